From an optimization exercise on the open Yosys and OpenROAD flow, aimed at small area; shortcuts taken in it are not production practice.
In this exercise RTL edits were held to simulation tests only and were not proved equivalent to the original.
The runs stand in the order in which they began. Some may have run side by side, so a run need not build on the results above it, and the first need not be the original design.
The series may have gaps, and a smaller design here may also do less where the tests do not look. No driver is modelled on the clock port, so clocking that relies on it looks cheaper here than on a real chip.

**config.mk**
```make
export PLATFORM = sky130hd
export DESIGN_NAME = kickerTrigger
export DESIGN_NICKNAME = kickerTrigger
export VERILOG_FILES = /design/flow/design.v
export SDC_FILE = /design/flow/constraint.sdc
export NUM_CORES = 4
export LEC_CHECK = 0
export CAP_MARGIN = 20
export CORE_MARGIN = 2
export CORE_UTILIZATION = 40
export SLEW_MARGIN = 20
```
**design.v**
```verilog
package kickerPkg;
	localparam int windowLog2 = 5;
	localparam int windowDepth = 1 << windowLog2;
	localparam int periodWidth = 19;
	localparam int offsetWidth = 18;
	typedef logic [periodWidth-1:0] periodT;
	typedef logic [offsetWidth-1:0] offsetT;
	typedef logic [23:0] sumT;
	typedef logic [6:0] ratioT;
	typedef enum logic [2:0]
	{
		idleState,
		waitAveragesState,
		kickerOffState,
		kickerOnState,
		faultState
	} kickerStateT;
endpackage
`timescale 1ns/1ps
module edgeIntervalTimer
(
	input  logic              CLOCK_80MHZ,
	input  logic              resetButton,
	input  logic              rawSignal,
	output logic              riseStrobe,
	output logic              fallStrobe,
	output logic              periodValid,
	output kickerPkg::periodT period,
	output kickerPkg::offsetT elapsed
);
	localparam int periodWidth = kickerPkg::periodWidth;
	localparam int offsetWidth = kickerPkg::offsetWidth;
	localparam kickerPkg::periodT countMax = '1;
	logic syncStage0;
	logic syncStage1;
	logic syncPrev;
	logic riseDetect;
	logic fallDetect;
	logic seenRise;
	kickerPkg::periodT count;
	kickerPkg::periodT countPlusOne;
	always_ff @(posedge CLOCK_80MHZ)
	begin
		syncStage0 <= rawSignal;
		syncStage1 <= syncStage0;
		syncPrev <= syncStage1;
	end
	assign riseDetect = syncStage1 & ~syncPrev;
	assign fallDetect = ~syncStage1 & syncPrev;
	assign countPlusOne = (count == countMax) ? countMax : count + kickerPkg::periodT'(1);
	always_ff @(posedge CLOCK_80MHZ)
	begin
		if (resetButton)
		begin
			riseStrobe <= 1'b0;
			fallStrobe <= 1'b0;
			periodValid <= 1'b0;
			seenRise <= 1'b0;
			count <= '0;
		end
		else
		begin
			riseStrobe <= riseDetect;
			fallStrobe <= fallDetect;
			periodValid <= riseDetect & seenRise;
			if (riseDetect)
				seenRise <= 1'b1;
			if (riseStrobe)
				count <= kickerPkg::periodT'(1);
			else if (seenRise)
				count <= countPlusOne;
		end
	end
	always_ff @(posedge CLOCK_80MHZ)
	begin
		if (riseDetect)
			period <= countPlusOne;
	end
	assign elapsed = (|count[periodWidth-1:offsetWidth]) ? '1 : count[offsetWidth-1:0];
endmodule
`timescale 1ns/1ps
module slidingWindowSum
#(
	parameter int sampleWidth = kickerPkg::periodWidth,
	parameter int depth = kickerPkg::windowDepth
)
(
	input  logic            CLOCK_80MHZ,
	input  logic            resetButton,
	input  logic            push,
	input  logic [sampleWidth-1:0] sample,
	output kickerPkg::sumT  sum,
	output logic [sampleWidth-1:0] mean,
	output logic            full
);
	localparam int indexWidth = $clog2(depth);
	localparam logic [indexWidth-1:0] lastIndex = indexWidth'(depth - 1);
	logic [sampleWidth-1:0] store [depth];
	logic [indexWidth-1:0] writeIndex;
	kickerPkg::sumT sampleWide;
	kickerPkg::sumT evictedWide;
	assign sampleWide = kickerPkg::sumT'(sample);
	assign evictedWide = full ? kickerPkg::sumT'(store[writeIndex]) : '0;
	always_ff @(posedge CLOCK_80MHZ)
	begin
		if (push)
			store[writeIndex] <= sample;
	end
	always_ff @(posedge CLOCK_80MHZ)
	begin
		if (resetButton)
		begin
			sum <= '0;
			writeIndex <= '0;
			full <= 1'b0;
		end
		else if (push)
		begin
			sum <= sum + sampleWide - evictedWide;
			writeIndex <= writeIndex + indexWidth'(1);
			if (writeIndex == lastIndex)
				full <= 1'b1;
		end
	end
	assign mean = sampleWidth'(sum >> indexWidth);
endmodule
`timescale 1ns/1ps
module kickerSequencer
(
	input  logic              CLOCK_80MHZ,
	input  logic              resetButton,
	input  logic              averagesReady,
	input  kickerPkg::offsetT offsetMean,
	input  kickerPkg::offsetT pulserElapsed,
	input  logic              pulserRise,
	input  logic              beamRise,
	input  logic              beamOn,
	input  kickerPkg::ratioT  onRatio,
	input  kickerPkg::ratioT  offRatio,
	output logic              kickTrigger,
	output logic              fault
);
	kickerPkg::kickerStateT state;
	kickerPkg::kickerStateT nextState;
	logic phaseMatch;
	kickerPkg::ratioT matchCount;
	logic signed [2:0] balance;
	logic balanceFault;
	assign phaseMatch = averagesReady && (pulserElapsed == offsetMean);
	assign balanceFault = (balance > 3'sd1) || (balance < -3'sd1);
	always_ff @(posedge CLOCK_80MHZ)
	begin
		if (resetButton)
			balance <= '0;
		else if (beamRise && !pulserRise && balance != 3'sd3)
			balance <= balance + 3'sd1;
		else if (pulserRise && !beamRise && balance != -3'sd4)
			balance <= balance - 3'sd1;
	end
	always_comb
	begin
		nextState = state;
		case (state)
			kickerPkg::idleState:
				nextState = kickerPkg::waitAveragesState;
			kickerPkg::waitAveragesState:
			begin
				if (averagesReady)
					nextState = kickerPkg::kickerOffState;
			end
			kickerPkg::kickerOffState:
			begin
				if (phaseMatch && matchCount == offRatio && beamOn)
					nextState = kickerPkg::kickerOnState;
			end
			kickerPkg::kickerOnState:
			begin
				if (phaseMatch && matchCount == onRatio)
					nextState = kickerPkg::kickerOffState;
			end
			kickerPkg::faultState:
				nextState = kickerPkg::faultState;
			default:
				nextState = kickerPkg::idleState;
		endcase
		if (balanceFault)
			nextState = kickerPkg::faultState;
	end
	always_ff @(posedge CLOCK_80MHZ)
	begin
		if (resetButton)
		begin
			state <= kickerPkg::idleState;
			matchCount <= kickerPkg::ratioT'(1);
			kickTrigger <= 1'b0;
		end
		else
		begin
			state <= nextState;
			kickTrigger <= (nextState == kickerPkg::kickerOnState);
			if (nextState != state)
				matchCount <= kickerPkg::ratioT'(1);
			else if (phaseMatch)
			begin
				if (state == kickerPkg::kickerOffState && matchCount == offRatio)
					matchCount <= kickerPkg::ratioT'(1);
				else if (state == kickerPkg::kickerOffState || state == kickerPkg::kickerOnState)
					matchCount <= matchCount + kickerPkg::ratioT'(1);
			end
		end
	end
	assign fault = (state == kickerPkg::faultState);
endmodule
`timescale 1ns/1ps
module kickerTrigger
#(
	parameter int depthLog2 = kickerPkg::windowLog2
)
(
	input  logic              CLOCK_80MHZ,
	input  logic              resetButton,
	input  logic              beamSignal,
	input  logic              pulserSignal,
	input  logic              beamOn,
	input  kickerPkg::ratioT  onRatio,
	input  kickerPkg::ratioT  offRatio,
	output logic              kickTrigger,
	output logic              fault,
	output logic              averagesReady,
	output kickerPkg::periodT meanBeamPeriod,
	output kickerPkg::periodT meanPulserPeriod
);
	localparam int windowSize = 1 << depthLog2;
	logic beamRise;
	logic beamFall;
	logic beamPeriodValid;
	kickerPkg::periodT beamPeriod;
	logic pulserRise;
	logic pulserPeriodValid;
	kickerPkg::periodT pulserPeriod;
	kickerPkg::offsetT pulserElapsed;
	logic offsetPush;
	logic beamFull;
	logic pulserFull;
	logic offsetFull;
	kickerPkg::offsetT offsetMean;
	edgeIntervalTimer beamTimer
	(
		.CLOCK_80MHZ (CLOCK_80MHZ),
		.resetButton (resetButton),
		.rawSignal   (beamSignal),
		.riseStrobe  (beamRise),
		.fallStrobe  (beamFall),
		.periodValid (beamPeriodValid),
		.period      (beamPeriod),
		.elapsed     ()
	);
	edgeIntervalTimer pulserTimer
	(
		.CLOCK_80MHZ (CLOCK_80MHZ),
		.resetButton (resetButton),
		.rawSignal   (pulserSignal),
		.riseStrobe  (pulserRise),
		.fallStrobe  (),
		.periodValid (pulserPeriodValid),
		.period      (pulserPeriod),
		.elapsed     (pulserElapsed)
	);
	assign offsetPush = beamFall && (pulserElapsed != '0);
	slidingWindowSum #(.sampleWidth(kickerPkg::periodWidth), .depth(windowSize)) beamWindow
	(
		.CLOCK_80MHZ (CLOCK_80MHZ),
		.resetButton (resetButton),
		.push        (beamPeriodValid),
		.sample      (beamPeriod),
		.sum         (),
		.mean        (meanBeamPeriod),
		.full        (beamFull)
	);
	slidingWindowSum #(.sampleWidth(kickerPkg::periodWidth), .depth(windowSize)) pulserWindow
	(
		.CLOCK_80MHZ (CLOCK_80MHZ),
		.resetButton (resetButton),
		.push        (pulserPeriodValid),
		.sample      (pulserPeriod),
		.sum         (),
		.mean        (meanPulserPeriod),
		.full        (pulserFull)
	);
	slidingWindowSum #(.sampleWidth(kickerPkg::offsetWidth), .depth(windowSize)) offsetWindow
	(
		.CLOCK_80MHZ (CLOCK_80MHZ),
		.resetButton (resetButton),
		.push        (offsetPush),
		.sample      (pulserElapsed),
		.sum         (),
		.mean        (offsetMean),
		.full        (offsetFull)
	);
	assign averagesReady = beamFull & pulserFull & offsetFull;
	kickerSequencer sequencer
	(
		.CLOCK_80MHZ   (CLOCK_80MHZ),
		.resetButton   (resetButton),
		.averagesReady (averagesReady),
		.offsetMean    (offsetMean),
		.pulserElapsed (pulserElapsed),
		.pulserRise    (pulserRise),
		.beamRise      (beamRise),
		.beamOn        (beamOn),
		.onRatio       (onRatio),
		.offRatio      (offRatio),
		.kickTrigger   (kickTrigger),
		.fault         (fault)
	);
endmodule
```
**constraint.sdc**
```tcl
create_clock -name core_clock -period 12.5 [get_ports {CLOCK_80MHZ}]
set_input_delay 2.5000 -clock core_clock [delete_from_list [all_inputs] [get_ports {CLOCK_80MHZ}]]
set_output_delay 2.5000 -clock core_clock [all_outputs]
set_load 0.01 [all_outputs]
```
**run.sh**
```bash
#!/bin/bash
# synth_recipe.tcl (not shown) runs the flow's synth.tcl, then flattens the netlist and writes it again
# the make line also repeats each setting of config.mk as NAME=value (left out here)
make -C /OpenROAD-flow-scripts/flow DESIGN_CONFIG=/design/flow/config.mk WORK_HOME=/design/flow/orfs CLKGATE_MAP_FILE= SYNTH_SCRIPT=/design/flow/synth_recipe.tcl finish
```
==> results of run 1 <==
-- cells in the mapped netlist (18+ instances only) --
master    instances  area (um^2)
a211oi_1         24        180.2
ha_1             94         1176
nand3_1          46        230.2
or2_2            20        125.1
buf_4            39        292.8
clkbuf_1        147        551.8
xnor2_1          59        516.8
mux4_2          560        12610
nand4_1          21        131.4
nand2b_1         21        131.4
fa_1             56         1121
o21ai_0          30        150.1
buf_1            48        180.2
inv_1           200        750.7
xor2_1           57        499.2
nor3_1           31        155.2
a21oi_1          89        445.4
a311oi_1         33        289.0
nor2b_1          56        350.3
nor2_1          242        908.4
mux2_2           18        202.7
mux2i_1          67        670.6
edfxtp_1       1830        54950
a21o_1           25        187.7
dfxtp_1         169         3383
nand2_1         185        694.4
-- worst max-delay path, stage by stage, from the launching register on --
cell	delay (ns)
dfxtp_4	0.79
buf_4	0.78
buf_4	0.68
mux4_2	0.60
mux4_2	0.49
mux2i_1	0.16
nor2b_1	0.07
fa_1	0.48
inv_1	0.04
ha_1	0.37
o21ai_1	0.14
nor4_1	0.27
or2_1	0.20
o21ai_1	0.15
o31ai_1	0.56
nor2_1	0.11
a221o_1	0.28
mux2_1	0.30
-- layout make-up --
| class | instances | area, um^2 |
|---|---|---|
| Sequential cell | 1999 | 58370 |
| Inverter | 201 | 754.5 |
| Multi-Input combinational cell | 1918 | 22510 |
| Fill cell | 17005 | 111300 |
| Clock buffer | 251 | 5276 |
| Timing Repair Buffer | 214 | 1808 |
| Clock inverter | 111 | 1231 |
| Tap cell | 2688 | 3363 |
| Antenna cell | 1 | 2.502 |
-- kinds of logic after synthesis --
logic type,count (synthesis),share of synthesized area (%)
AND/OR/NAND/NOR,704,4.015
adder cells (fa/ha/maj),150,2.788
XOR/XNOR,116,1.233
AO/OA/AOI/OAI,300,2.471
multiplexers,648,16.41
buffers and inverters,453,2.276
flip-flops,1999,70.81
-- sequential cells by signal, indices dropped and copies added (netlist names), 3 cells and up, named ones only --
signal	cells
beamTimer.count	19
beamTimer.period	19
beamWindow.store	608
beamWindow.sum	24
beamWindow.writeIndex	5
offsetWindow.store	576
offsetWindow.sum	23
offsetWindow.writeIndex	5
pulserTimer.count	19
pulserTimer.period	19
pulserWindow.store	608
pulserWindow.sum	24
pulserWindow.writeIndex	5
sequencer.balance	3
sequencer.matchCount	7
sequencer.state	3
-- worst max path at each step --
stage	startpoint	endpoint	slack (ns)	depth (start not counted)
floorplan	flip-flop	offsetWindow.sum[22]	7.21	17
global placement	flip-flop	pulserWindow.sum[23]	5.77	17
detailed placement	flip-flop	pulserWindow.sum[23]	5.76	17
CTS	flip-flop	pulserWindow.sum[23]	5.73	17
global route	flip-flop	pulserWindow.sum[23]	5.38	17
finish	flip-flop	pulserWindow.sum[23]	5.84	17
-- stage by stage --
step	util, %	cells	hold WS [ns]	worst slack (ns)
after floorplan	-	4370	0.3096	7.210
after detailed placement	42.37	7013	0.3121	5.758
after global placement	42.37	7013	0.3137	5.769
final	45.61	7383	0.3271	5.840
after global routing	45.61	7383	0.3378	5.381
after CTS	45.55	7375	0.3280	5.733
-- per-layer routing --
layer | wire, um | GRT usage, % | vias up | part of all wire, %
met5 | 0 | 0 | - | 0
li1 | - | - | 17662 | -
met4 | 4802 | 5.227 | 0 | 2.5
met3 | 9999 | 2.967 | 248 | 5.2
met2 | 94840 | 30.27 | 1057 | 50
met1 | 80840 | 24.70 | 21825 | 42
==> flow_summary.yaml, run 1 <==
outcome:
  status: "complete, no violations"
clocking:
  cts_resized: 0
  cts.sink_count: 1999
  htree_levels: 4
  holdBufCountCts: 0
  clkSlewWorstSetupHoldPaths_ns: 0.07
  clock_latency_ns: 0.88
  cts_root_buffer: "clkbuf_16"
  cts_tree: "done"
  cts_buffers: 197
  cts_setup_buffers: 0
  clock_path_buffers: 3
sta:
  max_freq_mhz: 150.2
  maxSlewHeadroom_pct: 27.50
  setup_tns_ns: 0
  setup_viol: 0
  hold_viol_final: 0
  skew_ns: 0.05198
  worst_pin_slew_ns: 1.088
  fin_crit_sh_pct: 53.28
  maxSlewViolCount: 0
  rsz0062_at_grt: "no"
  min_period_ns: 6.660
run:
  cap_violations: 0
placed_design:
  gp_congestion: 0.8200
  postPlaceCellArea_um2: 86690
  io_buffers: 59
  hpwl_mm: 108.5
grt:
  first_global_vias: 41743
  grt_pass1_wl_mm: 280.9
  antenna_found_initial: 2
  grtUsageTotal_pct: 18.17
  grt_max_degree: 68
  grt_overflow: 0
setup_path:
  cp_max_fo: 41
  critPathRequiredTime_ns: 13.23
  critPathLaunchType: "flip-flop"
  reg2reg_slack_ns: 5.84
  worst_setup_path_end_kind: "flip-flop"
  reg2reg_to: "pulserWindow.sum[23]"
  critPathArrivalTime_ns: 7.39
  crit_type: "reg -> reg"
  r2r_cells: 17
route:
  wl_mm: 190.5
  postRouteAntennaNets: 0
  wl_per_cell_um: 25.80
  viasPerCell: 5.525
  post-route-drc-count: 0
  drt_iter0_markers: 3810
  drt_first_pass_iters: 5
  num_vias: 40792
worst_hold_path:
  hold_start: "beamTimer.syncStage0"
  holdPathEnd: "beamTimer.syncStage1"
  hold_path.class: "reg -> reg"
  hold_depth: 0
synth:
  synth_edf_count: 1830
  synthesis.nets: 4539
  ys_ff_latch: 1999
  async_flop_share_pct: 0
  avgSynthCellArea_um2: 18.85
  yosysSeqAreaShare_pct: 70.81
  ys.warnings.count: 4
  syn_area_um2: 82390
  ys.flop_type: "edfxtp_1"
  ys_types: 74
  synth_cells: 4370
die:
  ios: 60
  start_util_pct: 40.27
  die_area_um2: 209600
  core-area_um2: 204600
  rows: 166
  die_w_um: 457.8
  dieHeight_um: 457.8
layout:
  final_common_cell: "edfxtp_1"
  fin_nets: 4700
  drive_gt1_share_pct: 24.93
  final_cell_mix: "edfxtp_1, mux4_2, inv_1, clkbuf_16, nand2_1"
  syn2layout_area_growth_pct: 13.27
  post-route-cell-area_um2: 93320
Power of run 1 is not shown: the default activity estimate is doubtful for this run.
==> run 2: changes to the inputs <==
--- a/design.v
+++ b/design.v
@@ -27,3 +27,3 @@
 	output logic              periodValid,
-	output kickerPkg::periodT period,
+	output kickerPkg::periodT count,
 	output kickerPkg::offsetT elapsed
@@ -39,3 +39,2 @@
 	logic seenRise;
-	kickerPkg::periodT count;
 	kickerPkg::periodT countPlusOne;
@@ -73,7 +72,2 @@
 	end
-	always_ff @(posedge CLOCK_80MHZ)
-	begin
-		if (riseDetect)
-			period <= countPlusOne;
-	end
 	assign elapsed = (|count[periodWidth-1:offsetWidth]) ? '1 : count[offsetWidth-1:0];
@@ -91,3 +85,2 @@
 	input  logic [sampleWidth-1:0] sample,
-	output kickerPkg::sumT  sum,
 	output logic [sampleWidth-1:0] mean,
@@ -96,9 +89,9 @@
 	localparam int indexWidth = $clog2(depth);
-	localparam logic [indexWidth-1:0] lastIndex = indexWidth'(depth - 1);
-	logic [sampleWidth-1:0] store [depth];
-	logic [indexWidth-1:0] writeIndex;
-	kickerPkg::sumT sampleWide;
-	kickerPkg::sumT evictedWide;
-	assign sampleWide = kickerPkg::sumT'(sample);
-	assign evictedWide = full ? kickerPkg::sumT'(store[writeIndex]) : '0;
+	localparam int sumWidth = sampleWidth + indexWidth;
+	logic [depth*sampleWidth-1:0] store;
+	logic [indexWidth:0] fill;
+	logic [sumWidth-1:0] sum;
+	logic [sampleWidth-1:0] evicted;
+	assign evicted = full ? store[depth*sampleWidth-1 -: sampleWidth] : '0;
+	assign full = fill[indexWidth];
 	always_ff @(posedge CLOCK_80MHZ)
@@ -106,3 +99,3 @@
 		if (push)
-			store[writeIndex] <= sample;
+			store <= {store[(depth-1)*sampleWidth-1:0], sample};
 	end
@@ -113,4 +106,3 @@
 			sum <= '0;
-			writeIndex <= '0;
-			full <= 1'b0;
+			fill <= '0;
 		end
@@ -118,9 +110,8 @@
 		begin
-			sum <= sum + sampleWide - evictedWide;
-			writeIndex <= writeIndex + indexWidth'(1);
-			if (writeIndex == lastIndex)
-				full <= 1'b1;
+			sum <= sum + sumWidth'(sample) - sumWidth'(evicted);
+			if (!full)
+				fill <= fill + 1'b1;
 		end
 	end
-	assign mean = sampleWidth'(sum >> indexWidth);
+	assign mean = sum[sumWidth-1:indexWidth];
 endmodule
@@ -254,3 +245,3 @@
 		.periodValid (beamPeriodValid),
-		.period      (beamPeriod),
+		.count       (beamPeriod),
 		.elapsed     ()
@@ -265,3 +256,3 @@
 		.periodValid (pulserPeriodValid),
-		.period      (pulserPeriod),
+		.count       (pulserPeriod),
 		.elapsed     (pulserElapsed)
@@ -275,3 +266,2 @@
 		.sample      (beamPeriod),
-		.sum         (),
 		.mean        (meanBeamPeriod),
@@ -285,3 +275,2 @@
 		.sample      (pulserPeriod),
-		.sum         (),
 		.mean        (meanPulserPeriod),
@@ -295,3 +284,2 @@
 		.sample      (pulserElapsed),
-		.sum         (),
 		.mean        (offsetMean),
==> run 2 against run 1 <==
Effect of this change:
- die area is 20% lower
- setup slack better by 1.2 ns
- global-route usage is 6.8 points lower
- clock skew is 0.031 ns lower
- clock-buffer cell count is 14 lower
- still clean
==> flow_summary.yaml, run 2 <==
synth:
  avgSynthCellArea_um2: 19.91
  synth_top_area_share_pct: 81.69
  ys.flop_type: "edfxtp_1"
  yosysMostFrequentCell: "edfxtp_1"
  synth_edf_count: 1792
  synth_cells: 3309
  yosysSeqAreaShare_pct: 86.37
  syn_area_um2: 65870
  ys_top_cells_by_count: "edfxtp_1, inv_1, dfxtp_1"
  async_flop_share_pct: 0
  yosysTopAreaCell: "edfxtp_1"
  synthesis.nets: 3466
  synth.area.top_cells: "edfxtp_1, dfxtp_1, fa_1"
  ys_ff_latch: 1946
  ys_types: 64
  ys.warnings.count: 4
setup_path:
  worstReg2RegStart: "pulserTimer.count[18]"
  cp_max_fo: 24
  r2r_cells: 8
  critPathLaunchType: "flip-flop"
  reg2reg_to: "offsetWindow.store[332]"
  worst_setup_path_end_kind: "output pin"
  critPathRequiredTime_ns: 10.00
  crit_type: "reg -> out"
  reg2reg_slack_ns: 7.65
  critPathArrivalTime_ns: 2.92
clocking:
  cts_root_buffer: "clkbuf_16"
  cts_setup_buffers: 0
  cts_resized: 0
  cts_tree: "done"
  clkSlewWorstSetupHoldPaths_ns: 0.06
  cts_buffers: 174
  clock_latency_ns: 0.79
  clock_path_buffers: 3
  htree_levels: 4
  holdBufCountCts: 0
  cts.sink_count: 1946
route:
  num_vias: 27186
  drt_iter0_markers: 2469
  postRouteAntennaNets: 0
  wl_mm: 96.06
  post-route-drc-count: 0
  viasPerCell: 4.684
  drt_first_pass_iters: 5
  wl_per_cell_um: 16.55
grt:
  grt_overflow: 0
  antenna_found_initial: 2
  grtUsageTotal_pct: 11.35
  first_global_vias: 26274
  grt_max_degree: 221
  grt_pass1_wl_mm: 149.7
die:
  die_area_um2: 167900
  start_util_pct: 40.38
  rows: 148
  ios: 60
  core-area_um2: 163100
  die_w_um: 409.8
  dieHeight_um: 409.8
layout:
  post-route-cell-area_um2: 74550
  fin_nets: 3643
  syn2layout_area_growth_pct: 13.18
  final_cell_mix: "edfxtp_1, inv_1, clkbuf_16"
  drive_gt1_share_pct: 7.883
  final_common_cell: "edfxtp_1"
  fillers: 13560
  reg_top3: "beamWindow.store x608, pulserWindow.store x608, offsetWindow.store x576"
  layoutNonFillerInstCount: 5804
sta:
  maxSlewHeadroom_pct: 22.67
  fin_crit_sh_pct: 43.37
  setup_tns_ns: 0
  max_freq_mhz: 184.5
  setup_viol: 0
  min_period_ns: 5.421
  maxSlewViolCount: 0
  rsz0062_at_grt: "no"
  hold_viol_final: 0
  worst_pin_slew_ns: 1.160
  skew_ns: 0.02145
placed_design:
  io_buffers: 59
  hpwl_mm: 53.47
  postPlaceCellArea_um2: 68970
  post-place-cells: 5484
  gp_congestion: 0.8445
outcome:
  status: "complete, no violations"
worst_hold_path:
  hold_path.class: "reg -> reg"
  hold_depth: 0
  hold_start: "pulserTimer.syncStage0"
  holdPathEnd: "pulserTimer.syncStage1"
run:
  cap_violations: 0
run 2: cell count changes after synthesis, moves of 40 or more:
cell	previous run	this run
a21oi_1	89	129
nor2b_1	56	13
and2_1	6	47
mux4_2	560	0
clkbuf_1	147	35
nor2_1	242	151
nand2_1	185	115
run 2: worst max path at each step:
stage	start	end	slack [ns]	cells past startpoint
after floorplan	beamTimer.periodValid	beamWindow.fill[4]	1.77	5
after global placement	offRatio[1]	sequencer.matchCount[0]	7.60	10
after detailed placement	pulserTimer.count[18]	offsetWindow.store[415]	7.47	8
after CTS	beamWindow.fill[5]	averagesReady	7.00	3
after global routing	beamWindow.fill[5]	averagesReady	6.86	3
final	beamWindow.fill[5]	averagesReady	7.08	3
run 2: logic make-up (layout without fill, tap and decap cells):
family / Yosys count / count (layout) / share of synthesized area [%]
adder cells (fa/ha/maj): 138 / 138 / 3.260
multiplexers: 32 / 32 / 0.4863
XOR/XNOR: 123 / 123 / 1.635
flip-flops: 1946 / 1946 / 86.37
buffers and inverters: 275 / 594 / 1.786
AND/OR/NAND/NOR: 489 / 489 / 3.567
other: 0 / 1 / 0
AO/OA/AOI/OAI: 306 / 306 / 2.891
run 2: per-layer routing:
| layer | GRT usage (%) | part of all wire, % |
|---|---|---|
| met2 | 14.82 | 41 |
| met3 | 3.475 | 6.4 |
| met4 | 3.892 | 2.3 |
| met5 | 0 | 0 |
| met1 | 17.73 | 51 |
run 2: final cells by class:
cell class                 count  area, um^2  share of cell area (%)
sequential                  1946       56900                   76.33
multi-input combinational   1088        7802                   10.47
clock buffer                 237        4787                   6.421
tap                         2175        2721                   3.650
timing repair buffer          84       849.6                   1.140
clock inverter                81       750.7                   1.007
inverter                     192       733.2                  0.9835
antenna                        1       2.502                0.003357
run 2: per-stage QoR:
stage          util [%]  worst slack (ns)  hold WS [ns]
3_3_place_gp      42.28             7.598        0.3184
4_1_cts           45.67             7.000        0.3525
6_report          45.70             7.079        0.3406
3_5_place_dp      42.28             7.469        0.3205
5_1_grt           45.69             6.859        0.3533
2_1_floorplan         -             1.768        0.3096
run 2: critical path, stage by stage, from the launching register on:
cell and delay [ns]:
dfxtp_1 0.85, nand3_1 0.26, inv_1 0.39, clkdlybuf4s50_1 0.62
Power of run 2 is not shown: the default activity estimate is doubtful for this run.
==> run 3: changes to the inputs <==
--- a/design.v
+++ b/design.v
@@ -28,3 +28,4 @@
 	output kickerPkg::periodT count,
-	output kickerPkg::offsetT elapsed
+	output kickerPkg::offsetT elapsed,
+	output logic              counting
 );
@@ -38,4 +39,5 @@
 	logic fallDetect;
-	logic seenRise;
-	kickerPkg::periodT countPlusOne;
+	kickerPkg::periodT countNext;
+	logic [periodWidth:0] carry;
+	logic saturated;
 	always_ff @(posedge CLOCK_80MHZ)
@@ -48,3 +50,9 @@
 	assign fallDetect = ~syncStage1 & syncPrev;
-	assign countPlusOne = (count == countMax) ? countMax : count + kickerPkg::periodT'(1);
+	assign carry[0] = counting;
+	for (genvar i = 0; i < periodWidth; i++)
+	begin : inc
+		assign countNext[i] = count[i] ^ carry[i];
+		assign carry[i+1] = count[i] & carry[i];
+	end
+	assign saturated = carry[periodWidth];
 	always_ff @(posedge CLOCK_80MHZ)
@@ -55,4 +63,3 @@
 			fallStrobe <= 1'b0;
-			periodValid <= 1'b0;
-			seenRise <= 1'b0;
+			counting <= 1'b0;
 			count <= '0;
@@ -63,11 +70,11 @@
 			fallStrobe <= fallDetect;
-			periodValid <= riseDetect & seenRise;
-			if (riseDetect)
-				seenRise <= 1'b1;
+			if (riseStrobe)
+				counting <= 1'b1;
 			if (riseStrobe)
 				count <= kickerPkg::periodT'(1);
-			else if (seenRise)
-				count <= countPlusOne;
+			else if (!saturated)
+				count <= countNext;
 		end
 	end
+	assign periodValid = riseStrobe & counting;
 	assign elapsed = (|count[periodWidth-1:offsetWidth]) ? '1 : count[offsetWidth-1:0];
@@ -93,5 +100,20 @@
 	logic [sumWidth-1:0] sum;
-	logic [sampleWidth-1:0] evicted;
-	assign evicted = full ? store[depth*sampleWidth-1 -: sampleWidth] : '0;
+	logic [sumWidth-1:0] notEvicted;
+	logic [sumWidth-1:0] csaSum;
+	logic [sumWidth:0]   csaCarry;
+	logic [sumWidth:0]   rippleCarry;
+	logic [sumWidth-1:0] sumNext;
 	assign full = fill[indexWidth];
+	assign notEvicted = {{indexWidth{1'b1}}, ~(store[depth*sampleWidth-1 -: sampleWidth] & {sampleWidth{full}})};
+	assign csaCarry[0] = 1'b1;
+	assign rippleCarry[0] = 1'b0;
+	for (genvar i = 0; i < sumWidth; i++)
+	begin : adder
+		logic sampleBit;
+		assign sampleBit = (i < sampleWidth) ? sample[i] : 1'b0;
+		assign csaSum[i] = sum[i] ^ sampleBit ^ notEvicted[i];
+		assign csaCarry[i+1] = (sum[i] & sampleBit) | (sum[i] & notEvicted[i]) | (sampleBit & notEvicted[i]);
+		assign sumNext[i] = csaSum[i] ^ csaCarry[i] ^ rippleCarry[i];
+		assign rippleCarry[i+1] = (csaSum[i] & csaCarry[i]) | (csaSum[i] & rippleCarry[i]) | (csaCarry[i] & rippleCarry[i]);
+	end
 	always_ff @(posedge CLOCK_80MHZ)
@@ -110,3 +132,3 @@
 		begin
-			sum <= sum + sumWidth'(sample) - sumWidth'(evicted);
+			sum <= sumNext;
 			if (!full)
@@ -232,2 +254,3 @@
 	kickerPkg::offsetT pulserElapsed;
+	logic pulserCounting;
 	logic offsetPush;
@@ -246,3 +269,4 @@
 		.count       (beamPeriod),
-		.elapsed     ()
+		.elapsed     (),
+		.counting    ()
 	);
@@ -257,5 +281,6 @@
 		.count       (pulserPeriod),
-		.elapsed     (pulserElapsed)
+		.elapsed     (pulserElapsed),
+		.counting    (pulserCounting)
 	);
-	assign offsetPush = beamFall && (pulserElapsed != '0);
+	assign offsetPush = beamFall && pulserCounting;
 	slidingWindowSum #(.sampleWidth(kickerPkg::periodWidth), .depth(windowSize)) beamWindow
--- a/config.mk
+++ b/config.mk
@@ -9,3 +9,5 @@
 export CORE_MARGIN = 2
-export CORE_UTILIZATION = 40
+export CORE_UTILIZATION = 70
+export CTS_BUF_LIST = sky130_fd_sc_hd__clkbuf_4 sky130_fd_sc_hd__clkbuf_8
+export PLACE_DENSITY = 0.8
 export SLEW_MARGIN = 20
==> run 3 against run 2 <==
Effect of this change:
- die area fell by 44%
- utilization grew 34 points
- sequential share of layout area is 3.0 points higher
- critical path depth increased by 27
- cell area shrank 3.9%
- critical endpoint is now beamWindow.sum[23]
- via count shrank 7.2%
- register-to-register slack lost 5.6 ns
- hold slack lost 0.012 ns
- clock-buffer cell count up 181
- non-clock buffer count down 5
- first-iteration DRC count is 6.1% lower
- clock skew rose by 0.053 ns
==> flow_summary.yaml, run 3 <==
outcome:
  status: "complete, no violations"
grt:
  grtUsageTotal_pct: 20.06
  grt_overflow: 0
  first_global_vias: 25836
  antenna_found_initial: 11
  grt_max_degree: 211
  grt_pass1_wl_mm: 141.7
die:
  die_w_um: 306.6
  die_area_um2: 94020
  core-area_um2: 90420
  dieHeight_um: 306.6
  ios: 60
  start_util_pct: 70.90
  rows: 110
clocking:
  cts.sink_count: 1944
  clock_path_buffers: 4
  clkSlewWorstSetupHoldPaths_ns: 0.06
  cts_resized: 0
  cts_root_buffer: "clkbuf_8"
  cts_tree: "done"
  htree_levels: 5
  clock_latency_ns: 0.93
  cts_setup_buffers: 0
  holdBufCountCts: 0
  cts_buffers: 299
sta:
  max_freq_mhz: 95.69
  maxSlewHeadroom_pct: 24.24
  skew_ns: 0.07399
  rsz0062_at_grt: "no"
  maxSlewViolCount: 0
  min_period_ns: 10.45
  hold_viol_final: 0
  worst_pin_slew_ns: 1.136
  fin_crit_sh_pct: 83.61
  setup_viol: 0
route:
  drt_first_pass_iters: 5
  wl_per_cell_um: 19.98
  viasPerCell: 5.471
  drt_iter0_markers: 2319
  num_vias: 25240
  postRouteAntennaNets: 0
  post-route-drc-count: 0
  wl_mm: 92.16
worst_hold_path:
  hold_start: "beamTimer.syncStage0"
  hold_path.class: "reg -> reg"
setup_path:
  cp_max_fo: 25
  crit_path_start: "beamWindow.fill[5]"
  critPathMaxStageDelay_ns: 0.86
  critPathRequiredTime_ns: 13.34
  cpMaxStageDelayCell: "dfxtp_1"
  crit_path_frequent_cell: "fa_1"
  crit_type: "reg -> reg"
  critPathLaunchType: "flip-flop"
  worst_setup_path_end_kind: "flip-flop"
  worstReg2RegStart: "beamWindow.fill[5]"
  critPathArrivalTime_ns: 11.29
layout:
  syn2layout_area_growth_pct: 11.74
  utilization_pct: 79.22
  reg_top3: "beamWindow.store x608, pulserWindow.store x608, offsetWindow.store x576"
  fin_nets: 3418
  drive_gt1_share_pct: 14.32
  fillers: 4093
  multi_input_area_um2: 6153
  seq_area_um2: 56850
  final_cell_mix: "edfxtp_1, clkbuf_8, inv_1"
  final_common_cell: "edfxtp_1"
placed_design:
  io_buffers: 59
  gp_congestion: 0.8432
  hpwl_mm: 49.71
run:
  cap_violations: 0
synth:
  yosysSeqAreaShare_pct: 88.68
  ys_ff_latch: 1944
  ys.flop_type: "edfxtp_1"
  ys_types: 54
  synth.area.top_cells: "edfxtp_1, dfxtp_1, fa_1"
  ys_top_cells_by_count: "edfxtp_1, inv_1, nand2_1"
  ys.warnings.count: 4
  yosysMostFrequentCell: "edfxtp_1"
  synth_edf_count: 1792
  avgSynthCellArea_um2: 21.87
  async_flop_share_pct: 0
  synth_top_area_share_pct: 83.94
  syn_area_um2: 64110
  synthesis.nets: 3118
  yosysTopAreaCell: "edfxtp_1"
  synth_cells: 2932
-- run 3: cell types whose count changed after synthesis, moves of 36 or more --
cell | previous run | this run
xnor2_1 | 90 | 21
fa_1 | 56 | 121
nor2_1 | 151 | 86
a21oi_1 | 129 | 73
nand2_1 | 115 | 166
ha_1 | 82 | 46
-- run 3: path summary, 6_finish.rpt --
kind	depth (start not counted)	endpoint	slack, ns
min	0	beamTimer.syncStage1	0.33
max reg2reg	30	beamWindow.sum[23]	2.05
min reg2reg	0	beamTimer.syncStage1	0.33
max	30	beamWindow.sum[23]	2.05
-- run 3: kinds of logic after synthesis --
kind of cell	Yosys count	share of synthesized area [%]
adder cells (fa/ha/maj)	167	4.676
AND/OR/NAND/NOR	366	2.639
multiplexers	39	0.6109
flip-flops	1944	88.68
AO/OA/AOI/OAI	124	1.163
XOR/XNOR	37	0.5055
buffers and inverters	255	1.721
-- run 3: stage by stage --
stage	std cells	setup slack, ns	setup TNS, ns	cell area [um^2]	hold WS, ns
6_report	4613	2.049	0	71630	0.3286
5_1_grt	4613	1.507	0	71630	0.3339
4_1_cts	4610	1.929	0	71570	0.3329
3_5_place_dp	4105	2.076	0	65920	0.3206
3_3_place_gp	4105	2.238	0	65920	0.3160
2_1_floorplan	2932	-4.901	-2863.60	64110	0.3096
-- run 3: final cells by class --
type | count | share of cell area (%)
flip-flops and latches | 1944 | 79.37
multi-input cells | 733 | 8.590
clock buffers | 418 | 7.202
diodes | 1 | 0.003493
well taps | 1176 | 2.054
inverters | 175 | 0.9485
repair buffers | 79 | 1.144
clock inverters | 87 | 0.6882
-- run 3: per-layer routing --
layer	global-route usage, %	share of wire, %	vias up
li1	-	-	11543
met1	30.08	45	12812
met2	28.63	45	691
met3	5.906	7.0	194
met4	7.855	2.5	0
met5	0	0	-
-- run 3: critical path, delay by kind of cell, from the launching register on --
family | cells | cell delay (ns)
adder cells (fa/ha/maj) | 23 | 8.54
flip-flops | 1 | 0.86
AND/OR/NAND/NOR | 2 | 0.50
buffers and inverters | 3 | 0.27
AO/OA/AOI/OAI | 1 | 0.13
XOR/XNOR | 1 | 0.08
Power of run 3 is not shown: the default activity estimate is doubtful for this run.
==> run 4: changes to the inputs <==
--- a/design.v
+++ b/design.v
@@ -25,4 +25,5 @@
 	output logic              riseStrobe,
-	output logic              fallStrobe,
+	output logic              fallDetect,
 	output logic              periodValid,
+	output logic              periodHold,
 	output kickerPkg::periodT count,
@@ -33,3 +34,2 @@
 	localparam int offsetWidth = kickerPkg::offsetWidth;
-	localparam kickerPkg::periodT countMax = '1;
 	logic syncStage0;
@@ -38,3 +38,3 @@
 	logic riseDetect;
-	logic fallDetect;
+	logic periodNext;
 	kickerPkg::periodT countNext;
@@ -57,2 +57,8 @@
 	assign saturated = carry[periodWidth];
+	assign periodNext = riseDetect & counting & ~resetButton;
+	always_ff @(posedge CLOCK_80MHZ)
+	begin
+		periodValid <= periodNext;
+		periodHold <= ~periodNext;
+	end
 	always_ff @(posedge CLOCK_80MHZ)
@@ -62,3 +68,2 @@
 			riseStrobe <= 1'b0;
-			fallStrobe <= 1'b0;
 			counting <= 1'b0;
@@ -69,3 +74,2 @@
 			riseStrobe <= riseDetect;
-			fallStrobe <= fallDetect;
 			if (riseStrobe)
@@ -78,4 +82,3 @@
 	end
-	assign periodValid = riseStrobe & counting;
-	assign elapsed = (|count[periodWidth-1:offsetWidth]) ? '1 : count[offsetWidth-1:0];
+	assign elapsed = count[periodWidth-1] ? '1 : count[offsetWidth-1:0];
 endmodule
@@ -91,2 +94,3 @@
 	input  logic            push,
+	input  logic            hold,
 	input  logic [sampleWidth-1:0] sample,
@@ -97,27 +101,33 @@
 	localparam int sumWidth = sampleWidth + indexWidth;
-	logic [depth*sampleWidth-1:0] store;
+	localparam int storeWidth = depth * sampleWidth;
+	logic [storeWidth-1:0] store;
+	logic [storeWidth-1:0] shifted;
 	logic [indexWidth:0] fill;
 	logic [sumWidth-1:0] sum;
-	logic [sumWidth-1:0] notEvicted;
-	logic [sumWidth-1:0] csaSum;
-	logic [sumWidth:0]   csaCarry;
-	logic [sumWidth:0]   rippleCarry;
-	logic [sumWidth-1:0] sumNext;
+	logic [sampleWidth-1:0] evicted;
+	logic [sampleWidth:0]   borrow;
+	logic [sampleWidth:0]   delta;
+	logic [sumWidth-1:0]    deltaWide;
+	logic [sumWidth:0]      carry;
+	logic [sumWidth-1:0]    sumNext;
 	assign full = fill[indexWidth];
-	assign notEvicted = {{indexWidth{1'b1}}, ~(store[depth*sampleWidth-1 -: sampleWidth] & {sampleWidth{full}})};
-	assign csaCarry[0] = 1'b1;
-	assign rippleCarry[0] = 1'b0;
+	assign evicted = store[storeWidth-1 -: sampleWidth] & {sampleWidth{full}};
+	assign borrow[0] = 1'b0;
+	for (genvar i = 0; i < sampleWidth; i++)
+	begin : subtract
+		assign delta[i] = sample[i] ^ evicted[i] ^ borrow[i];
+		assign borrow[i+1] = (~sample[i] & evicted[i]) | (~sample[i] & borrow[i]) | (evicted[i] & borrow[i]);
+	end
+	assign delta[sampleWidth] = borrow[sampleWidth];
+	assign deltaWide = {{(sumWidth-sampleWidth-1){delta[sampleWidth]}}, delta};
+	assign carry[0] = 1'b0;
 	for (genvar i = 0; i < sumWidth; i++)
-	begin : adder
-		logic sampleBit;
-		assign sampleBit = (i < sampleWidth) ? sample[i] : 1'b0;
-		assign csaSum[i] = sum[i] ^ sampleBit ^ notEvicted[i];
-		assign csaCarry[i+1] = (sum[i] & sampleBit) | (sum[i] & notEvicted[i]) | (sampleBit & notEvicted[i]);
-		assign sumNext[i] = csaSum[i] ^ csaCarry[i] ^ rippleCarry[i];
-		assign rippleCarry[i+1] = (csaSum[i] & csaCarry[i]) | (csaSum[i] & rippleCarry[i]) | (csaCarry[i] & rippleCarry[i]);
+	begin : accumulate
+		assign sumNext[i] = sum[i] ^ deltaWide[i] ^ carry[i];
+		assign carry[i+1] = (sum[i] & deltaWide[i]) | (sum[i] & carry[i]) | (deltaWide[i] & carry[i]);
 	end
+	assign shifted = {store[storeWidth-sampleWidth-1:0], sample};
 	always_ff @(posedge CLOCK_80MHZ)
 	begin
-		if (push)
-			store <= {store[(depth-1)*sampleWidth-1:0], sample};
+		store <= (store & {storeWidth{hold}}) | (shifted & {storeWidth{push}});
 	end
@@ -247,4 +257,5 @@
 	logic beamRise;
-	logic beamFall;
+	logic beamFallDetect;
 	logic beamPeriodValid;
+	logic beamPeriodHold;
 	kickerPkg::periodT beamPeriod;
@@ -252,2 +263,3 @@
 	logic pulserPeriodValid;
+	logic pulserPeriodHold;
 	kickerPkg::periodT pulserPeriod;
@@ -255,3 +267,5 @@
 	logic pulserCounting;
+	logic offsetNext;
 	logic offsetPush;
+	logic offsetHold;
 	logic beamFull;
@@ -266,4 +280,5 @@
 		.riseStrobe  (beamRise),
-		.fallStrobe  (beamFall),
+		.fallDetect  (beamFallDetect),
 		.periodValid (beamPeriodValid),
+		.periodHold  (beamPeriodHold),
 		.count       (beamPeriod),
@@ -278,4 +293,5 @@
 		.riseStrobe  (pulserRise),
-		.fallStrobe  (),
+		.fallDetect  (),
 		.periodValid (pulserPeriodValid),
+		.periodHold  (pulserPeriodHold),
 		.count       (pulserPeriod),
@@ -284,3 +300,8 @@
 	);
-	assign offsetPush = beamFall && pulserCounting;
+	assign offsetNext = beamFallDetect & (pulserRise | pulserCounting) & ~resetButton;
+	always_ff @(posedge CLOCK_80MHZ)
+	begin
+		offsetPush <= offsetNext;
+		offsetHold <= ~offsetNext;
+	end
 	slidingWindowSum #(.sampleWidth(kickerPkg::periodWidth), .depth(windowSize)) beamWindow
@@ -290,2 +311,3 @@
 		.push        (beamPeriodValid),
+		.hold        (beamPeriodHold),
 		.sample      (beamPeriod),
@@ -299,2 +321,3 @@
 		.push        (pulserPeriodValid),
+		.hold        (pulserPeriodHold),
 		.sample      (pulserPeriod),
@@ -308,2 +331,3 @@
 		.push        (offsetPush),
+		.hold        (offsetHold),
 		.sample      (pulserElapsed),
==> run 4 against run 3 <==
Effect of this change:
- still clean
- area after synthesis shrank 1.1%
- cell area down 2.2%
- routed wire length is 17% higher
- clock-buffer cell count up 48
- via count is 51% higher
- sequential share of layout area fell by 24 points
- critical path depth decreased by 1
- setup slack worse by 0.93 ns
- non-clock buffer count grew 16
- register-to-register slack worse by 0.93 ns
- flip-flop and latch count rose by 5
- critical endpoint unchanged
==> flow_summary.yaml, run 4 <==
setup_path:
  r2r_cells: 29
  critPathArrivalTime_ns: 12.15
  crit_type: "reg -> reg"
  worst_setup_path_end_kind: "flip-flop"
  cp_max_fo: 18
  crit_path_start: "beamWindow.fill[5]"
  cpMaxStageDelayCell: "dfxtp_1"
  critPathRequiredTime_ns: 13.27
  crit_path_frequent_cell: "fa_1"
  critPathLaunchType: "flip-flop"
  critPathMaxStageDelay_ns: 0.54
  worstReg2RegStart: "beamWindow.fill[5]"
synth:
  avgSynthCellArea_um2: 12.56
  yosysTopAreaCell: "dfxtp_1"
  yosysMostFrequentCell: "dfxtp_1"
  synth_top_area_share_pct: 61.54
  synthesis.nets: 5238
  ys.warnings.count: 5
  synth_edf_count: 0
  yosysSeqAreaShare_pct: 61.54
  async_flop_share_pct: 0
  ys_top_cells_by_count: "dfxtp_1, a22o_1, clkbuf_1"
  ys_ff_latch: 1949
  synth_cells: 5049
  ys.flop_type: "dfxtp_1"
  ys_types: 46
  synth.area.top_cells: "dfxtp_1, a22o_1, fa_1"
  syn_area_um2: 63400
clocking:
  cts_resized: 0
  clock_path_buffers: 4
  clock_latency_ns: 0.92
  holdBufCountCts: 0
  cts_tree: "done"
  cts_root_buffer: "clkbuf_8"
  cts.sink_count: 1949
  cts_buffers: 302
  htree_levels: 5
  cts_setup_buffers: 0
  clkSlewWorstSetupHoldPaths_ns: 0.06
route:
  drt_iter0_markers: 2846
  post-route-drc-count: 0
  viasPerCell: 6.030
  num_vias: 38211
  wl_per_cell_um: 17.06
  wl_mm: 108.1
  postRouteAntennaNets: 0
  drt_first_pass_iters: 5
grt:
  grt_overflow: 0
  grt_max_degree: 266
  antenna_found_initial: 2
  grtUsageTotal_pct: 22.93
  grt_pass1_wl_mm: 183.1
  first_global_vias: 36698
die:
  die_w_um: 304.9
  ios: 60
  start_util_pct: 70.54
  rows: 110
  core-area_um2: 89870
  die_area_um2: 92990
  dieHeight_um: 304.9
sta:
  maxSlewViolCount: 0
  setup_viol: 0
  hold_viol_final: 0
  skew_ns: 0.05215
  max_freq_mhz: 87.88
  worst_pin_slew_ns: 1.111
  rsz0062_at_grt: "no"
  maxSlewHeadroom_pct: 25.91
  fin_crit_sh_pct: 91.03
  min_period_ns: 11.38
  setup_tns_ns: 0
  fin_hold_ws_ns: 0.3531
placed_design:
  hpwl_mm: 58.77
  io_buffers: 59
  gp_congestion: 0.8517
worst_hold_path:
  hold_path.class: "reg -> reg"
  hold_depth: 0
  hold_start: "pulserTimer.syncStage0"
layout:
  final_common_cell: "dfxtp_1"
  reg_top3: "beamWindow.store x608, pulserWindow.store x608, offsetWindow.store x576"
  drive_gt1_share_pct: 10.82
  syn2layout_area_growth_pct: 10.49
  final_cell_mix: "dfxtp_1, a22o_1, clkbuf_8"
  fin_nets: 5150
outcome:
  status: "complete, no violations"
run:
  cap_violations: 0
run 4: cell types whose count changed after synthesis, moves of 58 or more:
cell / previous run / this run
dfxtp_1: 152 / 1949
nor2_1: 86 / 157
nand2_1: 166 / 59
inv_1: 173 / 115
a22o_1: 0 / 1777
a21oi_1: 73 / 15
edfxtp_1: 1792 / 0
clkbuf_1: 33 / 404
run 4: per-stage QoR:
stage / util (%) / instance area, um^2 / worst slack (ns) / std cells
after floorplan: - / 63400 / 1.187 / 5049
after global placement: 70.98 / 63800 / 1.177 / 5827
after detailed placement: 70.98 / 63800 / 1.048 / 5827
after CTS: 77.75 / 69880 / 1.023 / 6329
after global routing: 77.94 / 70040 / 0.5670 / 6337
final: 77.94 / 70040 / 1.121 / 6337
run 4: final timing paths:
kind / endpoint / slack, ns
min: pulserTimer.syncStage1 / 0.35
max reg2reg: beamWindow.sum[23] / 1.12
min reg2reg: pulserTimer.syncStage1 / 0.35
max: beamWindow.sum[23] / 1.12
run 4: layer usage:
metal	GRT usage, %	part of all wire [%]	vias to the layer above
met5	0	0	-
met3	4.728	4.2	211
met4	8.542	2.2	0
li1	-	-	18677
met1	34.65	51	18746
met2	32.42	43	577
run 4: logic make-up after synthesis:
group,Yosys count,share of synthesized area [%]
compound gates,1868,25.51
xor+xnor,41,0.5664
fa+ha+maj,170,4.752
buf+inv,602,3.791
flops,1949,61.54
mux,88,1.389
simple gates,331,2.443
run 4: critical path: cells and delay by family, from the launching register on:
family / cells / cell delay [ns]
adder cells (fa/ha/maj): 23 / 9.82
flip-flops: 1 / 0.54
XOR/XNOR: 2 / 0.31
buffers and inverters: 1 / 0.32
AND/OR/NAND/NOR: 3 / 0.24
run 4: area by class of cell:
cell class | count | area, um^2
Sequential cell | 1949 | 39040
Tap cell | 1176 | 1471
Timing Repair Buffer | 95 | 1037
Clock buffer | 466 | 5763
Antenna cell | 2 | 5.005
Inverter | 115 | 431.7
Multi-Input combinational cell | 2498 | 21980
Fill cell | 5520 | 19830
Clock inverter | 36 | 316.6
Power of run 4 is not shown: the default activity estimate is doubtful for this run.
==> run 5: changes to the inputs <==
--- a/design.v
+++ b/design.v
@@ -69,3 +69,2 @@
 			counting <= 1'b0;
-			count <= '0;
 		end
@@ -76,8 +75,10 @@
 				counting <= 1'b1;
-			if (riseStrobe)
-				count <= kickerPkg::periodT'(1);
-			else if (!saturated)
-				count <= countNext;
 		end
 	end
+	always_ff @(posedge CLOCK_80MHZ)
+	begin
+		count[0] <= ~resetButton & (riseStrobe | countNext[0] | saturated);
+		count[periodWidth-1:1] <= {(periodWidth-1){~resetButton & ~riseStrobe}}
+			& (countNext[periodWidth-1:1] | {(periodWidth-1){saturated}});
+	end
 	assign elapsed = count[periodWidth-1] ? '1 : count[offsetWidth-1:0];
@@ -104,3 +105,2 @@
 	logic [storeWidth-1:0] shifted;
-	logic [indexWidth:0] fill;
 	logic [sumWidth-1:0] sum;
@@ -112,4 +112,8 @@
 	logic [sumWidth-1:0]    sumNext;
-	assign full = fill[indexWidth];
-	assign evicted = store[storeWidth-1 -: sampleWidth] & {sampleWidth{full}};
+	logic load;
+	logic keep;
+	assign load = push & ~resetButton;
+	assign keep = hold & ~resetButton;
+	assign evicted = store[storeWidth-1 -: sampleWidth];
+	assign full = |evicted;
 	assign borrow[0] = 1'b0;
@@ -131,17 +135,4 @@
 	begin
-		store <= (store & {storeWidth{hold}}) | (shifted & {storeWidth{push}});
-	end
-	always_ff @(posedge CLOCK_80MHZ)
-	begin
-		if (resetButton)
-		begin
-			sum <= '0;
-			fill <= '0;
-		end
-		else if (push)
-		begin
-			sum <= sumNext;
-			if (!full)
-				fill <= fill + 1'b1;
-		end
+		store <= (store & {storeWidth{keep}}) | (shifted & {storeWidth{load}});
+		sum <= (sum & {sumWidth{keep}}) | (sumNext & {sumWidth{load}});
 	end
@@ -165,10 +156,18 @@
 );
-	kickerPkg::kickerStateT state;
-	kickerPkg::kickerStateT nextState;
+	logic waitState;
+	logic offState;
+	logic idleState;
+	logic faultNext;
 	logic phaseMatch;
+	logic ratioMatch;
+	logic intervalEnd;
 	kickerPkg::ratioT matchCount;
-	logic signed [2:0] balance;
+	logic [1:0] balance;
 	logic balanceFault;
-	assign phaseMatch = averagesReady && (pulserElapsed == offsetMean);
-	assign balanceFault = (balance > 3'sd1) || (balance < -3'sd1);
+	assign phaseMatch = (pulserElapsed == offsetMean);
+	assign ratioMatch = (matchCount == (kickTrigger ? onRatio : offRatio));
+	assign intervalEnd = phaseMatch & ratioMatch;
+	assign balanceFault = balance[1] & ~balance[0];
+	assign idleState = ~(waitState | offState | kickTrigger | fault);
+	assign faultNext = fault | balanceFault;
 	always_ff @(posedge CLOCK_80MHZ)
@@ -176,36 +175,12 @@
 		if (resetButton)
-			balance <= '0;
-		else if (beamRise && !pulserRise && balance != 3'sd3)
-			balance <= balance + 3'sd1;
-		else if (pulserRise && !beamRise && balance != -3'sd4)
-			balance <= balance - 3'sd1;
-	end
-	always_comb
-	begin
-		nextState = state;
-		case (state)
-			kickerPkg::idleState:
-				nextState = kickerPkg::waitAveragesState;
-			kickerPkg::waitAveragesState:
-			begin
-				if (averagesReady)
-					nextState = kickerPkg::kickerOffState;
-			end
-			kickerPkg::kickerOffState:
-			begin
-				if (phaseMatch && matchCount == offRatio && beamOn)
-					nextState = kickerPkg::kickerOnState;
-			end
-			kickerPkg::kickerOnState:
-			begin
-				if (phaseMatch && matchCount == onRatio)
-					nextState = kickerPkg::kickerOffState;
-			end
-			kickerPkg::faultState:
-				nextState = kickerPkg::faultState;
-			default:
-				nextState = kickerPkg::idleState;
-		endcase
-		if (balanceFault)
-			nextState = kickerPkg::faultState;
+			balance <= 2'b00;
+		else if (beamRise != pulserRise && !balanceFault)
+		begin
+			if (balance == 2'b00)
+				balance <= beamRise ? 2'b01 : 2'b11;
+			else if (balance[1] == beamRise)
+				balance <= 2'b00;
+			else
+				balance <= 2'b10;
+		end
 	end
@@ -215,5 +190,7 @@
 		begin
-			state <= kickerPkg::idleState;
-			matchCount <= kickerPkg::ratioT'(1);
+			fault <= 1'b0;
+			waitState <= 1'b0;
+			offState <= 1'b0;
 			kickTrigger <= 1'b0;
+			matchCount <= kickerPkg::ratioT'(1);
 		end
@@ -221,16 +198,16 @@
 		begin
-			state <= nextState;
-			kickTrigger <= (nextState == kickerPkg::kickerOnState);
-			if (nextState != state)
+			fault <= faultNext;
+			waitState <= ~faultNext & (idleState | (waitState & ~averagesReady));
+			offState <= ~faultNext & ((waitState & averagesReady)
+				| (offState & ~(intervalEnd & beamOn))
+				| (kickTrigger & intervalEnd));
+			kickTrigger <= ~faultNext & ((offState & intervalEnd & beamOn)
+				| (kickTrigger & ~intervalEnd));
+			if ((balanceFault & ~fault) | idleState | (waitState & averagesReady)
+				| ((offState | kickTrigger) & intervalEnd))
 				matchCount <= kickerPkg::ratioT'(1);
-			else if (phaseMatch)
-			begin
-				if (state == kickerPkg::kickerOffState && matchCount == offRatio)
-					matchCount <= kickerPkg::ratioT'(1);
-				else if (state == kickerPkg::kickerOffState || state == kickerPkg::kickerOnState)
-					matchCount <= matchCount + kickerPkg::ratioT'(1);
-			end
+			else if ((offState | kickTrigger) & phaseMatch)
+				matchCount <= matchCount + kickerPkg::ratioT'(1);
 		end
 	end
-	assign fault = (state == kickerPkg::faultState);
 endmodule
==> flow/run.sh (new file) <==
#!/bin/bash
# Own layout flow: the standard flow (standard synthesis unchanged), with
#  - clock tree synthesis without dummy loads and with larger sink clusters,
#  - port buffers of the smallest buffer cell.
# Each tool's full output stays in orfs/logs/ (ORFS per-step logs) and in
# flow_make.log in the work folder.
set -euo pipefail
CTS="-sink_clustering_enable -repair_clock_nets -dont_use_dummy_load"
CTS="$CTS -sink_clustering_size 30 -sink_clustering_max_diameter 80"
CTS="$CTS -buf_list sky130_fd_sc_hd__clkbuf_16"
bash standard.sh "CTS_ARGS=$CTS" \
	"BUFFER_PORTS_ARGS=-buffer_cell sky130_fd_sc_hd__buf_1" \
	finish > flow_make.log 2>&1
==> standard.sh (new file) <==
#!/bin/bash
# synth_recipe.tcl (not shown) runs the flow's synth.tcl, then flattens the netlist and writes it again
# the make line also repeats each setting of config.mk as NAME=value (left out here)
make -C /OpenROAD-flow-scripts/flow DESIGN_CONFIG=/design/flow/config.mk WORK_HOME=/design/flow/orfs CLKGATE_MAP_FILE= SYNTH_SCRIPT=/design/flow/synth_recipe.tcl "${@:-finish}"
--- a/config.mk
+++ b/config.mk
@@ -10,3 +10,2 @@
 export CORE_UTILIZATION = 70
-export CTS_BUF_LIST = sky130_fd_sc_hd__clkbuf_4 sky130_fd_sc_hd__clkbuf_8
 export PLACE_DENSITY = 0.8
removed: run.sh
==> run 5 against run 4 <==
Effect of this change:
- still clean on timing, DRC and antenna
- critical path depth increased by 1
- first-iteration DRC count increased by 6.3%
- clock skew decreased by 0.0043 ns
- die area decreased by 2.6%
- maximum frequency increased by 1.8%
- non-clock buffer count decreased by 8
- register-to-register slack improved by 0.20 ns
- clock-buffer cell count decreased by 391
- synthesized cell count decreased by 4.8%
- via count decreased by 7.7%
- setup slack improved by 0.20 ns
- cell area decreased by 8.9%
- critical endpoint is now pulserWindow.sum[23]
==> flow_summary.yaml, run 5 <==
clocking:
  cts.sink_count: 1930
  cts_resized: 0
  cts_setup_buffers: 0
  holdBufCountCts: 0
  cts_root_buffer: "clkbuf_16"
  clock_latency_ns: 0.65
  cts_buffers: 75
  clkSlewWorstSetupHoldPaths_ns: 0.11
  clock_path_buffers: 3
  cts_tree: "done"
  htree_levels: 3
route:
  postRouteAntennaNets: 0
  viasPerCell: 6.242
  wl_per_cell_um: 17.47
  post-route-drc-count: 0
  wl_mm: 98.72
  drt_iter0_markers: 3024
  drt_first_pass_iters: 7
  num_vias: 35275
setup_path:
  crit_type: "reg -> reg"
  cpMaxStageDelayCell: "dfxtp_1"
  critPathArrivalTime_ns: 11.72
  critPathRequiredTime_ns: 13.04
  crit_path_frequent_cell: "fa_1"
  cp_max_fo: 6
  critPathMaxStageDelay_ns: 0.47
  worst_setup_path_end_kind: "flip-flop"
  critPathLaunchType: "flip-flop"
sta:
  min_period_ns: 11.18
  setup_viol: 0
  setup_tns_ns: 0
  skew_ns: 0.04786
  max_freq_mhz: 89.48
  fin_crit_sh_pct: 89.40
  rsz0062_at_grt: "no"
  maxSlewHeadroom_pct: 23.37
  hold_viol_final: 0
  worst_pin_slew_ns: 1.149
  maxSlewViolCount: 0
die:
  die_w_um: 301.0
  core-area_um2: 87160
  ios: 60
  rows: 108
  die_area_um2: 90620
  start_util_pct: 70.86
  dieHeight_um: 301.0
synth:
  yosysMostFrequentCell: "dfxtp_1"
  synth.area.top_cells: "dfxtp_1, a22o_1, fa_1"
  yosysTopAreaCell: "dfxtp_1"
  yosysSeqAreaShare_pct: 62.56
  ys_ff_latch: 1930
  ys.flop_type: "dfxtp_1"
  syn_area_um2: 61760
  avgSynthCellArea_um2: 12.85
  synth_edf_count: 0
  async_flop_share_pct: 0
  ys_top_cells_by_count: "dfxtp_1, a22o_1, clkbuf_1"
  synth_cells: 4805
  ys.warnings.count: 5
  synth_top_area_share_pct: 62.56
  synthesis.nets: 4985
  ys_types: 56
grt:
  grtUsageTotal_pct: 21.46
  grt_overflow: 0
  antenna_found_initial: 2
  first_global_vias: 32092
  grt_pass1_wl_mm: 166.8
  grt_max_degree: 276
outcome:
  status: "complete, no violations"
placed_design:
  io_buffers: 59
  postPlaceCellArea_um2: 61870
  hpwl_mm: 56.50
  gp_congestion: 0.8233
layout:
  reg_top3: "beamWindow.store x608, pulserWindow.store x608, offsetWindow.store x576"
  final_cell_mix: "dfxtp_1, a22o_1, fa_1"
  antennaDiodeCount: 0
  syn2layout_area_growth_pct: 3.274
  drive_gt1_share_pct: 2.714
  fillers: 5866
  post-route-cell-area_um2: 63780
  fin_nets: 4678
  final_common_cell: "dfxtp_1"
worst_hold_path:
  hold_path.class: "reg -> reg"
run:
  cap_violations: 0
-- run 5: cell types whose count changed after synthesis, sizes merged, moves of 11 or more --
cell and change:
dfxtp -19, clkbuf -12, inv -26, and2 -47, nor2 -124, a211oi -23, mux2i -81, o21ai +17
xor2 -13, a22o +49, nor4 +11, o21a +37
-- run 5: path summary, 6_finish.rpt --
path                                      startpoint              endpoint  slack (ns)  cells past startpoint
worst min register to register  beamTimer.syncStage0  beamTimer.syncStage1        0.34                      0
worst min-delay path            beamTimer.syncStage0  beamTimer.syncStage1        0.34                      0
worst max register to register  pulserTimer.count[0]  pulserWindow.sum[23]        1.32                     30
worst max-delay path            pulserTimer.count[0]  pulserWindow.sum[23]        1.32                     30
-- run 5: routing by layer --
metal | track usage, % | up-vias | part of all wire (%)
met5 | 0 | - | 0
met4 | 4.466 | 0 | 1.4
met3 | 2.958 | 95 | 3.7
met2 | 29.82 | 438 | 42
met1 | 35.33 | 17322 | 53
li1 | - | 17420 | -
-- run 5: logic make-up (layout without fill, tap and decap cells) --
family | Yosys count | in the layout | synth area share [%]
adders and majority gates | 161 | 161 | 4.696
and+or+nand+nor | 173 | 173 | 1.434
DFF | 1930 | 1930 | 62.56
muxes | 7 | 7 | 0.1135
xor gates and xnor gates | 18 | 18 | 0.2674
buffers and inverters | 560 | 251 | 3.667
AOI/OAI and AO/OA | 1956 | 1956 | 27.26
-- run 5: area by class of cell --
cell class,instances,area [um^2],share of cell area (%)
Clock buffer,75,1877,2.943
Timing Repair Buffer,87,585.6,0.9181
Multi-Input combinational cell,2315,20900,32.77
Inverter,89,334.1,0.5238
Tap cell,1155,1445,2.266
Sequential cell,1930,38640,60.58
-- run 5: metrics by stage --
step	instances	hold slack (ns)	worst slack (ns)	utilization [%]
2_1_floorplan	4805	0.3096	1.770	-
3_3_place_gp	5575	0.3158	1.463	70.98
3_5_place_dp	5575	0.3121	1.266	70.98
4_1_cts	5650	0.3349	1.285	73.14
5_1_grt	5651	0.3562	0.7662	73.18
6_report	5651	0.3394	1.325	73.18
-- run 5: worst max-delay path, delay by kind of cell (launching register included) --
| kind | cells | cell delay [ns] |
|---|---|---|
| fa+ha+maj | 24 | 9.92 |
| flops | 1 | 0.47 |
| compound gates | 2 | 0.24 |
| xor+xnor | 1 | 0.23 |
| buf+inv | 2 | 0.18 |
| simple gates | 1 | 0.06 |
Power of run 5 is not shown: the default activity estimate is doubtful for this run.
==> run 6: changes to the inputs <==
--- a/design.v
+++ b/design.v
@@ -96,2 +96,3 @@
 	input  logic            hold,
+	input  logic            phase,
 	input  logic [sampleWidth-1:0] sample,
@@ -105,2 +106,5 @@
 	logic [storeWidth-1:0] shifted;
+	logic [sampleWidth-1:0] sampleCoded;
+	logic storeShift;
+	logic storeKeep;
 	logic [sumWidth-1:0] sum;
@@ -116,3 +120,3 @@
 	assign keep = hold & ~resetButton;
-	assign evicted = store[storeWidth-1 -: sampleWidth];
+	assign evicted = store[storeWidth-1 -: sampleWidth] ^ {sampleWidth{phase}};
 	assign full = |evicted;
@@ -132,6 +136,9 @@
 	end
-	assign shifted = {store[storeWidth-sampleWidth-1:0], sample};
+	assign sampleCoded = sample ^ {sampleWidth{phase}};
+	assign shifted = {store[storeWidth-sampleWidth-1:0], sampleCoded};
+	assign storeShift = push | resetButton;
+	assign storeKeep = hold | resetButton;
 	always_ff @(posedge CLOCK_80MHZ)
 	begin
-		store <= (store & {storeWidth{keep}}) | (shifted & {storeWidth{load}});
+		store <= ~((store | {storeWidth{storeShift}}) & (shifted | {storeWidth{storeKeep}}));
 		sum <= (sum & {sumWidth{keep}}) | (sumNext & {sumWidth{load}});
@@ -247,2 +254,3 @@
 	logic offsetHold;
+	logic phase;
 	logic beamFull;
@@ -282,2 +290,3 @@
 		offsetHold <= ~offsetNext;
+		phase <= ~phase & ~resetButton;
 	end
@@ -289,2 +298,3 @@
 		.hold        (beamPeriodHold),
+		.phase       (phase),
 		.sample      (beamPeriod),
@@ -299,2 +309,3 @@
 		.hold        (pulserPeriodHold),
+		.phase       (phase),
 		.sample      (pulserPeriod),
@@ -309,2 +320,3 @@
 		.hold        (offsetHold),
+		.phase       (phase),
 		.sample      (pulserElapsed),
==> run 6 against run 5 <==
Effect of this change:
- non-clock buffer count grew 6
- register-to-register slack lost 0.099 ns
- clock-buffer cell count is the same
- utilization shrank 0.59 points
- global-route usage grew 0.49 points
- cell area shrank 5.2%
- still clean on timing, DRC and antenna
- hold slack lost 0.0041 ns
- flip-flop and latch count grew 1
- synthesized cell count grew 2.9%
- clock skew shrank 0.0052 ns
- first-iteration DRC count shrank 21%
==> flow_summary.yaml, run 6 <==
layout:
  reg_top3: "beamWindow.store x608, pulserWindow.store x608, offsetWindow.store x576"
  final_cell_mix: "dfxtp_1, o22ai_1, fa_1"
  drive_gt1_share_pct: 2.809
  multi_input_area_um2: 17610
  utilization_pct: 72.59
  fin_nets: 4810
  antennaDiodeCount: 0
  post-route-cell-area_um2: 60460
  syn2layout_area_growth_pct: 3.175
  fillers: 5735
  seq_area_um2: 38660
  final_common_cell: "dfxtp_1"
setup_path:
  cpMaxStageDelayCell: "dfxtp_4"
  critPathRequiredTime_ns: 13.04
  worst_setup_path_end_kind: "flip-flop"
  path_depth: 32
  crit_type: "reg -> reg"
  path_buf_inv: 3
  critPathLaunchType: "flip-flop"
  r2r_cells: 32
  crit_path_frequent_cell: "fa_1"
  critPathMaxStageDelay_ns: 0.52
  cp_max_fo: 15
  critPathArrivalTime_ns: 11.82
  critPathTopFamily: "adder cells"
worst_hold_path:
  hold_path.class: "reg -> reg"
  hold_depth: 0
grt:
  grt_overflow: 0
  grt_max_degree: 291
  grtUsageTotal_pct: 21.94
  first_global_vias: 33436
  antenna_found_initial: 2
  grt_pass1_wl_mm: 162.1
route:
  post-route-drc-count: 0
  wl_per_cell_um: 17.00
  drt_iter0_markers: 2399
  num_vias: 35855
  viasPerCell: 6.282
  wl_mm: 97.06
  postRouteAntennaNets: 0
  drt_first_pass_iters: 5
clocking:
  cts_tree: "done"
  cts_root_buffer: "clkbuf_16"
  cts.sink_count: 1931
  cts_setup_buffers: 0
  clkSlewWorstSetupHoldPaths_ns: 0.11
  clock_path_buffers: 3
  htree_levels: 3
  cts_buffers: 75
  holdBufCountCts: 0
  clock_latency_ns: 0.65
  cts_resized: 0
synth:
  synthesis.nets: 5124
  ys_top_cells_by_count: "dfxtp_1, o22ai_1, clkbuf_1"
  ys.flop_type: "dfxtp_1"
  ys_types: 53
  synth.area.top_cells: "dfxtp_1, o22ai_1, fa_1"
  synth_cells: 4944
  ys.warnings.count: 5
  yosysSeqAreaShare_pct: 65.97
  syn_area_um2: 58600
  synth_top_area_share_pct: 65.97
  yosysMostFrequentCell: "dfxtp_1"
  synth_edf_count: 0
  ys_ff_latch: 1931
  avgSynthCellArea_um2: 11.85
  async_flop_share_pct: 0
  yosysTopAreaCell: "dfxtp_1"
placed_design:
  gp_congestion: 0.8722
  postPlaceCellArea_um2: 58530
  hpwl_mm: 57.67
  io_buffers: 59
sta:
  max_freq_mhz: 88.69
  rsz0062_at_grt: "no"
  worst_pin_slew_ns: 1.084
  maxSlewHeadroom_pct: 27.75
  skew_ns: 0.04268
  maxSlewViolCount: 0
  fin_crit_sh_pct: 90.20
  hold_viol_final: 0
  min_period_ns: 11.27
  setup_viol: 0
  setup_tns_ns: 0
die:
  start_util_pct: 70.36
  core-area_um2: 83290
  dieHeight_um: 293.3
  die_w_um: 293.3
  ios: 60
  rows: 106
  die_area_um2: 86050
run:
  cap_violations: 0
outcome:
  status: "complete, no violations"
run 6: cell types whose count changed after synthesis, sizes merged, moves of 10 or more:
cell,previous run,this run
mux2i,7,19
nand4,4,27
or4,2,15
xor2,5,95
xnor2,13,33
nor4,15,2
nand2,56,36
o21ai,43,18
a22o,1826,59
clkbuf,392,418
o22ai,0,1794
inv,89,99
buf,79,66
run 6: cell type report:
type / instances / share of cell area [%]
clock buffers: 75 / 3.104
inverters: 99 / 0.6146
multi-input cells: 2430 / 29.13
flip-flops and latches: 1931 / 63.94
well taps: 1080 / 2.235
repair buffers: 93 / 0.9747
run 6: logic make-up (layout without fill, tap and decap cells):
family | after synthesis | count (layout) | share of synthesized area [%]
AND/OR/NAND/NOR | 170 | 170 | 1.616
adder cells (fa/ha/maj) | 161 | 161 | 4.949
flip-flops | 1931 | 1931 | 65.97
buffers and inverters | 583 | 267 | 4.023
AO/OA/AOI/OAI | 1952 | 1952 | 21.21
multiplexers | 19 | 19 | 0.3245
XOR/XNOR | 128 | 128 | 1.913
run 6: stage by stage:
stage                     hold slack, ns  cells  worst slack (ns)
after CTS                         0.3429   5706             1.124
after global placement            0.3167   5630             1.369
after detailed placement          0.3168   5631             1.206
after global routing              0.3501   5708            0.6514
after floorplan                   0.3096   4944            0.7673
final                             0.3353   5708             1.225
run 6: worst paths after layout:
kind	start	endpoint	slack, ns
worst max register to register	phase	pulserWindow.sum[23]	1.23
worst max-delay path	phase	pulserWindow.sum[23]	1.23
worst min-delay path	pulserTimer.syncStage0	pulserTimer.syncStage1	0.34
worst min register to register	pulserTimer.syncStage0	pulserTimer.syncStage1	0.34
run 6: routing by layer:
metal / part of all wire (%) / global-route usage [%] / up-vias / wire, um
li1: - / - / 18085 / -
met1: 48 / 31.98 / 17145 / 46330
met2: 46 / 34.53 / 476 / 44720
met3: 3.7 / 3.275 / 145 / 3582
met4: 2.5 / 5.824 / 4 / 2408
met5: 0.022 / 0 / - / 21
Power of run 6 is not shown: the default activity estimate is doubtful for this run.
==> run 7: changes to the inputs <==
==> run.sh (new file) <==
#!/bin/bash
# synth_recipe.tcl (not shown) runs the flow's synth.tcl, then flattens the netlist and writes it again
# the make line also repeats each setting of config.mk as NAME=value (left out here)
make -C /OpenROAD-flow-scripts/flow DESIGN_CONFIG=/design/flow/config.mk WORK_HOME=/design/flow/orfs CLKGATE_MAP_FILE= SYNTH_SCRIPT=/design/flow/synth_recipe.tcl finish
--- a/config.mk
+++ b/config.mk
@@ -10,2 +10,5 @@
 export CORE_UTILIZATION = 70
+export CTS_BUF_LIST = sky130_fd_sc_hd__clkbuf_16
+export CTS_CLUSTER_DIAMETER = 80
+export CTS_CLUSTER_SIZE = 30
 export PLACE_DENSITY = 0.8
removed: flow/run.sh
removed: standard.sh
==> run 7 against run 6 <==
Effect of this change:
- highest routed layer unchanged
- maximum frequency decreased by 1.8%
- final cell count is 0.35% higher
- critical path type unchanged
- still clean
- clock skew shrank 0.021 ns
==> flow_summary.yaml, run 7 <==
synth:
  ys_top_cells_by_count: "dfxtp_1, o22ai_1, clkbuf_1"
  synth_edf_count: 0
  synth-compound-area-share_pct: 21.21
  yosysTopAreaCell: "dfxtp_1"
  async_flop_share_pct: 0
  synthesis.nets: 5124
  ys_ff_latch: 1931
  synthSimpleGateAreaFrac_pct: 1.616
  synthMuxAreaShare_pct: 0.3245
  synth_top_area_share_pct: 65.97
  yosysSeqAreaShare_pct: 65.97
  synth.area.top_cells: "dfxtp_1, o22ai_1, fa_1"
  synth_xor_xnor_area_share_pct: 1.913
  synth_cells: 4944
  yosysMostFrequentCell: "dfxtp_1"
  avgSynthCellArea_um2: 11.85
  synth_fa_ha_area_share_pct: 4.949
  syn_area_um2: 58600
  synth_comb_area_leader: "compound AO/OA/AOI/OAI gates"
  ys_types: 53
  ys.warnings.count: 5
  ys.flop_type: "dfxtp_1"
layout:
  utilization_pct: 73.43
  final_cell_mix: "dfxtp_1, o22ai_1, fa_1"
  antennaDiodeCount: 0
  drive_gt1_share_pct: 3.120
  final_common_cell: "dfxtp_1"
  fin_nets: 4814
  syn2layout_area_growth_pct: 4.366
  reg_top3: "beamWindow.store x608, pulserWindow.store x608, offsetWindow.store x576"
die:
  die_w_um: 293.3
  ios: 60
  start_util_pct: 70.36
  core-area_um2: 83290
  dieHeight_um: 293.3
  die_area_um2: 86050
  rows: 106
grt:
  grtUsageTotal_pct: 22.29
  grt_max_degree: 285
  first_global_vias: 33396
  grt_overflow: 0
  grt_pass1_wl_mm: 164.5
  antenna_found_initial: 1
clocking:
  cts_setup_buffers: 0
  htree_levels: 3
  cts_tree: "done"
  clkSlewWorstSetupHoldPaths_ns: 0.11
  cts_resized: 0
  clock_path_buffers: 3
  cts_root_buffer: "clkbuf_16"
  holdBufCountCts: 0
  cts_buffers: 75
  cts.sink_count: 1931
  clock_latency_ns: 0.66
sta:
  setup_viol: 0
  maxSlewViolCount: 0
  skew_ns: 0.02215
  max_freq_mhz: 87.10
  worst_pin_slew_ns: 1.113
  hold_viol_final: 0
  worst_slack_ns: 1.019
  min_period_ns: 11.48
  maxSlewHeadroom_pct: 25.46
  setup_tns_ns: 0
  fin_crit_sh_pct: 91.85
  rsz0062_at_grt: "no"
placed_design:
  hpwl_mm: 58.74
  io_buffers: 59
  place_ws_ns: 1.005
  gp_congestion: 0.8555
route:
  postRouteAntennaNets: 0
  wl_mm: 98.68
  num_vias: 35860
  drt_iter0_markers: 2276
  post-route-drc-count: 0
  wl_per_cell_um: 17.23
  viasPerCell: 6.260
  drt_first_pass_iters: 5
setup_path:
  crit_path_frequent_cell: "fa_1"
  critPathMaxStageDelay_ns: 0.51
  worst_setup_path_end_kind: "flip-flop"
  crit_type: "reg -> reg"
  cp_max_fo: 39
  cpMaxStageDelayCell: "buf_4"
  critPathArrivalTime_ns: 12.02
  critPathLaunchType: "flip-flop"
  reg2reg_slack_ns: 1.02
  critPathRequiredTime_ns: 13.04
worst_hold_path:
  hold_path.class: "reg -> reg"
run:
  cap_violations: 0
outcome:
  status: "complete, no violations"
[run 7: cell types whose count changed in the layout (fill, tap and decap cells not counted), moves of 2 or more]
cell / before / now
buf_1: 58 / 0
inv_1: 99 / 103
bufinv_16: 0 / 2
buf_6: 1 / 3
clkdlybuf4s50_1: 0 / 59
inv_6: 0 / 2
buf_16: 1 / 5
buf_12: 7 / 5
clkbuf_16: 75 / 79
[run 7: worst max-delay path: cells and delay by family, from the launching register on]
kind                     cells  cell delay (ns)
XOR/XNOR                     2             0.42
adder cells (fa/ha/maj)     22             9.50
flip-flops                   1             0.47
AND/OR/NAND/NOR              1             0.07
buffers and inverters        3             0.66
AO/OA/AOI/OAI                2             0.22
[run 7: cells by family (layout without fill, tap and decap cells)]
group,after synthesis,after routing
AOI/OAI and AO/OA,1952,1952
DFF,1931,1931
buffers and inverters,583,287
and+or+nand+nor,170,170
adders and majority gates,161,161
xor gates and xnor gates,128,128
muxes,19,19
[run 7: cell type report]
cell class / instances / area, um^2
Multi-Input combinational cell: 2430 / 17620
Timing Repair Buffer: 97 / 1050
Fill cell: 5632 / 22130
Clock buffer: 79 / 1977
Inverter: 99 / 371.6
Tap cell: 1080 / 1351
Clock inverter: 12 / 132.6
Sequential cell: 1931 / 38660
[run 7: stage by stage]
stage / instance area, um^2 / std cells / hold slack, ns
finish: 61160 / 5728 / 0.3603
global route: 61160 / 5728 / 0.3701
CTS: 61000 / 5723 / 0.3593
detailed placement: 58900 / 5632 / 0.3462
global placement: 58890 / 5631 / 0.3583
floorplan: 58600 / 4944 / 0.3096
[run 7: final timing paths]
path                            end              startpoint  cells past startpoint
max            offsetWindow.sum[22]                   phase                     30
min          pulserTimer.syncStage1  pulserTimer.syncStage0                      0
max reg2reg    offsetWindow.sum[22]                   phase                     30
min reg2reg  pulserTimer.syncStage1  pulserTimer.syncStage0                      0
[run 7: metal layers]
layer	wire (um)	vias to the layer above	track usage (%)
li1	-	18109	-
met1	47860	17201	32.38
met2	46050	415	35.71
met3	2866	133	3.147
met4	1890	2	5.077
met5	13	-	0
Power of run 7 is not shown: the default activity estimate is doubtful for this run.
==> run 8: changes to the inputs <==
--- a/design.v
+++ b/design.v
@@ -110,4 +110,4 @@
 	logic [sumWidth-1:0] sum;
-	logic [sampleWidth-1:0] evicted;
-	logic [sampleWidth:0]   borrow;
+	logic [sampleWidth-1:0] evictedLow;
+	logic [sampleWidth:0]   borrowLow;
 	logic [sampleWidth:0]   delta;
@@ -116,16 +116,12 @@
 	logic [sumWidth-1:0]    sumNext;
-	logic load;
-	logic keep;
-	assign load = push & ~resetButton;
-	assign keep = hold & ~resetButton;
-	assign evicted = store[storeWidth-1 -: sampleWidth] ^ {sampleWidth{phase}};
-	assign full = |evicted;
-	assign borrow[0] = 1'b0;
+	assign evictedLow = store[storeWidth-1 -: sampleWidth] ^ {sampleWidth{~phase}};
+	assign full = ~&evictedLow;
+	assign borrowLow[0] = 1'b1;
 	for (genvar i = 0; i < sampleWidth; i++)
 	begin : subtract
-		assign delta[i] = sample[i] ^ evicted[i] ^ borrow[i];
-		assign borrow[i+1] = (~sample[i] & evicted[i]) | (~sample[i] & borrow[i]) | (evicted[i] & borrow[i]);
+		assign delta[i] = sample[i] ^ evictedLow[i] ^ borrowLow[i];
+		assign borrowLow[i+1] = (sample[i] & evictedLow[i]) | (sample[i] & borrowLow[i]) | (evictedLow[i] & borrowLow[i]);
 	end
-	assign delta[sampleWidth] = borrow[sampleWidth];
-	assign deltaWide = {{(sumWidth-sampleWidth-1){delta[sampleWidth]}}, delta};
+	assign delta[sampleWidth] = ~borrowLow[sampleWidth];
+	assign deltaWide = {{(sumWidth-sampleWidth-1){delta[sampleWidth]}}, delta} & {sumWidth{push}};
 	assign carry[0] = 1'b0;
@@ -143,3 +139,3 @@
 		store <= ~((store | {storeWidth{storeShift}}) & (shifted | {storeWidth{storeKeep}}));
-		sum <= (sum & {sumWidth{keep}}) | (sumNext & {sumWidth{load}});
+		sum <= sumNext & {sumWidth{~resetButton}};
 	end
==> flow/run.sh (new file) <==
#!/bin/bash
# Own layout flow: the standard flow (standard synthesis unchanged), with
#  - clock tree synthesis without dummy loads and with larger sink clusters,
#  - port buffers of the smallest buffer cell.
# Each tool's full output stays in orfs/logs/ (ORFS per-step logs) and in
# flow_make.log in the work folder.
set -euo pipefail
CTS="-sink_clustering_enable -repair_clock_nets -dont_use_dummy_load"
CTS="$CTS -sink_clustering_size 30 -sink_clustering_max_diameter 80"
CTS="$CTS -buf_list sky130_fd_sc_hd__clkbuf_16"
bash standard.sh "CTS_ARGS=$CTS" \
	"BUFFER_PORTS_ARGS=-buffer_cell sky130_fd_sc_hd__buf_1" \
	finish > flow_make.log 2>&1
==> standard.sh (new file) <==
#!/bin/bash
# synth_recipe.tcl (not shown) runs the flow's synth.tcl, then flattens the netlist and writes it again
# the make line also repeats each setting of config.mk as NAME=value (left out here)
make -C /OpenROAD-flow-scripts/flow DESIGN_CONFIG=/design/flow/config.mk WORK_HOME=/design/flow/orfs CLKGATE_MAP_FILE= SYNTH_SCRIPT=/design/flow/synth_recipe.tcl "${@:-finish}"
--- a/config.mk
+++ b/config.mk
@@ -10,5 +10,2 @@
 export CORE_UTILIZATION = 70
-export CTS_BUF_LIST = sky130_fd_sc_hd__clkbuf_16
-export CTS_CLUSTER_DIAMETER = 80
-export CTS_CLUSTER_SIZE = 30
 export PLACE_DENSITY = 0.8
removed: run.sh
==> run 8 against run 7 <==
Effect of this change:
- critical path depth down 3
- final cell count up 0.31%
- via count down 0.27%
- flip-flop and latch count unchanged
- register-to-register slack worse by 0.02 ns
- setup slack worse by 0.023 ns
- first-iteration DRC count down 8.4%
- utilization down 0.85 points
- clock-buffer cell count down 4
- global-route usage down 0.42 points
- routed wire length down 2.5%
- cell area down 1.3%
- critical path type unchanged
==> flow_summary.yaml, run 8 <==
synth:
  ys.flop_type: "dfxtp_1"
  async_flop_share_pct: 0
  ys_types: 49
  synth.area.top_cells: "dfxtp_1, o22ai_1, fa_1"
  synth_cells: 4983
  ys_top_cells_by_count: "dfxtp_1, o22ai_1, clkbuf_1"
  yosysSeqAreaShare_pct: 66.07
  synth_top_area_share_pct: 66.07
  syn_area_um2: 58510
  yosysMostFrequentCell: "dfxtp_1"
  ys_ff_latch: 1931
  yosysTopAreaCell: "dfxtp_1"
  synthesis.nets: 5163
  ys.warnings.count: 5
  avgSynthCellArea_um2: 11.74
  synth_edf_count: 0
clocking:
  holdBufCountCts: 0
  cts.sink_count: 1931
  htree_levels: 3
  clkSlewWorstSetupHoldPaths_ns: 0.11
  cts_resized: 0
  clock_latency_ns: 0.66
  cts_setup_buffers: 0
  cts_buffers: 75
  cts_root_buffer: "clkbuf_16"
  cts_tree: "done"
  clock_path_buffers: 3
sta:
  hold_viol_final: 0
  worst_pin_slew_ns: 1.150
  setup_viol: 0
  maxSlewViolCount: 0
  max_freq_mhz: 86.93
  min_period_ns: 11.50
  skew_ns: 0.03710
  rsz0062_at_grt: "no"
  maxSlewHeadroom_pct: 23.34
  fin_crit_sh_pct: 92.03
  setup_tns_ns: 0
grt:
  antenna_found_initial: 0
  first_global_vias: 33373
  grtUsageTotal_pct: 21.87
  grt_max_degree: 272
  grt_overflow: 0
  grt_pass1_wl_mm: 161.4
setup_path:
  crit_path_frequent_cell: "fa_1"
  critPathArrivalTime_ns: 12.03
  r2r_cells: 27
  cpMaxStageDelayCell: "buf_4"
  critPathMaxStageDelay_ns: 0.64
  critPathLaunchType: "flip-flop"
  critPathRequiredTime_ns: 13.03
  worst_setup_path_end_kind: "flip-flop"
  cp_max_fo: 49
  path_buf_inv: 1
  path_depth: 27
  critPathTopFamily: "adder cells"
  crit_type: "reg -> reg"
layout:
  post-route-cell-area_um2: 60350
  final_common_cell: "dfxtp_1"
  fin_nets: 4848
  layoutNonFillerInstCount: 5746
  antennaDiodeCount: 0
  final_cell_mix: "dfxtp_1, o22ai_1, fa_1"
  fillers: 5767
  drive_gt1_share_pct: 2.700
  syn2layout_area_growth_pct: 3.154
  reg_top3: "beamWindow.store x608, pulserWindow.store x608, offsetWindow.store x576"
die:
  start_util_pct: 70.36
  die_w_um: 293.1
  die_area_um2: 85910
  core-area_um2: 83160
  dieHeight_um: 293.1
  rows: 106
  ios: 60
run:
  cap_violations: 0
worst_hold_path:
  hold_depth: 0
  hold_path.class: "reg -> reg"
placed_design:
  post-place-cells: 5670
  io_buffers: 59
  postPlaceCellArea_um2: 58440
  gp_congestion: 0.8449
  hpwl_mm: 57.24
route:
  drt_iter0_markers: 2084
  postRouteAntennaNets: 0
  num_vias: 35763
  viasPerCell: 6.224
  wl_mm: 96.17
  drt_first_pass_iters: 6
  post-route-drc-count: 0
  wl_per_cell_um: 16.74
outcome:
  status: "complete, no violations"
-- run 8: worst reg2reg max path, cell delays in order (launching register included) --
cell and delay (ns):
dfxtp_4 0.53, buf_4 0.65, xor2_1 0.20, fa_1 0.45
fa_1 0.46, fa_1 0.47, fa_1 0.47, fa_1 0.46
fa_1 0.46, fa_1 0.46, fa_1 0.46, fa_1 0.48
fa_1 0.46, fa_1 0.47, fa_1 0.46, fa_1 0.46
fa_1 0.46, fa_1 0.47, nand2b_1 0.17, fa_1 0.42
fa_1 0.42, fa_1 0.42, fa_1 0.43, fa_1 0.43
fa_1 0.41, xnor2_1 0.15, xnor2_1 0.12, nor2b_1 0.13
-- run 8: path summary, 6_finish.rpt --
check	slack (ns)	endpoint	from
max	1.0	offsetWindow.sum[22]	phase
min	0.33	pulserTimer.syncStage1	pulserTimer.syncStage0
max reg2reg	1.0	offsetWindow.sum[22]	phase
min reg2reg	0.33	pulserTimer.syncStage1	pulserTimer.syncStage0
-- run 8: routing by layer --
metal / global-route usage (%) / up-vias / wire length (um)
met5: 0 / - / 0
met4: 6.216 / 0 / 2351
met3: 2.564 / 148 / 2437
met2: 35.39 / 343 / 45160
met1: 31.32 / 17156 / 46230
li1: - / 18116 / -
-- run 8: logic make-up after synthesis --
logic type	share of synthesized area, %
compound gates	20.35
xor+xnor	1.991
fa+ha+maj	4.957
buf+inv	3.961
flops	66.07
mux	0.3080
simple gates	2.359
-- run 8: final cells by class --
type,instances,area [um^2],area share (%)
Tap cell,1080,1351,2.239
Timing Repair Buffer,91,564.3,0.9350
Clock buffer,75,1877,3.110
Multi-Input combinational cell,2478,17560,29.09
Inverter,91,341.6,0.5660
Sequential cell,1931,38660,64.06
-- run 8: metrics by stage --
stage	setup WS, ns	hold slack, ns	util, %
final	0.9960	0.3298	72.58
after global routing	0.5689	0.3467	72.58
after CTS	0.9440	0.3385	72.53
after detailed placement	0.9428	0.3154	70.27
after global placement	1.114	0.3153	70.27
after floorplan	0.2413	0.3096	-
Power of run 8 is not shown: the default activity estimate is doubtful for this run.

==> afterwards: timing with drivers on the ports <==
Ports are ideal in the flow. The routed layouts listed here were re-timed in OpenROAD.
Step 1, drivers: a clkbuf_16 drives CLOCK_80MHZ and a buf_2 each remaining input, both assumed.
Step 2 also shifts input and output timing later by t, the mid clock arrival at the registers, as if the neighbouring blocks saw the same clock.
a / b / c = ideal ports / drivers / drivers and shift; a / b = the first two.
| run | t, ns | setup WS [ns] | latest minus earliest clock arrival (ns) |
|---|---|---|---|
| run 1 | 0.934 | 5.840 / 5.840 / 5.840 | 0.065 / 0.065 |
| run 2 | 0.853 | 7.079 / 7.006 / 7.563 | 0.025 / 0.025 |
| run 3 | 0.950 | 2.049 / 2.049 / 2.049 | 0.083 / 0.083 |
| run 4 | 0.959 | 1.121 / 1.121 / 1.121 | 0.058 / 0.058 |
| run 5 | 0.692 | 1.325 / 1.325 / 1.325 | 0.053 / 0.052 |
| run 6 | 0.693 | 1.225 / 1.225 / 1.225 | 0.047 / 0.046 |
| run 7 | 0.712 | 1.019 / 1.019 / 1.019 | 0.027 / 0.027 |
| run 8 | 0.699 | 0.996 / 0.996 / 0.996 | 0.042 / 0.042 |
After both steps every run listed still meets setup and hold.
